Context: an optimization exercise on an open-source flow, tuned for small area. The choices shown serve that exercise and are no tape-out recipe. RTL that was checked went through simulation tests only; none was proved equivalent to the original. Order is by start time. A run may have started before the one above it ended, and the first run may already hold edits. Some runs may be left out. An edit can pass the tests and still lose a function that they never use. Only the layout flow was run in runs 1 to 4; the RTL was not checked for function there. No driver is modelled on the clock port, so clocking that relies on it looks cheaper here than on a real chip.

==> flow/design.v <==
package sobel_pkg;
    localparam int IMG_W_DEF = 160;
    localparam int IMG_H_DEF = 120;
    typedef logic [7:0] pix_t;
    typedef enum logic [1:0] {
        IDLE,
        FILL,
        STREAM,
        DONE
    } state_t;
    function automatic pix_t rgb2gray(input pix_t r, input pix_t g, input pix_t b);
        logic [15:0] acc;
        acc = 16'd77 * 16'(r) + 16'd150 * 16'(g) + 16'd29 * 16'(b);
        rgb2gray = acc[15:8];
    endfunction
endpackage
module sobel_line_buf
#(
    parameter int DEPTH = 2 * sobel_pkg::IMG_W_DEF + 3
) (
    input  logic                 sys_clk_i,
    input  logic                 sh,
    input  sobel_pkg::pix_t      din,
    output logic [DEPTH*8-1:0]   q
);
    logic [DEPTH*8-1:0] nxt;
    logic [DEPTH*8-1:0] shm;
    assign shm = {(DEPTH*8){sh}};
    assign nxt = (shm & {q[DEPTH*8-9:0], din}) | (~shm & q);
    always_ff @(posedge sys_clk_i) begin
        q <= nxt;
    end
endmodule
module sobel_window_gen
#(
    parameter int IMG_W = sobel_pkg::IMG_W_DEF,
    parameter int IMG_H = sobel_pkg::IMG_H_DEF
) (
    input  logic        sys_clk_i,
    input  logic        sys_rst_ni,
    input  logic        pix_valid_i,
    input  logic        sof_i,
    input  sobel_pkg::pix_t        data_red_i,
    input  sobel_pkg::pix_t        data_green_i,
    input  sobel_pkg::pix_t        data_blue_i,
    output logic [71:0] win_o,
    output logic        win_valid_o,
    output logic        frame_done_o
);
    localparam int CW    = (IMG_W > 1) ? $clog2(IMG_W) : 1;
    localparam int RW    = (IMG_H > 1) ? $clog2(IMG_H) : 1;
    localparam int DEPTH = 2 * IMG_W + 3;
    sobel_pkg::state_t          state_q;
    logic [CW-1:0]   col_q, cur_col, nxt_col;
    logic [RW-1:0]   row_q, cur_row, nxt_row;
    logic            take, eol, last, win_gate;
    sobel_pkg::pix_t gray_q;
    logic            shift_q;
    logic [1:0]      vld_pipe, done_pipe;
    logic [DEPTH*8-1:0] sr;
    always_comb begin
        take     = pix_valid_i && (sof_i || state_q == sobel_pkg::FILL || state_q == sobel_pkg::STREAM);
        cur_col  = sof_i ? '0 : col_q;
        cur_row  = sof_i ? '0 : row_q;
        eol      = (cur_col == CW'(IMG_W - 1));
        last     = eol && (cur_row == RW'(IMG_H - 1));
        nxt_col  = eol ? '0 : cur_col + CW'(1);
        nxt_row  = eol ? (last ? '0 : cur_row + RW'(1)) : cur_row;
        win_gate = take && (cur_row >= RW'(2)) && (cur_col >= CW'(2));
    end
    always_ff @(posedge sys_clk_i or negedge sys_rst_ni) begin
        if (!sys_rst_ni) begin
            state_q <= sobel_pkg::IDLE;
            col_q   <= '0;
            row_q   <= '0;
        end else begin
            if (take) begin
                col_q <= nxt_col;
                row_q <= nxt_row;
            end
            case (state_q)
                sobel_pkg::IDLE:    if (take) state_q <= sobel_pkg::FILL;
                sobel_pkg::FILL:    if (take && !sof_i && eol && cur_row == RW'(1)) state_q <= sobel_pkg::STREAM;
                sobel_pkg::STREAM:  if (take) begin
                             if (sof_i)     state_q <= sobel_pkg::FILL;
                             else if (last) state_q <= sobel_pkg::DONE;
                         end
                sobel_pkg::DONE:    state_q <= take ? sobel_pkg::FILL : sobel_pkg::IDLE;
                default: state_q <= sobel_pkg::IDLE;
            endcase
        end
    end
    always_ff @(posedge sys_clk_i or negedge sys_rst_ni) begin
        if (!sys_rst_ni) begin
            vld_pipe  <= '0;
            done_pipe <= '0;
            shift_q   <= 1'b0;
        end else begin
            vld_pipe  <= {vld_pipe[0], win_gate};
            done_pipe <= {done_pipe[0], take && last};
            shift_q   <= take;
        end
    end
    always_ff @(posedge sys_clk_i) begin
        gray_q <= sobel_pkg::rgb2gray(data_red_i, data_green_i, data_blue_i);
    end
    sobel_line_buf #(
        .DEPTH (DEPTH)
    ) u_sr (
        .sys_clk_i (sys_clk_i),
        .sh        (shift_q),
        .din       (gray_q),
        .q         (sr)
    );
    assign win_o = {sr[(2*IMG_W+2)*8 +: 8], sr[(2*IMG_W+1)*8 +: 8], sr[(2*IMG_W)*8 +: 8],
                    sr[(IMG_W+2)*8 +: 8],   sr[(IMG_W+1)*8 +: 8],   sr[IMG_W*8 +: 8],
                    sr[2*8 +: 8],           sr[1*8 +: 8],           sr[0 +: 8]};
    assign win_valid_o  = vld_pipe[1];
    assign frame_done_o = done_pipe[1];
endmodule
==> flow/run.sh <==
#!/bin/bash
# synth_recipe.tcl (not shown) runs the flow's synth.tcl, then flattens the netlist and writes it again
# the make line also repeats each setting of config.mk as NAME=value (left out here)
make -C /OpenROAD-flow-scripts/flow DESIGN_CONFIG=/design/flow/config.mk WORK_HOME=/design/flow/orfs CLKGATE_MAP_FILE= SYNTH_SCRIPT=/design/flow/synth_recipe.tcl finish
==> flow/config.mk <==
export PLATFORM = sky130hd
export DESIGN_NAME = sobel_window_gen
export DESIGN_NICKNAME = sobel_window_gen
export VERILOG_FILES = /design/flow/design.v
export SDC_FILE = /design/flow/constraint.sdc
export NUM_CORES = 4
export LEC_CHECK = 0
export CAP_MARGIN = 20
export CORE_MARGIN = 2
export CORE_UTILIZATION = 65
export SLEW_MARGIN = 20
==> flow/constraint.sdc <==
create_clock -name core_clock -period 10.0 [get_ports {sys_clk_i}]
set_input_delay 2.0000 -clock core_clock [delete_from_list [all_inputs] [get_ports {sys_clk_i}]]
set_output_delay 2.0000 -clock core_clock [all_outputs]
set_load 0.01 [all_outputs]
==> flow_summary.json, run 1 <==
{
  "clock_insertion_delay_worst_skew_ns": 0.81,
  "vias": 28007,
  "finalMaxSlewViolations": 0,
  "io_pins": 102,
  "layout.nets": 3600,
  "yosysWarnings": 2,
  "post_cts.repair.setup_buffers": 0,
  "post-dp-hpwl_um": 41600,
  "die_area_mm2": 0.130,
  "outcome": "timing/DRC/antenna clean",
  "fin_skew_ns": 0.0193,
  "timing.setup.critical_path_class": "in2reg",
  "floorplan.die.height_um": 361,
  "synth_area_per_cell_um2": 26.3,
  "synthesized_netlist_cell_count": 3144,
  "multi_input_combinational_cell_area_mm2": 0.00352,
  "synth-seq-area-share_pct": 94.6,
  "hold_viol": 0,
  "postSynth.topFlopCell": "edfxtp_1",
  "synthArstFlopShare_pct": 0.842,
  "ctsHoldBuffers": 0,
  "grt.total_usage_pct": 14.7,
  "worst-slew-pin-transition_ns": 0.995,
  "placementRows": 130,
  "final_cell_area_mm2": 0.0929,
  "buffer_ports.inserted": 101,
  "start_kind": "input port",
  "final-setup-viol-count": 0,
  "first_pass_grt_wire_length_um": 152000,
  "clock_sinks": 2614,
  "grt_antenna_before_repair": 1,
  "timing.max_cap.violations": 0,
  "initial_core_util_pct": 65.7,
  "fmaxAchievable_mhz": 131,
  "finalCritPeriodShare_pct": 76.5,
  "tritoncts_buffers": 233,
  "final_gp_congestion": 0.740,
  "final_critical_path_setup_slack_ns": 2.35,
  "area_after_detailed_placement_mm2": 0.0856,
  "fillers": 6859,
  "cts.repair.resized": 0,
  "number_of_global_route_vias_before_repair": 27455,
  "edff_count_synth": 2584,
  "syn_area_mm2": 0.0828,
  "clockRootBuffer": "clkbuf_16",
  "mappedNetlistNets": 3321,
  "grt_setup_unrepaired": "no",
  "cts_max_path_buffers": 3,
  "die_w_um": 361,
  "cts.htree.levels": 4,
  "critPathTopFamily": "adder cells",
  "remaining_drc_errors": 0,
  "hold_class": "reg2reg",
  "worst_setup_path_end_kind": "flop",
  "place_worst_setup_slack_ns": 1.45,
  "critical-path-max-stage-delay_ns": 0.60,
  "crit_path_max_fanout": 5,
  "final_layout_size_suffix_gt1_share_pct": 9.75,
  "crit_path_cell_trace": "clkdlybuf4s50_1, ha_1, ha_1, ha_1, inv_1, fa_1, inv_1, ha_1, nand2_1, o211ai_1, xor2_1, fa_1, fa_1, inv_1, fa_1, fa_1, inv_1, ha_1, a21oi_1, o21ai_0, a211oi_1, o21bai_1, a21oi_1, xnor2_1",
  "worstPathRequired_ns": 10.73,
  "drt-wirelength-per-cell_um": 18.2,
  "max-slew-margin-rel_pct": 33.6,
  "gr-total-overflow": 0,
  "ys_types": 52,
  "drt-initial-drc-count": 2578,
  "postSynthRegisterBits": 2614,
  "crit_arrival_ns": 8.38,
  "drt_pass1_iterations": 5,
  "area.growth.synth_to_final_pct": 12.2,
  "finalSetupTns_ns": 0,
  "min_cycle_time_layout_ns": 7.65,
  "critical_path_buf_inv_count": 5,
  "routed_wirelength_um": 95900,
  "ant_nets": 0,
  "cp_slowest_cell": "clkdlybuf4s50_1",
  "pin_count_of_the_biggest_net_entering_global_routing": 215,
  "floorplan.core_area_mm2": 0.126,
  "area.sequential_mm2": 0.0783,
  "num_antenna_cells": 0,
  "route.detailed.vias_per_inst": 5.31,
  "clk_pin_slew_worst_paths_ns": 0.06,
  "tritoncts": "done"
}
placed cells by master (no fill, tap or decap), drive strengths merged, types with 3 or more instances in the layout:
cell type and n:
dfxtp 8, a21o 10, o21ai 23, nor2 23, dfrtp 22, xnor2 10
inv 106, a211oi 3, a22o 3, edfxtp 2584, nand4 5, a31oi 4
nor3 9, clkinvlp 3, nor2b 4, nand3 5, clkinv 130, o31ai 9
nor3b 3, nand2 26, clkbuf 282, xor2 8, a21oi 19, o211ai 6
clkdlybuf4s50 101, buf 23, nand2b 4, fa 55, ha 94, bufinv 15
layout make-up:
type                       instances  area share, %
sequential                      2614           84.3
clock buffer                     282           6.54
multi-input combinational        348           3.78
tap                             1650           2.22
timing repair buffer             124           1.45
clock inverter                   152           1.30
inverter                         102          0.412
worst register-to-register path, cell delays in order (launching register included):
cell	delay (ns)
dfrtp_4	0.84
buf_12	0.69
buf_4	0.83
buf_12	0.72
per-layer routing:
| metal | GRT usage (%) | routed length (um) |
|---|---|---|
| met1 | 24.9 | 50400 |
| met2 | 19.1 | 39800 |
| met5 | 0 | 0 |
| met4 | 4.64 | 1800 |
| met3 | 3.51 | 3900 |
cell families (layout without fill, tap and decap cells):
family | count (synthesis) | after routing | share of synthesized area [%]
DFF | 2614 | 2614 | 94.6
muxes | 2 | 2 | 0.0242
buffers and inverters | 182 | 660 | 1.18
xor gates and xnor gates | 18 | 18 | 0.190
adders and majority gates | 149 | 149 | 2.75
AOI/OAI and AO/OA | 89 | 89 | 0.691
and+or+nand+nor | 90 | 90 | 0.574
stage by stage:
| stage | std cells | hold WS (ns) | utilization (%) |
|---|---|---|---|
| after global routing | 5272 | 0.368 | 73.7 |
| after CTS | 5270 | 0.359 | 73.7 |
| after detailed placement | 4836 | 0.345 | 67.9 |
| after floorplan | 3144 | 0.331 | - |
| after global placement | 4836 | 0.338 | 67.9 |
| final | 5272 | 0.357 | 73.7 |
final timing paths:
| kind | slack [ns] | to | from | depth (start not counted) |
|---|---|---|---|---|
| max | 2.35 | gray_q[5] | data_green_i[5] | 24 |
| min | 0.36 | done_pipe[1] | done_pipe[0] | 0 |
| max reg2reg | 6.36 | flop | shift_q | 3 |
| min reg2reg | 0.36 | done_pipe[1] | done_pipe[0] | 0 |
| max in group asynchronous | 8.11 | shift_q | sys_rst_ni | 2 |
| min in group asynchronous | 1.46 | row_q[6] | sys_rst_ni | 1 |
Yosys cell counts, types with 5 or more instances:
| cell type | number | area [um^2] |
|---|---|---|
| nor2_1 | 22 | 82.6 |
| ha_1 | 94 | 1180 |
| o211ai_1 | 6 | 45.0 |
| xnor2_1 | 10 | 87.6 |
| dfxtp_1 | 8 | 160 |
| nor3_1 | 8 | 40.0 |
| o21ai_0 | 22 | 110 |
| a21oi_1 | 19 | 95.1 |
| nand3_1 | 5 | 25.0 |
| a21o_1 | 10 | 75.1 |
| edfxtp_1 | 2584 | 77600 |
| inv_1 | 102 | 383 |
| fa_1 | 55 | 1100 |
| buf_4 | 73 | 548 |
| xor2_1 | 8 | 70.1 |
| nand2_1 | 26 | 97.6 |
| dfrtp_1 | 22 | 551 |
| o31ai_1 | 9 | 67.6 |
Power of run 1 is not shown: the default activity estimate is doubtful for this run.
==> inputs of run 2 (changes only) <==
--- a/flow/design.v
+++ b/flow/design.v
@@ -8,27 +8,195 @@
         STREAM,
         DONE
     } state_t;
-    function automatic pix_t rgb2gray(input pix_t r, input pix_t g, input pix_t b);
-        logic [15:0] acc;
-        acc = 16'd77 * 16'(r) + 16'd150 * 16'(g) + 16'd29 * 16'(b);
-        rgb2gray = acc[15:8];
-    endfunction
 endpackage
+module sobel_gray (
+    input  logic [7:0] r,
+    input  logic [7:0] g,
+    input  logic [7:0] b,
+    output logic [7:0] y
+);
+    logic n1, n2, n3, n4, n5, n6, n7, n8, n9, n10, n11, n12, n13, n14, n15, n16, n17, n18, n19, n20, n21, n22, n23, n24, n25, n26, n27, n28, n29, n30, n31, n32, n33, n34, n35, n36, n37, n38, n39, n40, n41, n42, n43, n44, n45, n46, n47, n48, n49, n50, n51, n52, n53, n54, n55, n56, n57, n58, n59, n60, n61, n62, n63, n64, n65, n66, n67, n68, n69, n70, n71, n72, n73, n74, n75, n76, n77, n78, n79, n80, n81, n82, n83, n84, n85, n86, n87, n88, n89, n90, n91, n92, n93, n94, n95, n96, n97, n98, n99, n100, n101, n102, n103, n104, n105, n106, n107, n108, n109, n110, n111, n112, n113, n114, n115, n116, n117, n118, n119, n120, n121, n122, n123, n124, n125, n126, n127, n128, n129, n130, n131, n132, n133, n134, n135, n136, n137, n138, n139, n140, n141, n142, n143;
+    assign n1 = r[0] ^ b[0];
+    assign n2 = r[0] & b[0];
+    assign n3 = r[1] ^ b[1] ^ n2;
+    assign n4 = (r[1] & b[1]) | (r[1] & n2) | (b[1] & n2);
+    assign n5 = r[2] ^ b[2] ^ n4;
+    assign n6 = (r[2] & b[2]) | (r[2] & n4) | (b[2] & n4);
+    assign n7 = r[3] ^ b[3] ^ n6;
+    assign n8 = (r[3] & b[3]) | (r[3] & n6) | (b[3] & n6);
+    assign n9 = r[4] ^ b[4] ^ n8;
+    assign n10 = (r[4] & b[4]) | (r[4] & n8) | (b[4] & n8);
+    assign n11 = r[5] ^ b[5] ^ n10;
+    assign n12 = (r[5] & b[5]) | (r[5] & n10) | (b[5] & n10);
+    assign n13 = r[6] ^ b[6] ^ n12;
+    assign n14 = (r[6] & b[6]) | (r[6] & n12) | (b[6] & n12);
+    assign n15 = r[7] ^ b[7] ^ n14;
+    assign n16 = (r[7] & b[7]) | (r[7] & n14) | (b[7] & n14);
+    assign n17 = n9 ^ n5;
+    assign n18 = n9 & n5;
+    assign n19 = n11 ^ n7 ^ n5;
+    assign n20 = (n11 & n7) | (n11 & n5) | (n7 & n5);
+    assign n21 = n13 ^ n9 ^ n7;
+    assign n22 = (n13 & n9) | (n13 & n7) | (n9 & n7);
+    assign n23 = r[0] ^ b[2];
+    assign n24 = r[0] & b[2];
+    assign n25 = n15 ^ n11 ^ n9;
+    assign n26 = (n15 & n11) | (n15 & n9) | (n11 & n9);
+    assign n27 = r[1] ^ b[3] ^ g[6];
+    assign n28 = (r[1] & b[3]) | (r[1] & g[6]) | (b[3] & g[6]);
+    assign n29 = g[5] ^ g[3];
+    assign n30 = g[5] & g[3];
+    assign n31 = n16 ^ n13 ^ n11;
+    assign n32 = (n16 & n13) | (n16 & n11) | (n13 & n11);
+    assign n33 = r[2] ^ b[4] ^ g[7];
+    assign n34 = (r[2] & b[4]) | (r[2] & g[7]) | (b[4] & g[7]);
+    assign n35 = g[6] ^ g[4] ^ g[1];
+    assign n36 = (g[6] & g[4]) | (g[6] & g[1]) | (g[4] & g[1]);
+    assign n37 = n15 ^ n13 ^ r[3];
+    assign n38 = (n15 & n13) | (n15 & r[3]) | (n13 & r[3]);
+    assign n39 = b[5] ^ g[7] ^ g[5];
+    assign n40 = (b[5] & g[7]) | (b[5] & g[5]) | (g[7] & g[5]);
+    assign n41 = n16 ^ n15 ^ r[4];
+    assign n42 = (n16 & n15) | (n16 & r[4]) | (n15 & r[4]);
+    assign n43 = n7 ^ n3;
+    assign n44 = n7 & n3;
+    assign n45 = n17 ^ n3 ^ b[0];
+    assign n46 = (n17 & n3) | (n17 & b[0]) | (n3 & b[0]);
+    assign n47 = g[3] ^ g[2];
+    assign n48 = g[3] & g[2];
+    assign n49 = n18 ^ n19 ^ b[1];
+    assign n50 = (n18 & n19) | (n18 & b[1]) | (n19 & b[1]);
+    assign n51 = g[4] ^ g[3] ^ g[1];
+    assign n52 = (g[4] & g[3]) | (g[4] & g[1]) | (g[3] & g[1]);
+    assign n53 = n20 ^ n21 ^ n23;
+    assign n54 = (n20 & n21) | (n20 & n23) | (n21 & n23);
+    assign n55 = g[5] ^ g[4] ^ g[2];
+    assign n56 = (g[5] & g[4]) | (g[5] & g[2]) | (g[4] & g[2]);
+    assign n57 = n22 ^ n24 ^ n25;
+    assign n58 = (n22 & n24) | (n22 & n25) | (n24 & n25);
+    assign n59 = n27 ^ n29 ^ g[0];
+    assign n60 = (n27 & n29) | (n27 & g[0]) | (n29 & g[0]);
+    assign n61 = n26 ^ n28 ^ n30;
+    assign n62 = (n26 & n28) | (n26 & n30) | (n28 & n30);
+    assign n63 = n31 ^ n33 ^ n35;
+    assign n64 = (n31 & n33) | (n31 & n35) | (n33 & n35);
+    assign n65 = n32 ^ n34 ^ n36;
+    assign n66 = (n32 & n34) | (n32 & n36) | (n34 & n36);
+    assign n67 = n37 ^ n39 ^ g[2];
+    assign n68 = (n37 & n39) | (n37 & g[2]) | (n39 & g[2]);
+    assign n69 = n38 ^ n40 ^ n41;
+    assign n70 = (n38 & n40) | (n38 & n41) | (n40 & n41);
+    assign n71 = b[6] ^ g[6] ^ g[3];
+    assign n72 = (b[6] & g[6]) | (b[6] & g[3]) | (g[6] & g[3]);
+    assign n73 = n42 ^ n16 ^ r[5];
+    assign n74 = (n42 & n16) | (n42 & r[5]) | (n16 & r[5]);
+    assign n75 = b[7] ^ g[7] ^ g[4];
+    assign n76 = (b[7] & g[7]) | (b[7] & g[4]) | (g[7] & g[4]);
+    assign n77 = n5 ^ n1;
+    assign n78 = n5 & n1;
+    assign n79 = n43 ^ n1 ^ g[2];
+    assign n80 = (n43 & n1) | (n43 & g[2]) | (n1 & g[2]);
+    assign n81 = n44 ^ n45 ^ n47;
+    assign n82 = (n44 & n45) | (n44 & n47) | (n45 & n47);
+    assign n83 = n46 ^ n48 ^ n49;
+    assign n84 = (n46 & n48) | (n46 & n49) | (n48 & n49);
+    assign n85 = n50 ^ n52 ^ n53;
+    assign n86 = (n50 & n52) | (n50 & n53) | (n52 & n53);
+    assign n87 = n54 ^ n56 ^ n57;
+    assign n88 = (n54 & n56) | (n54 & n57) | (n56 & n57);
+    assign n89 = n58 ^ n60 ^ n61;
+    assign n90 = (n58 & n60) | (n58 & n61) | (n60 & n61);
+    assign n91 = n62 ^ n64 ^ n65;
+    assign n92 = (n62 & n64) | (n62 & n65) | (n64 & n65);
+    assign n93 = n66 ^ n68 ^ n69;
+    assign n94 = (n66 & n68) | (n66 & n69) | (n68 & n69);
+    assign n95 = n70 ^ n72 ^ n73;
+    assign n96 = (n70 & n72) | (n70 & n73) | (n72 & n73);
+    assign n97 = n74 ^ n76 ^ r[6];
+    assign n98 = (n74 & n76) | (n74 & r[6]) | (n76 & r[6]);
+    assign n99 = n77 ^ g[1];
+    assign n100 = n77 & g[1];
+    assign n101 = n78 ^ n79 ^ g[1];
+    assign n102 = (n78 & n79) | (n78 & g[1]) | (n79 & g[1]);
+    assign n103 = n80 ^ n81 ^ g[0];
+    assign n104 = (n80 & n81) | (n80 & g[0]) | (n81 & g[0]);
+    assign n105 = n82 ^ n83 ^ n51;
+    assign n106 = (n82 & n83) | (n82 & n51) | (n83 & n51);
+    assign n107 = n84 ^ n85 ^ n55;
+    assign n108 = (n84 & n85) | (n84 & n55) | (n85 & n55);
+    assign n109 = n86 ^ n87 ^ n59;
+    assign n110 = (n86 & n87) | (n86 & n59) | (n87 & n59);
+    assign n111 = n88 ^ n89 ^ n63;
+    assign n112 = (n88 & n89) | (n88 & n63) | (n89 & n63);
+    assign n113 = n90 ^ n91 ^ n67;
+    assign n114 = (n90 & n91) | (n90 & n67) | (n91 & n67);
+    assign n115 = n92 ^ n93 ^ n71;
+    assign n116 = (n92 & n93) | (n92 & n71) | (n93 & n71);
+    assign n117 = n94 ^ n95 ^ n75;
+    assign n118 = (n94 & n95) | (n94 & n75) | (n95 & n75);
+    assign n119 = n96 ^ n97 ^ g[5];
+    assign n120 = (n96 & n97) | (n96 & g[5]) | (n97 & g[5]);
+    assign n121 = n98 ^ r[7] ^ g[6];
+    assign n122 = (n98 & r[7]) | (n98 & g[6]) | (r[7] & g[6]);
+    assign n123 = n3 & g[0];
+    assign n124 = (n99 & g[0]) | (n99 & n123) | (g[0] & n123);
+    assign n125 = (n100 & n101) | (n100 & n124) | (n101 & n124);
+    assign n126 = (n102 & n103) | (n102 & n125) | (n103 & n125);
+    assign n127 = (n104 & n105) | (n104 & n126) | (n105 & n126);
+    assign n128 = (n106 & n107) | (n106 & n127) | (n107 & n127);
+    assign n129 = (n108 & n109) | (n108 & n128) | (n109 & n128);
+    assign n130 = n110 ^ n111 ^ n129;
+    assign n131 = (n110 & n111) | (n110 & n129) | (n111 & n129);
+    assign n132 = n112 ^ n113 ^ n131;
+    assign n133 = (n112 & n113) | (n112 & n131) | (n113 & n131);
+    assign n134 = n114 ^ n115 ^ n133;
+    assign n135 = (n114 & n115) | (n114 & n133) | (n115 & n133);
+    assign n136 = n116 ^ n117 ^ n135;
+    assign n137 = (n116 & n117) | (n116 & n135) | (n117 & n135);
+    assign n138 = n118 ^ n119 ^ n137;
+    assign n139 = (n118 & n119) | (n118 & n137) | (n119 & n137);
+    assign n140 = n120 ^ n121 ^ n139;
+    assign n141 = (n120 & n121) | (n120 & n139) | (n121 & n139);
+    assign n142 = n122 ^ g[7] ^ n141;
+    assign n143 = (n122 & g[7]) | (n122 & n141) | (g[7] & n141);
+    assign y = {n143, n142, n140, n138, n136, n134, n132, n130};
+endmodule
 module sobel_line_buf
 #(
-    parameter int DEPTH = 2 * sobel_pkg::IMG_W_DEF + 3
+    parameter int DEPTH = 2 * sobel_pkg::IMG_W_DEF + 3,
+    parameter logic [DEPTH-1:0] PLAIN = '1
 ) (
     input  logic                 sys_clk_i,
     input  logic                 sh,
+    input  logic                 sh_n,
+    input  logic                 pol,
     input  sobel_pkg::pix_t      din,
     output logic [DEPTH*8-1:0]   q
 );
-    logic [DEPTH*8-1:0] nxt;
-    logic [DEPTH*8-1:0] shm;
-    assign shm = {(DEPTH*8){sh}};
-    assign nxt = (shm & {q[DEPTH*8-9:0], din}) | (~shm & q);
-    always_ff @(posedge sys_clk_i) begin
-        q <= nxt;
+    for (genvar k = 0; k < DEPTH; k++) begin : g_w
+        sobel_pkg::pix_t prev, qk, nxt;
+        assign qk = q[k*8 +: 8];
+        if (k == 0) begin : g_in
+            if (PLAIN[0]) begin : g_p
+                assign prev = din;
+            end else begin : g_t
+                assign prev = din ^ {8{!pol}};
+            end
+        end else begin : g_mid
+            if (PLAIN[k] == PLAIN[k-1]) begin : g_same
+                assign prev = q[(k-1)*8 +: 8];
+            end else begin : g_cross
+                assign prev = q[(k-1)*8 +: 8] ^ {8{!pol}};
+            end
+        end
+        if (PLAIN[k]) begin : g_plain
+            assign nxt = ({8{sh}} | qk) & ({8{sh_n}} | prev);
+        end else begin : g_tog
+            assign nxt = ~(({8{sh}} | qk) & ({8{sh_n}} | prev));
+        end
+        always_ff @(posedge sys_clk_i) begin
+            q[k*8 +: 8] <= nxt;
+        end
     end
 endmodule
 module sobel_window_gen
@@ -54,8 +222,8 @@
     logic [CW-1:0]   col_q, cur_col, nxt_col;
     logic [RW-1:0]   row_q, cur_row, nxt_row;
     logic            take, eol, last, win_gate;
-    sobel_pkg::pix_t gray_q;
-    logic            shift_q;
+    sobel_pkg::pix_t gray, gray_q;
+    logic            shift_q, shift_nq, pol_q;
     logic [1:0]      vld_pipe, done_pipe;
     logic [DEPTH*8-1:0] sr;
     always_comb begin
@@ -95,20 +263,34 @@
             vld_pipe  <= '0;
             done_pipe <= '0;
             shift_q   <= 1'b0;
+            shift_nq  <= 1'b1;
+            pol_q     <= 1'b0;
         end else begin
             vld_pipe  <= {vld_pipe[0], win_gate};
             done_pipe <= {done_pipe[0], take && last};
             shift_q   <= take;
-        end
-    end
+            shift_nq  <= !take;
+            pol_q     <= !pol_q;
+        end
+    end
+    sobel_gray u_gray (
+        .r (data_red_i),
+        .g (data_green_i),
+        .b (data_blue_i),
+        .y (gray)
+    );
     always_ff @(posedge sys_clk_i) begin
-        gray_q <= sobel_pkg::rgb2gray(data_red_i, data_green_i, data_blue_i);
-    end
+        gray_q <= gray;
+    end
+    localparam logic [DEPTH-1:0] PLAIN = (DEPTH'(7) << (2 * IMG_W)) | (DEPTH'(7) << IMG_W) | DEPTH'(7);
     sobel_line_buf #(
-        .DEPTH (DEPTH)
+        .DEPTH (DEPTH),
+        .PLAIN (PLAIN)
     ) u_sr (
         .sys_clk_i (sys_clk_i),
         .sh        (shift_q),
+        .sh_n      (shift_nq),
+        .pol       (pol_q),
         .din       (gray_q),
         .q         (sr)
     );
==> flow/flow/run.sh (new file) <==
#!/bin/bash
# Standard layout, with two changes passed to the ORFS scripts through their
# own environment hooks: port buffers use the smallest buffer, and clock tree
# synthesis uses larger sink clusters and no dummy loads.
set -euo pipefail
export BUFFER_PORTS_ARGS="-buffer_cell sky130_fd_sc_hd__buf_1"
export CTS_ARGS="-sink_clustering_enable -repair_clock_nets -sink_clustering_size 30 -sink_clustering_max_diameter 80 -buf_list {sky130_fd_sc_hd__clkbuf_8 sky130_fd_sc_hd__clkbuf_16} -dont_use_dummy_load"
bash standard.sh > standard.log 2>&1
==> flow/standard.sh (new file) <==
#!/bin/bash
# synth_recipe.tcl (not shown) runs the flow's synth.tcl, then flattens the netlist and writes it again
# the make line also repeats each setting of config.mk as NAME=value (left out here)
make -C /OpenROAD-flow-scripts/flow DESIGN_CONFIG=/design/flow/config.mk WORK_HOME=/design/flow/orfs CLKGATE_MAP_FILE= SYNTH_SCRIPT=/design/flow/synth_recipe.tcl "${@:-finish}"
removed: flow/run.sh
==> flow_summary.json, run 2 <==
{
  "outcome": "timing/DRC/antenna clean",
  "pin_count_of_the_biggest_net_entering_global_routing": 243,
  "critical-path-max-stage-delay_ns": 0.53,
  "final_core_utilization_pct": 68.3,
  "synth_area_per_cell_um2": 12.1,
  "finalMaxSlewViolations": 0,
  "drt_pass1_iterations": 4,
  "post_synthesis_cell_type_with_the_largest_combined_area": "dfxtp_1",
  "ctsHoldBuffers": 0,
  "largest_register_ffs": 2584,
  "buffer_ports.inserted": 101,
  "path_common_cell": "fa_1",
  "final_layout_size_suffix_gt1_share_pct": 2.85,
  "crit_arrival_ns": 10.18,
  "fin_skew_ns": 0.0804,
  "synthArstFlopShare_pct": 0.917,
  "cts_max_path_buffers": 3,
  "num_antenna_cells": 0,
  "post-dp-hpwl_um": 59200,
  "gr-total-overflow": 0,
  "finalCritPeriodShare_pct": 96.1,
  "postSynthRegisterBits": 2616,
  "routed_wirelength_um": 110000,
  "layout.cells.most_common": "dfxtp_1",
  "first_pass_grt_wire_length_um": 192000,
  "clk_pin_slew_worst_paths_ns": 0.11,
  "ant_nets": 0,
  "cts.htree.levels": 3,
  "placementRows": 123,
  "final_gp_congestion": 0.787,
  "layout.nets": 5867,
  "timing.max_cap.violations": 0,
  "start_kind": "input port",
  "hold_ws_ns": 0.371,
  "syn_area_mm2": 0.0739,
  "final_cell_area_mm2": 0.0770,
  "clock_sinks": 2616,
  "crit_path_max_fanout": 3,
  "drt-wirelength-per-cell_um": 15.2,
  "worst_setup_path_end_kind": "flop",
  "hold_class": "reg2reg",
  "edff_count_synth": 0,
  "synthesized_netlist_cell_count": 6096,
  "cp_slowest_cell": "fa_1",
  "ys_types": 61,
  "die_w_um": 341,
  "mappedNetlistNets": 6202,
  "vias": 43961,
  "final-setup-viol-count": 0,
  "tritoncts_buffers": 98,
  "hold_viol": 0,
  "area_after_detailed_placement_mm2": 0.0745,
  "synthTopCellsByCount": "dfxtp_1, o22ai_1, clkbuf_1, inv_1, o22a_1",
  "yosys.cell_count.top_type": "dfxtp_1",
  "floorplan.die.height_um": 341,
  "yosysWarnings": 2,
  "reg_top3": "u_sr.q: 2584 flops, col_q: 8 flops, gray_q: 8 flops",
  "clockRootBuffer": "clkbuf_16",
  "initial_core_util_pct": 65.6,
  "route.detailed.vias_per_inst": 6.06,
  "synth.top_cell.area_share_pct": 70.2,
  "number_of_global_route_vias_before_repair": 41436,
  "grt_antenna_before_repair": 0,
  "postSynth.topFlopCell": "dfxtp_1",
  "drt-initial-drc-count": 2616,
  "synth-seq-area-share_pct": 71.1,
  "area.growth.synth_to_final_pct": 4.16,
  "post_cts.repair.setup_buffers": 0,
  "floorplan.core_area_mm2": 0.113,
  "min_cycle_time_layout_ns": 9.61,
  "grt_setup_unrepaired": "no",
  "worst-slew-pin-transition_ns": 1.07,
  "worstPathRequired_ns": 10.57,
  "io_pins": 102,
  "die_area_mm2": 0.116,
  "fmaxAchievable_mhz": 104,
  "final_cell_mix": "dfxtp_1, o22ai_1, buf_1, clkbuf_16, inv_1",
  "top_register": "u_sr.q",
  "tritoncts": "done",
  "remaining_drc_errors": 0,
  "max-slew-margin-rel_pct": 28.5,
  "timing.setup.critical_path_class": "in2reg",
  "grt.total_usage_pct": 18.4,
  "clock_insertion_delay_worst_skew_ns": 0.69,
  "top_cells_by_area_synth": "dfxtp_1, o22ai_1, clkbuf_1, fa_1, o22a_1",
  "finalSetupTns_ns": 0
}
-- run 2: changes by cell type in the layout (fill, tap and decap cells not counted), sizes merged, moves of 72 or more --
cell,before,now
o22a,0,72
o22ai,1,2513
clkdlybuf4s50,101,0
buf,23,150
clkbuf,282,98
ha,94,18
clkinv,130,0
edfxtp,2584,0
dfxtp,8,2592
-- run 2: metal layers --
metal | global-route usage [%] | vias up | wire length, um
met3 | 2.21 | 116 | 2180
met5 | 0 | - | 0
li1 | - | 22722 | -
met2 | 30.0 | 239 | 47200
met1 | 26.5 | 20884 | 58700
met4 | 4.17 | 0 | 1980
-- run 2: path summary, 6_finish.rpt --
check,startpoint,end,slack [ns],cells after the start
setup / recovery,data_blue_i[0],gray_q[6],0.39,30
hold / removal,vld_pipe[0],vld_pipe[1],0.37,0
setup reg to reg,shift_q,u_sr.q[1909],6.55,4
hold reg to reg,vld_pipe[0],vld_pipe[1],0.37,0
max in group asynchronous,sys_rst_ni,shift_nq,8.43,2
min in group asynchronous,sys_rst_ni,row_q[3],1.28,2
-- run 2: cells by family (layout without fill, tap and decap cells) --
group	Yosys count	count (layout)	share of synthesized area, %
multiplexers	3	3	0.0406
XOR/XNOR	32	32	0.379
adder cells (fa/ha/maj)	80	80	1.96
AND/OR/NAND/NOR	62	62	0.505
AO/OA/AOI/OAI	2634	2634	22.6
flip-flops	2616	2616	71.1
buffers and inverters	669	332	3.43
-- run 2: area by class of cell --
class / instances / area, um^2
timing repair buffer: 150 / 951
tap: 1500 / 1880
sequential: 2616 / 52500
clock buffer: 98 / 2450
multi-input combinational: 2811 / 18900
inverter: 84 / 315
fill: 8428 / 35700
-- run 2: worst max-delay path, delay by kind of cell --
family	cells	cell delay [ns]
AOI/OAI and AO/OA	2	0.31
buffers and inverters	9	0.59
adders and majority gates	19	7.27
-- run 2: what timing repair did --
| action | 4_1_cts | 5_1_grt |
|---|---|---|
| endpoints found under the hold margin | 0 | 0 |
| gates resized for setup | 0 | 1 |
| setup endpoints to repair | 0 | 1 |
-- run 2: per-stage QoR --
stage | setup WS, ns | instances
final | 0.394 | 7259
after global routing | 0.0241 | 7259
after CTS | 0.346 | 7259
after detailed placement | -0.422 | 7161
after global placement | -0.349 | 7161
after floorplan | 0.124 | 6096
Power of run 2 is not shown: the default activity estimate is doubtful for this run.
==> inputs of run 3 (changes only) <==
==> flow/run.sh (new file) <==
#!/bin/bash
# synth_recipe.tcl (not shown) runs the flow's synth.tcl, then flattens the netlist and writes it again
# the make line also repeats each setting of config.mk as NAME=value (left out here)
make -C /OpenROAD-flow-scripts/flow DESIGN_CONFIG=/design/flow/config.mk WORK_HOME=/design/flow/orfs CLKGATE_MAP_FILE= SYNTH_SCRIPT=/design/flow/synth_recipe.tcl finish
--- a/flow/config.mk
+++ b/flow/config.mk
@@ -8,4 +8,7 @@
 export CAP_MARGIN = 20
 export CORE_MARGIN = 2
 export CORE_UTILIZATION = 65
+export CTS_BUF_LIST = sky130_fd_sc_hd__clkbuf_8 sky130_fd_sc_hd__clkbuf_16
+export CTS_CLUSTER_DIAMETER = 80
+export CTS_CLUSTER_SIZE = 30
 export SLEW_MARGIN = 20
removed: flow/flow/run.sh
removed: flow/standard.sh
==> flow_summary.json, run 3 <==
{
  "reg_top3": "u_sr.q: 2584 flops, col_q: 8 flops, gray_q: 8 flops",
  "layout.cells.most_common": "dfxtp_1",
  "worst_setup_path_end_kind": "flop",
  "synth.top_cell.area_share_pct": 70.2,
  "routed_wirelength_um": 111000,
  "post_cts.repair.setup_buffers": 0,
  "final_gp_congestion": 0.770,
  "worstPathRequired_ns": 10.57,
  "area.growth.synth_to_final_pct": 5.33,
  "mux_contribution_to_synthesized_area_pct": 0.0406,
  "finalMaxSlewViolations": 0,
  "vias": 44205,
  "crit_path_max_fanout": 3,
  "clock_sinks": 2616,
  "synthSimpleGateAreaFrac_pct": 0.505,
  "synthTopCellsByCount": "dfxtp_1, o22ai_1, clkbuf_1, inv_1, o22a_1",
  "post-dp-hpwl_um": 59600,
  "top_cells_by_area_synth": "dfxtp_1, o22ai_1, clkbuf_1, fa_1, o22a_1",
  "drt-initial-drc-count": 2542,
  "outcome": "timing/DRC/antenna clean",
  "min_cycle_time_layout_ns": 9.67,
  "buffer_ports.inserted": 101,
  "yosysWarnings": 2,
  "floorplan.core_area_mm2": 0.113,
  "post_synthesis_cell_type_with_the_largest_combined_area": "dfxtp_1",
  "mappedNetlistNets": 6202,
  "path_common_cell": "fa_1",
  "synth-seq-area-share_pct": 71.1,
  "fin_skew_ns": 0.0209,
  "max-slew-margin-rel_pct": 24.9,
  "clock_insertion_delay_worst_skew_ns": 0.71,
  "startpoint": "data_red_i[0]",
  "fmaxAchievable_mhz": 103,
  "worst-slew-pin-transition_ns": 1.13,
  "final_cell_count_no_fill": 7274,
  "die_w_um": 341,
  "synthesized_netlist_cell_count": 6096,
  "yosys.cell_count.top_type": "dfxtp_1",
  "layout.nets": 5869,
  "initial_core_util_pct": 65.6,
  "clk_pin_slew_worst_paths_ns": 0.11,
  "ys_types": 61,
  "hp-start": "done_pipe[0]",
  "syn_area_mm2": 0.0739,
  "cts.htree.levels": 3,
  "hold_viol": 0,
  "ctsHoldBuffers": 0,
  "area.sequential_mm2": 0.0525,
  "critical-path-max-stage-delay_ns": 0.53,
  "multi_input_combinational_cell_area_mm2": 0.0189,
  "grt_antenna_before_repair": 0,
  "postSynth.topFlopCell": "dfxtp_1",
  "die_area_mm2": 0.116,
  "top_register": "u_sr.q",
  "final-setup-viol-count": 0,
  "synth_compound_area_share_pct": 22.6,
  "synth_comb_area_leader": "compound AO/OA/AOI/OAI gates",
  "route.detailed.vias_per_inst": 6.08,
  "edff_count_synth": 0,
  "cp_slowest_cell": "fa_1",
  "synthArstFlopShare_pct": 0.917,
  "regToRegSetupSlack_ns": 6.75,
  "hold_ws_ns": 0.388,
  "start_kind": "input port",
  "first_pass_grt_wire_length_um": 194000,
  "largest_register_ffs": 2584,
  "pin_count_of_the_biggest_net_entering_global_routing": 279,
  "final_cell_mix": "dfxtp_1, o22ai_1, clkdlybuf4s50_1, clkbuf_16, inv_1",
  "timing.setup.critical_path_class": "in2reg",
  "yosys.area_share.xor_xnor_pct": 0.379,
  "dpl.cell_count": 7161,
  "number_of_global_route_vias_before_repair": 41967,
  "floorplan.die.height_um": 341,
  "io_pins": 102,
  "r2r_start": "shift_q",
  "hold_class": "reg2reg",
  "drt-wirelength-per-cell_um": 15.3,
  "grt.total_usage_pct": 18.6,
  "tritoncts_buffers": 98,
  "crit_arrival_ns": 10.24,
  "tritoncts": "done",
  "cts.repair.resized": 0,
  "ant_nets": 0,
  "synth_adder_area_share_pct": 1.96,
  "finalCritPeriodShare_pct": 96.7,
  "postSynthRegisterBits": 2616,
  "synth_area_per_cell_um2": 12.1,
  "remaining_drc_errors": 0,
  "timing.max_cap.violations": 0,
  "gr-total-overflow": 0,
  "drt_pass1_iterations": 5,
  "cts_max_path_buffers": 3,
  "final_layout_size_suffix_gt1_share_pct": 3.24,
  "clockRootBuffer": "clkbuf_16",
  "num_antenna_cells": 0,
  "placementRows": 123,
  "fillers": 8303
}
==> run 3: critical path, delay by kind of cell <==
| kind | cells | cell delay, ns |
|---|---|---|
| buffers and inverters | 9 | 0.91 |
| adder cells (fa/ha/maj) | 19 | 7.07 |
| AO/OA/AOI/OAI | 2 | 0.27 |
==> run 3: final timing paths <==
check / endpoint / depth (start not counted)
setup / recovery: gray_q[6] / 30
hold / removal: done_pipe[1] / 0
setup reg to reg: u_sr.q[2293] / 3
hold reg to reg: done_pipe[1] / 0
max in group asynchronous: shift_nq / 2
min in group asynchronous: row_q[2] / 2
==> run 3: logic make-up (layout without fill, tap and decap cells) <==
group                    Yosys count  count (layout)
AO/OA/AOI/OAI                   2634            2634
XOR/XNOR                          32              32
adder cells (fa/ha/maj)           80              80
buffers and inverters            669             347
flip-flops                      2616            2616
multiplexers                       3               3
AND/OR/NAND/NOR                   62              62
==> run 3: layer usage <==
layer  share of wire, %  GRT usage, %  wire (um)  vias to the layer above
li1                   -             -          -                    22746
met1                 53          26.8      58800                    21078
met2                 44          30.5      48600                      262
met3                2.0          2.35       2180                      119
met4                1.7          3.85       1910                        0
met5                  0             0          0                        -
==> run 3: layout make-up <==
cell class | instances | share of cell area, %
multi-input combinational | 2811 | 24.3
timing repair buffer | 152 | 2.08
clock inverter | 10 | 0.124
clock buffer | 101 | 3.23
inverter | 84 | 0.405
tap | 1500 | 2.41
sequential | 2616 | 67.5
==> run 3: stage by stage <==
step / instance area [um^2] / utilization (%) / TNS [ns] / worst slack [ns]
5_1_grt: 77800 / 69.1 / -0.000858 / -0.000858
3_5_place_dp: 75100 / 66.7 / -1.77 / -0.779
3_3_place_gp: 75100 / 66.7 / -1.71 / -0.739
2_1_floorplan: 73900 / - / 0 / 0.124
6_report: 77800 / 69.1 / 0 / 0.328
4_1_cts: 77700 / 69.0 / 0 / 0.0150
Power of run 3 is not shown: the default activity estimate is doubtful for this run.
==> inputs of run 4 (changes only) <==
==> flow/flow/run.sh (new file) <==
#!/bin/bash
# Standard layout, with two changes passed to the ORFS scripts through their
# own environment hooks: port buffers use the smallest buffer, and clock tree
# synthesis uses larger sink clusters and no dummy loads.
set -euo pipefail
export BUFFER_PORTS_ARGS="-buffer_cell sky130_fd_sc_hd__buf_1"
export CTS_ARGS="-sink_clustering_enable -repair_clock_nets -sink_clustering_size 22 -sink_clustering_max_diameter 50 -buf_list {sky130_fd_sc_hd__clkbuf_8} -dont_use_dummy_load"
bash standard.sh > standard.log 2>&1
==> flow/standard.sh (new file) <==
#!/bin/bash
# synth_recipe.tcl (not shown) runs the flow's synth.tcl, then flattens the netlist and writes it again
# the make line also repeats each setting of config.mk as NAME=value (left out here)
make -C /OpenROAD-flow-scripts/flow DESIGN_CONFIG=/design/flow/config.mk WORK_HOME=/design/flow/orfs CLKGATE_MAP_FILE= SYNTH_SCRIPT=/design/flow/synth_recipe.tcl "${@:-finish}"
==> flow/config.mk (replaced) <==
export PLATFORM = sky130hd
export DESIGN_NAME = sobel_window_gen
export DESIGN_NICKNAME = sobel_window_gen
export VERILOG_FILES = /design/flow/design.v
export SDC_FILE = /design/flow/constraint.sdc
export NUM_CORES = 4
export LEC_CHECK = 0
export CAP_MARGIN = 20
export CORE_MARGIN = 2
export CORE_UTILIZATION = 75
export SLEW_MARGIN = 20
removed: flow/run.sh
==> flow_summary.json, run 4 <==
{
  "final-setup-viol-count": 0,
  "cp_slowest_cell": "fa_1",
  "fin_skew_ns": 0.114,
  "mappedNetlistNets": 6202,
  "post-dp-hpwl_um": 61200,
  "cts.repair.resized": 0,
  "start_kind": "input port",
  "drt-wirelength-per-cell_um": 15.8,
  "die_area_mm2": 0.101,
  "timing.max_cap.violations": 0,
  "crit_arrival_ns": 10.19,
  "number_of_global_route_vias_before_repair": 42549,
  "hold_class": "reg2reg",
  "clk_pin_slew_worst_paths_ns": 0.07,
  "ctsHoldBuffers": 0,
  "routed_wirelength_um": 112000,
  "yosys.cell_count.top_type": "dfxtp_1",
  "area.growth.synth_to_final_pct": 3.29,
  "critPathTopFamily": "adder cells",
  "post_cts.repair.setup_buffers": 0,
  "drt_pass1_iterations": 6,
  "postSynth.topFlopCell": "dfxtp_1",
  "postSynthRegisterBits": 2616,
  "floorplan.die.height_um": 318,
  "finalMaxSlewViolations": 0,
  "grt_antenna_before_repair": 1,
  "top_cells_by_area_synth": "dfxtp_1, o22ai_1, clkbuf_1, fa_1, o22a_1",
  "ys_types": 61,
  "outcome": "timing/DRC/antenna clean",
  "grt.total_usage_pct": 21.8,
  "grt_setup_unrepaired": "no",
  "final_layout_size_suffix_gt1_share_pct": 3.68,
  "critical_path_buf_inv_count": 9,
  "largest_register_ffs": 2584,
  "die_w_um": 318,
  "path_common_cell": "fa_1",
  "initial_core_util_pct": 75.4,
  "worstPathRequired_ns": 10.67,
  "tritoncts_buffers": 153,
  "min_cycle_time_layout_ns": 9.53,
  "top_register": "u_sr.q",
  "synth_area_per_cell_um2": 12.1,
  "worst_setup_path_end_kind": "flop",
  "floorplan.core_area_mm2": 0.0980,
  "synthTopCellsByCount": "dfxtp_1, o22ai_1, clkbuf_1, inv_1, o22a_1",
  "pin_count_of_the_biggest_net_entering_global_routing": 270,
  "layout.cells.most_common": "dfxtp_1",
  "placementRows": 115,
  "max-slew-margin-rel_pct": 23.9,
  "yosysWarnings": 2,
  "finalCritPeriodShare_pct": 95.3,
  "drt-initial-drc-count": 2851,
  "ant_nets": 0,
  "synthesized_netlist_cell_count": 6096,
  "edff_count_synth": 0,
  "io_pins": 102,
  "buffer_ports.inserted": 101,
  "timing.setup.critical_path_class": "in2reg",
  "tritoncts": "done",
  "synth-seq-area-share_pct": 71.1,
  "layout.nets": 5918,
  "gr-total-overflow": 0,
  "first_pass_grt_wire_length_um": 196000,
  "critical-path-max-stage-delay_ns": 0.53,
  "post_synthesis_cell_type_with_the_largest_combined_area": "dfxtp_1",
  "remaining_drc_errors": 0,
  "finalSetupTns_ns": 0,
  "syn_area_mm2": 0.0739,
  "hold_viol": 0,
  "synth.top_cell.area_share_pct": 70.2,
  "clock_insertion_delay_worst_skew_ns": 0.86,
  "final_cell_count_no_fill": 7098,
  "final_cell_mix": "dfxtp_1, o22ai_1, clkbuf_8, buf_1, inv_1",
  "final_gp_congestion": 0.780,
  "reg_top3": "u_sr.q: 2584 flops, col_q: 8 flops, gray_q: 8 flops",
  "fmaxAchievable_mhz": 105,
  "route.detailed.vias_per_inst": 6.26,
  "crit_path_max_fanout": 3,
  "cts.htree.levels": 4,
  "vias": 44458,
  "worst-slew-pin-transition_ns": 1.14,
  "clock_sinks": 2616,
  "synthArstFlopShare_pct": 0.917,
  "clockRootBuffer": "clkbuf_8",
  "cts_max_path_buffers": 3,
  "dpl.cell_count": 6944
}
==> run 4: cell counts after synthesis <==
No cell type changed its count.
==> run 4: final cells by class <==
type	count	area, um^2
antenna	1	2.50
clock buffer	153	2110
fill	6311	21700
inverter	84	315
multi-input combinational	2811	18900
sequential	2616	52500
tap	1287	1610
timing repair buffer	146	921
==> run 4: worst reg2reg max path, stage by stage (launching register included) <==
cell	delay [ns]
dfstp_4	1.21
buf_4	0.93
buf_12	0.64
o22ai_1	0.48
==> run 4: through the flow <==
stage | setup WS (ns) | instance area (um^2) | util, % | hold slack [ns]
2_1_floorplan | 0.124 | 73900 | - | 0.331
3_3_place_gp | -0.321 | 74200 | 75.7 | 0.337
3_5_place_dp | -0.404 | 74200 | 75.7 | 0.341
4_1_cts | 0.470 | 76300 | 77.9 | 0.354
5_1_grt | 0.0524 | 76300 | 77.9 | 0.356
6_report | 0.474 | 76300 | 77.9 | 0.352
==> run 4: cells by family (layout without fill, tap and decap cells) <==
family          Yosys count  in the layout  synth area share (%)
fa+ha+maj                80             80                  1.96
other cells               0              1                     0
mux                       3              3                0.0406
simple gates             62             62                 0.505
buf+inv                 669            383                  3.43
flops                  2616           2616                  71.1
compound gates         2634           2634                  22.6
xor+xnor                 32             32                 0.379
==> run 4: routing by layer <==
metal | up-vias | part of all wire (%) | track usage [%]
met5 | - | 0 | 0
met4 | 0 | 1.7 | 5.67
met3 | 146 | 2.7 | 3.31
met2 | 370 | 44 | 35.2
met1 | 21109 | 51 | 31.0
li1 | 22833 | - | -
==> run 4: final timing paths <==
kind	end	from	slack, ns	depth (start not counted)
worst min register to register	vld_pipe[1]	vld_pipe[0]	0.35	0
worst min-delay path	vld_pipe[1]	vld_pipe[0]	0.35	0
worst max register to register	u_sr.q[853]	shift_nq	6.57	3
worst max-delay path	gray_q[6]	data_red_i[0]	0.47	30
max in group asynchronous	shift_q	sys_rst_ni	8.55	2
min in group asynchronous	col_q[2]	sys_rst_ni	1.08	2
Power of run 4 is not shown: the default activity estimate is doubtful for this run.
==> inputs of run 5 (changes only) <==
==> flow/design.v (replaced) <==
package sobel_pkg;
    localparam int IMG_W_DEF = 160;
    localparam int IMG_H_DEF = 120;
    typedef logic [7:0] pix_t;
    typedef enum logic [1:0] {
        IDLE,
        FILL,
        STREAM,
        DONE
    } state_t;
endpackage
module sobel_fa (
    input  logic a, b, c,
    output logic s, co
);
    assign s  = a ^ b ^ c;
    assign co = (a & b) | (a & c) | (b & c);
endmodule
module sobel_ha (
    input  logic a, b,
    output logic s, co
);
    assign s  = a ^ b;
    assign co = a & b;
endmodule
module sobel_maj (
    input  logic a, b, c,
    output logic co
);
    assign co = (a & b) | (a & c) | (b & c);
endmodule
module sobel_gray (
    input  logic [7:0] r,
    input  logic [7:0] g,
    input  logic [7:0] b,
    output logic [7:0] y
);
    logic n1_c, n2_s, n3_c, n4_s, n5_c, n6_s, n7_c, n8_s, n9_c, n10_s, n11_c, n12_s, n13_c, n14_s, n15_c, n16_s, n17_c, n18_s, n19_c, n20_s, n21_c, n22_s, n23_c, n24_s, n25_c, n26_s, n27_c, n28_s, n29_c, n30_s, n31_c, n32_s, n33_c, n34_s, n35_c, n36_s, n37_c, n38_s, n39_c, n40_s, n41_c, n42_s, n43_c, n44_s, n45_c, n46_s, n47_c, n48_s, n49_c, n50_s, n51_c, n52_s, n53_c, n54_s, n55_c, n56_s, n57_c, n58_s, n59_c, n60_s, n61_c, n62_s, n63_c, n64_s, n65_c, n66_s, n67_c, n68_s, n69_c, n70_s, n71_c, n72_s, n73_c, n74_s, n75_c, n76_s, n77_c, n78_s, n79_c, n80_s, n81_c, n82_s, n83_c, n84_s, n85_c, n86_s, n87_c, n88_s, n89_c, n90_s, n91_c, n92_s, n93_c, n94_s, n95_c, n96_s, n97_c, n98_s, n99_c, n100_s, n101_c, n102_s, n103_c, n104_s, n105_c, n106_s, n107_c, n108_s, n109_c, n110_s, n111_c, n112_s, n113_c, n114_s, n115_c, n116_s, n117_c, n118_s, n119_c, n120_s, n121_c, n122_s, n123_c, n124_c, n125_c, n126_c, n127_c, n128_c, n129_c, n130_c, n131_s, n132_c, n133_s, n134_c, n135_s, n136_c, n137_s, n138_c, n139_s, n140_c, n141_s, n142_c, n143_s;
    assign n123_c = n4_s & g[0];
    sobel_ha u_n2 (.a(r[0]), .b(b[0]), .s(n2_s), .co(n1_c));
    sobel_fa u_n4 (.a(r[1]), .b(b[1]), .c(n1_c), .s(n4_s), .co(n3_c));
    sobel_fa u_n6 (.a(r[2]), .b(b[2]), .c(n3_c), .s(n6_s), .co(n5_c));
    sobel_fa u_n8 (.a(r[3]), .b(b[3]), .c(n5_c), .s(n8_s), .co(n7_c));
    sobel_fa u_n10 (.a(r[4]), .b(b[4]), .c(n7_c), .s(n10_s), .co(n9_c));
    sobel_fa u_n12 (.a(r[5]), .b(b[5]), .c(n9_c), .s(n12_s), .co(n11_c));
    sobel_fa u_n14 (.a(r[6]), .b(b[6]), .c(n11_c), .s(n14_s), .co(n13_c));
    sobel_fa u_n16 (.a(r[7]), .b(b[7]), .c(n13_c), .s(n16_s), .co(n15_c));
    sobel_ha u_n18 (.a(n10_s), .b(n6_s), .s(n18_s), .co(n17_c));
    sobel_fa u_n20 (.a(n12_s), .b(n8_s), .c(n6_s), .s(n20_s), .co(n19_c));
    sobel_fa u_n22 (.a(n14_s), .b(n10_s), .c(n8_s), .s(n22_s), .co(n21_c));
    sobel_ha u_n24 (.a(r[0]), .b(b[2]), .s(n24_s), .co(n23_c));
    sobel_fa u_n26 (.a(n16_s), .b(n12_s), .c(n10_s), .s(n26_s), .co(n25_c));
    sobel_fa u_n28 (.a(r[1]), .b(b[3]), .c(g[6]), .s(n28_s), .co(n27_c));
    sobel_ha u_n30 (.a(g[5]), .b(g[3]), .s(n30_s), .co(n29_c));
    sobel_fa u_n32 (.a(n15_c), .b(n14_s), .c(n12_s), .s(n32_s), .co(n31_c));
    sobel_fa u_n34 (.a(r[2]), .b(b[4]), .c(g[7]), .s(n34_s), .co(n33_c));
    sobel_fa u_n36 (.a(g[6]), .b(g[4]), .c(g[1]), .s(n36_s), .co(n35_c));
    sobel_fa u_n38 (.a(n16_s), .b(n14_s), .c(r[3]), .s(n38_s), .co(n37_c));
    sobel_fa u_n40 (.a(b[5]), .b(g[7]), .c(g[5]), .s(n40_s), .co(n39_c));
    sobel_fa u_n42 (.a(n15_c), .b(n16_s), .c(r[4]), .s(n42_s), .co(n41_c));
    sobel_ha u_n44 (.a(n8_s), .b(n4_s), .s(n44_s), .co(n43_c));
    sobel_fa u_n46 (.a(n18_s), .b(n4_s), .c(b[0]), .s(n46_s), .co(n45_c));
    sobel_ha u_n48 (.a(g[3]), .b(g[2]), .s(n48_s), .co(n47_c));
    sobel_fa u_n50 (.a(n17_c), .b(n20_s), .c(b[1]), .s(n50_s), .co(n49_c));
    sobel_fa u_n52 (.a(g[4]), .b(g[3]), .c(g[1]), .s(n52_s), .co(n51_c));
    sobel_fa u_n54 (.a(n19_c), .b(n22_s), .c(n24_s), .s(n54_s), .co(n53_c));
    sobel_fa u_n56 (.a(g[5]), .b(g[4]), .c(g[2]), .s(n56_s), .co(n55_c));
    sobel_fa u_n58 (.a(n21_c), .b(n23_c), .c(n26_s), .s(n58_s), .co(n57_c));
    sobel_fa u_n60 (.a(n28_s), .b(n30_s), .c(g[0]), .s(n60_s), .co(n59_c));
    sobel_fa u_n62 (.a(n25_c), .b(n27_c), .c(n29_c), .s(n62_s), .co(n61_c));
    sobel_fa u_n64 (.a(n32_s), .b(n34_s), .c(n36_s), .s(n64_s), .co(n63_c));
    sobel_fa u_n66 (.a(n31_c), .b(n33_c), .c(n35_c), .s(n66_s), .co(n65_c));
    sobel_fa u_n68 (.a(n38_s), .b(n40_s), .c(g[2]), .s(n68_s), .co(n67_c));
    sobel_fa u_n70 (.a(n37_c), .b(n39_c), .c(n42_s), .s(n70_s), .co(n69_c));
    sobel_fa u_n72 (.a(b[6]), .b(g[6]), .c(g[3]), .s(n72_s), .co(n71_c));
    sobel_fa u_n74 (.a(n41_c), .b(n15_c), .c(r[5]), .s(n74_s), .co(n73_c));
    sobel_fa u_n76 (.a(b[7]), .b(g[7]), .c(g[4]), .s(n76_s), .co(n75_c));
    sobel_ha u_n78 (.a(n6_s), .b(n2_s), .s(n78_s), .co(n77_c));
    sobel_fa u_n80 (.a(n44_s), .b(n2_s), .c(g[2]), .s(n80_s), .co(n79_c));
    sobel_fa u_n82 (.a(n43_c), .b(n46_s), .c(n48_s), .s(n82_s), .co(n81_c));
    sobel_fa u_n84 (.a(n45_c), .b(n47_c), .c(n50_s), .s(n84_s), .co(n83_c));
    sobel_fa u_n86 (.a(n49_c), .b(n51_c), .c(n54_s), .s(n86_s), .co(n85_c));
    sobel_fa u_n88 (.a(n53_c), .b(n55_c), .c(n58_s), .s(n88_s), .co(n87_c));
    sobel_fa u_n90 (.a(n57_c), .b(n59_c), .c(n62_s), .s(n90_s), .co(n89_c));
    sobel_fa u_n92 (.a(n61_c), .b(n63_c), .c(n66_s), .s(n92_s), .co(n91_c));
    sobel_fa u_n94 (.a(n65_c), .b(n67_c), .c(n70_s), .s(n94_s), .co(n93_c));
    sobel_fa u_n96 (.a(n69_c), .b(n71_c), .c(n74_s), .s(n96_s), .co(n95_c));
    sobel_fa u_n98 (.a(n73_c), .b(n75_c), .c(r[6]), .s(n98_s), .co(n97_c));
    sobel_ha u_n100 (.a(n78_s), .b(g[1]), .s(n100_s), .co(n99_c));
    sobel_fa u_n102 (.a(n77_c), .b(n80_s), .c(g[1]), .s(n102_s), .co(n101_c));
    sobel_fa u_n104 (.a(n79_c), .b(n82_s), .c(g[0]), .s(n104_s), .co(n103_c));
    sobel_fa u_n106 (.a(n81_c), .b(n84_s), .c(n52_s), .s(n106_s), .co(n105_c));
    sobel_fa u_n108 (.a(n83_c), .b(n86_s), .c(n56_s), .s(n108_s), .co(n107_c));
    sobel_fa u_n110 (.a(n85_c), .b(n88_s), .c(n60_s), .s(n110_s), .co(n109_c));
    sobel_fa u_n112 (.a(n87_c), .b(n90_s), .c(n64_s), .s(n112_s), .co(n111_c));
    sobel_fa u_n114 (.a(n89_c), .b(n92_s), .c(n68_s), .s(n114_s), .co(n113_c));
    sobel_fa u_n116 (.a(n91_c), .b(n94_s), .c(n72_s), .s(n116_s), .co(n115_c));
    sobel_fa u_n118 (.a(n93_c), .b(n96_s), .c(n76_s), .s(n118_s), .co(n117_c));
    sobel_fa u_n120 (.a(n95_c), .b(n98_s), .c(g[5]), .s(n120_s), .co(n119_c));
    sobel_fa u_n122 (.a(n97_c), .b(r[7]), .c(g[6]), .s(n122_s), .co(n121_c));
    sobel_maj u_n124 (.a(n100_s), .b(g[0]), .c(n123_c), .co(n124_c));
    sobel_maj u_n125 (.a(n99_c), .b(n102_s), .c(n124_c), .co(n125_c));
    sobel_maj u_n126 (.a(n101_c), .b(n104_s), .c(n125_c), .co(n126_c));
    sobel_maj u_n127 (.a(n103_c), .b(n106_s), .c(n126_c), .co(n127_c));
    sobel_maj u_n128 (.a(n105_c), .b(n108_s), .c(n127_c), .co(n128_c));
    sobel_maj u_n129 (.a(n107_c), .b(n110_s), .c(n128_c), .co(n129_c));
    sobel_fa u_n131 (.a(n109_c), .b(n112_s), .c(n129_c), .s(n131_s), .co(n130_c));
    sobel_fa u_n133 (.a(n111_c), .b(n114_s), .c(n130_c), .s(n133_s), .co(n132_c));
    sobel_fa u_n135 (.a(n113_c), .b(n116_s), .c(n132_c), .s(n135_s), .co(n134_c));
    sobel_fa u_n137 (.a(n115_c), .b(n118_s), .c(n134_c), .s(n137_s), .co(n136_c));
    sobel_fa u_n139 (.a(n117_c), .b(n120_s), .c(n136_c), .s(n139_s), .co(n138_c));
    sobel_fa u_n141 (.a(n119_c), .b(n122_s), .c(n138_c), .s(n141_s), .co(n140_c));
    sobel_fa u_n143 (.a(n121_c), .b(g[7]), .c(n140_c), .s(n143_s), .co(n142_c));
    assign y = {n142_c, n143_s, n141_s, n139_s, n137_s, n135_s, n133_s, n131_s};
endmodule
module sobel_line_buf
#(
    parameter int DEPTH = 2 * sobel_pkg::IMG_W_DEF + 3,
    parameter logic [DEPTH-1:0] PLAIN = '1
) (
    input  logic                 sh,
    input  logic                 sh_n,
    input  logic                 pol,
    input  sobel_pkg::pix_t      din,
    input  logic [DEPTH*8-1:0]   q,
    output logic [DEPTH*8-1:0]   nxt
);
    for (genvar k = 0; k < DEPTH; k++) begin : g_w
        sobel_pkg::pix_t prev, qk;
        assign qk = q[k*8 +: 8];
        if (k == 0) begin : g_in
            if (PLAIN[0]) begin : g_p
                assign prev = din;
            end else begin : g_t
                assign prev = din ^ {8{!pol}};
            end
        end else begin : g_mid
            if (PLAIN[k] == PLAIN[k-1]) begin : g_same
                assign prev = q[(k-1)*8 +: 8];
            end else begin : g_cross
                assign prev = q[(k-1)*8 +: 8] ^ {8{!pol}};
            end
        end
        if (PLAIN[k]) begin : g_plain
            assign nxt[k*8 +: 8] = ({8{sh}} | qk) & ({8{sh_n}} | prev);
        end else begin : g_tog
            assign nxt[k*8 +: 8] = ~(({8{sh}} | qk) & ({8{sh_n}} | prev));
        end
    end
endmodule
module sobel_window_gen
#(
    parameter int IMG_W = sobel_pkg::IMG_W_DEF,
    parameter int IMG_H = sobel_pkg::IMG_H_DEF
) (
    input  logic        sys_clk_i,
    input  logic        sys_rst_ni,
    input  logic        pix_valid_i,
    input  logic        sof_i,
    input  sobel_pkg::pix_t        data_red_i,
    input  sobel_pkg::pix_t        data_green_i,
    input  sobel_pkg::pix_t        data_blue_i,
    output logic [71:0] win_o,
    output logic        win_valid_o,
    output logic        frame_done_o
);
    localparam int CW    = (IMG_W > 1) ? $clog2(IMG_W) : 1;
    localparam int RW    = (IMG_H > 1) ? $clog2(IMG_H) : 1;
    localparam int DEPTH = 2 * IMG_W + 3;
    sobel_pkg::state_t          state_q;
    logic [CW-1:0]   col_q, cur_col, nxt_col;
    logic [RW-1:0]   row_q, cur_row, nxt_row;
    logic            take, eol, last, win_gate;
    sobel_pkg::pix_t gray, gray_q;
    logic            shift_q, shift_nq, pol_q;
    logic [1:0]      vld_pipe, done_pipe;
    logic [DEPTH*8-1:0] sr, sr_nxt;
    always_comb begin
        take     = pix_valid_i && (sof_i || state_q == sobel_pkg::FILL || state_q == sobel_pkg::STREAM);
        cur_col  = sof_i ? '0 : col_q;
        cur_row  = sof_i ? '0 : row_q;
        eol      = (cur_col == CW'(IMG_W - 1));
        last     = eol && (cur_row == RW'(IMG_H - 1));
        nxt_col  = eol ? '0 : cur_col + CW'(1);
        nxt_row  = eol ? (last ? '0 : cur_row + RW'(1)) : cur_row;
        win_gate = take && (cur_row >= RW'(2)) && (cur_col >= CW'(2));
    end
    always_ff @(posedge sys_clk_i or negedge sys_rst_ni) begin
        if (!sys_rst_ni) begin
            state_q <= sobel_pkg::IDLE;
            col_q   <= '0;
            row_q   <= '0;
        end else begin
            if (take) begin
                col_q <= nxt_col;
                row_q <= nxt_row;
            end
            case (state_q)
                sobel_pkg::IDLE:    if (take) state_q <= sobel_pkg::FILL;
                sobel_pkg::FILL:    if (take && !sof_i && eol && cur_row == RW'(1)) state_q <= sobel_pkg::STREAM;
                sobel_pkg::STREAM:  if (take) begin
                             if (sof_i)     state_q <= sobel_pkg::FILL;
                             else if (last) state_q <= sobel_pkg::DONE;
                         end
                sobel_pkg::DONE:    state_q <= take ? sobel_pkg::FILL : sobel_pkg::IDLE;
                default: state_q <= sobel_pkg::IDLE;
            endcase
        end
    end
    always_ff @(posedge sys_clk_i or negedge sys_rst_ni) begin
        if (!sys_rst_ni) begin
            vld_pipe  <= '0;
            done_pipe <= '0;
            shift_q   <= 1'b0;
            shift_nq  <= 1'b1;
            pol_q     <= 1'b0;
        end else begin
            vld_pipe  <= {vld_pipe[0], win_gate};
            done_pipe <= {done_pipe[0], take && last};
            shift_q   <= take;
            shift_nq  <= !take;
            pol_q     <= !pol_q;
        end
    end
    sobel_gray u_gray (
        .r (data_red_i),
        .g (data_green_i),
        .b (data_blue_i),
        .y (gray)
    );
    always_ff @(posedge sys_clk_i) begin
        gray_q <= gray;
    end
    localparam logic [DEPTH-1:0] PLAIN = (DEPTH'(7) << (2 * IMG_W)) | (DEPTH'(7) << IMG_W) | DEPTH'(7);
    sobel_line_buf #(
        .DEPTH (DEPTH),
        .PLAIN (PLAIN)
    ) u_sr (
        .sh        (shift_q),
        .sh_n      (shift_nq),
        .pol       (pol_q),
        .din       (gray_q),
        .q         (sr),
        .nxt       (sr_nxt)
    );
    always_ff @(posedge sys_clk_i) begin
        sr <= sr_nxt;
    end
    assign win_o = {sr[(2*IMG_W+2)*8 +: 8], sr[(2*IMG_W+1)*8 +: 8], sr[(2*IMG_W)*8 +: 8],
                    sr[(IMG_W+2)*8 +: 8],   sr[(IMG_W+1)*8 +: 8],   sr[IMG_W*8 +: 8],
                    sr[2*8 +: 8],           sr[1*8 +: 8],           sr[0 +: 8]};
    assign win_valid_o  = vld_pipe[1];
    assign frame_done_o = done_pipe[1];
endmodule
==> flow/flow/run.sh (replaced) <==
#!/bin/bash
# Standard layout, with two changes passed to the ORFS scripts through their
# own environment hooks: port buffers use the smallest buffer, and clock tree
# synthesis uses larger sink clusters and no dummy loads.
set -euo pipefail
export BUFFER_PORTS_ARGS="-buffer_cell sky130_fd_sc_hd__buf_1"
export CTS_ARGS="-sink_clustering_enable -repair_clock_nets -sink_clustering_size 36 -sink_clustering_max_diameter 60 -buf_list {sky130_fd_sc_hd__clkbuf_16} -dont_use_dummy_load"
bash standard.sh > standard.log 2>&1
--- a/flow/config.mk
+++ b/flow/config.mk
@@ -9,3 +9,4 @@
 export CORE_MARGIN = 2
 export CORE_UTILIZATION = 75
 export SLEW_MARGIN = 20
+export SYNTH_HIERARCHICAL = 1
==> flow_summary.json, run 5 <==
{
  "worstPathRequired_ns": 10.60,
  "path_common_cell": "fa_1",
  "post_cts.repair.setup_buffers": 0,
  "final_cell_count_no_fill": 7005,
  "die_w_um": 322,
  "cts.htree.levels": 4,
  "yosys.cell_count.top_type": "dfxtp_1",
  "crit_path_cell_trace": "buf_1, ha_1, fa_1, fa_1, fa_2, fa_2, fa_2, fa_2, fa_2, fa_1, fa_1, fa_1, fa_1, maj3_2, fa_1, fa_1, fa_1, fa_1, fa_1, fa_1, fa_1",
  "dpl.cell_count": 6868,
  "outcome": "timing/DRC/antenna clean",
  "max-slew-margin-rel_pct": 28.3,
  "syn_area_mm2": 0.0758,
  "postSynth.topFlopCell": "dfxtp_1",
  "tritoncts": "done",
  "fin_skew_ns": 0.0767,
  "critical-path-max-stage-delay_ns": 0.57,
  "post-dp-hpwl_um": 60600,
  "hold_class": "reg2reg",
  "layout.cells.most_common": "dfxtp_1",
  "clock_sinks": 2616,
  "crit_path_max_fanout": 3,
  "postSynthRegisterBits": 2616,
  "top_cells_by_area_synth": "dfxtp_1, o22ai_1, buf_6, buf_2, fa_1",
  "drt-initial-drc-count": 2783,
  "remaining_drc_errors": 0,
  "critical_path_buf_inv_count": 1,
  "final_cell_mix": "dfxtp_1, o22ai_1, clkbuf_16, buf_1, o22a_1",
  "clock_insertion_delay_worst_skew_ns": 0.76,
  "initial_core_util_pct": 75.7,
  "finalSetupTns_ns": 0,
  "floorplan.core_area_mm2": 0.100,
  "drt-wirelength-per-cell_um": 15.9,
  "tritoncts_buffers": 136,
  "synth.top_cell.area_share_pct": 68.5,
  "top_register": "sr",
  "critPathTopFamily": "adder cells",
  "grt_setup_unrepaired": "no",
  "route.detailed.vias_per_inst": 6.27,
  "clk_pin_slew_worst_paths_ns": 0.09,
  "edff_count_synth": 0,
  "final_critical_path_setup_slack_ns": 0.575,
  "synth_area_per_cell_um2": 12.4,
  "synth-seq-area-share_pct": 69.3,
  "largest_register_ffs": 2584,
  "fmaxAchievable_mhz": 106,
  "mappedNetlistNets": 6197,
  "io_pins": 102,
  "min_cycle_time_layout_ns": 9.42,
  "cp_slowest_cell": "fa_1",
  "final-setup-viol-count": 0,
  "timing.max_cap.violations": 0,
  "finalCritPeriodShare_pct": 94.2,
  "final_core_utilization_pct": 77.1,
  "routed_wirelength_um": 112000,
  "floorplan.die.height_um": 322,
  "worst-slew-pin-transition_ns": 1.08,
  "synthTopCellsByCount": "dfxtp_1, o22ai_1, buf_2, buf_6, buf_4",
  "gr-total-overflow": 0,
  "vias": 43895,
  "num_antenna_cells": 0,
  "number_of_global_route_vias_before_repair": 41061,
  "fillers": 6455,
  "hold_viol": 0,
  "final_layout_size_suffix_gt1_share_pct": 3.47,
  "start_kind": "input port",
  "placementRows": 116,
  "die_area_mm2": 0.104,
  "cts_max_path_buffers": 3,
  "area.growth.synth_to_final_pct": 1.90,
  "clockRootBuffer": "clkbuf_16",
  "post_synthesis_cell_type_with_the_largest_combined_area": "dfxtp_1",
  "place_worst_setup_slack_ns": -0.235,
  "first_pass_grt_wire_length_um": 191000,
  "regToRegSetupSlack_ns": 6.51,
  "synthesized_netlist_cell_count": 6091,
  "timing.setup.critical_path_class": "in2reg",
  "ys_types": 44,
  "cts.repair.resized": 0,
  "pin_count_of_the_biggest_net_entering_global_routing": 263,
  "ant_nets": 0,
  "ctsHoldBuffers": 0,
  "buffer_ports.inserted": 101,
  "grt_antenna_before_repair": 1,
  "final_gp_congestion": 0.761,
  "reg_top3": "sr: 2584 flops, col_q: 8 flops, gray_q: 8 flops",
  "yosysWarnings": 7,
  "grt.total_usage_pct": 21.0,
  "synthArstFlopShare_pct": 0.917,
  "finalMaxSlewViolations": 0,
  "worst_setup_path_end_kind": "flop",
  "drt_pass1_iterations": 5,
  "crit_arrival_ns": 10.02,
  "layout.nets": 5815
}
[run 5: worst paths after layout]
kind                                    start  cells after the start      endpoint
worst max register to register        shift_q                      3      sr[1473]
worst min register to register   done_pipe[0]                      0  done_pipe[1]
min in group asynchronous          sys_rst_ni                      2    state_q[0]
worst min-delay path             done_pipe[0]                      0  done_pipe[1]
worst max-delay path            data_red_i[0]                     21     gray_q[6]
max in group asynchronous          sys_rst_ni                      2      shift_nq
[run 5: cell type report]
class | instances | area [um^2] | share of cell area [%]
repair buffers | 145 | 930 | 1.20
flip-flops and latches | 2616 | 52500 | 68.0
multi-input cells | 2802 | 18700 | 24.3
clock buffers | 136 | 3400 | 4.41
well taps | 1298 | 1620 | 2.10
inverters | 8 | 30.0 | 0.0389
[run 5: metal layers]
| layer | track usage, % | vias up | wire length, um |
|---|---|---|---|
| met3 | 2.77 | 146 | 2630 |
| met5 | 0 | - | 0 |
| li1 | - | 22589 | - |
| met2 | 33.2 | 358 | 49500 |
| met1 | 30.8 | 20802 | 57700 |
| met4 | 5.77 | 0 | 1870 |
[run 5: metrics by stage]
step	hold slack (ns)	instance area, um^2
after detailed placement	0.343	73800
after floorplan	0.331	75800
after global placement	0.351	73800
final	0.364	77200
after CTS	0.366	77200
after global routing	0.369	77200
[run 5: kinds of logic after synthesis]
family	after synthesis	synth area share, %
XOR/XNOR	32	0.370
buffers and inverters	673	6.03
AND/OR/NAND/NOR	57	0.423
adder cells (fa/ha/maj)	84	1.97
multiplexers	1	0.0132
AO/OA/AOI/OAI	2628	21.9
flip-flops	2616	69.3
[run 5: Yosys stat by module (local to each module, per instance), a selection]
module            cells inside  flops+latches  cell area (um^2)  copies in the design
sobel_window_gen          2814           2616             53800                     1
sobel_maj                    1              0              11.3                     6
sobel_ha                     1              0              12.5                     8
sobel_fa                     1              0              20.0                    60
sobel_gray                   9              0              66.3                     1
Power of run 5 is not shown: the default activity estimate is doubtful for this run.
==> inputs of run 6 (changes only) <==
==> flow/flow/run.sh (replaced) <==
#!/bin/bash
# Standard layout, with two changes passed to the ORFS scripts through their
# own environment hooks: port buffers use the smallest buffer, and clock tree
# synthesis uses larger sink clusters and no dummy loads.
set -euo pipefail
export BUFFER_PORTS_ARGS="-buffer_cell sky130_fd_sc_hd__buf_1"
export CTS_ARGS="-sink_clustering_enable -repair_clock_nets -sink_clustering_size 22 -sink_clustering_max_diameter 50 -buf_list {sky130_fd_sc_hd__clkbuf_8} -dont_use_dummy_load"
bash standard.sh > standard.log 2>&1
==> flow_summary.json, run 6 <==
{
  "largest_register_ffs": 2584,
  "first_pass_grt_wire_length_um": 188000,
  "number_of_global_route_vias_before_repair": 41319,
  "max-slew-margin-rel_pct": 24.3,
  "timing.setup.critical_path_class": "in2reg",
  "regToRegSetupSlack_ns": 6.52,
  "syn_area_mm2": 0.0758,
  "cts.htree.levels": 4,
  "clock_sinks": 2616,
  "final_gp_congestion": 0.761,
  "worstHoldEndpoint": "done_pipe[1]",
  "r2r_start": "shift_q",
  "synth_area_per_cell_um2": 12.4,
  "fmaxAchievable_mhz": 107,
  "hold_viol": 0,
  "gr-total-overflow": 0,
  "synthesized_netlist_cell_count": 6091,
  "tritoncts_buffers": 151,
  "place_worst_setup_slack_ns": -0.235,
  "start_kind": "input port",
  "worst_setup_path_end_kind": "flop",
  "hp-start": "done_pipe[0]",
  "final_cell_mix": "dfxtp_1, o22ai_1, clkbuf_8, buf_1, o22a_1",
  "io_pins": 102,
  "synth_comb_area_leader": "compound AO/OA/AOI/OAI gates",
  "vias": 43857,
  "tritoncts": "done",
  "final_core_utilization_pct": 75.8,
  "synthTopCellsByCount": "dfxtp_1, o22ai_1, buf_2, buf_6, buf_4",
  "synthArstFlopShare_pct": 0.917,
  "mappedNetlistNets": 6197,
  "area_after_detailed_placement_mm2": 0.0738,
  "final_layout_size_suffix_gt1_share_pct": 3.72,
  "die_area_mm2": 0.104,
  "drt_pass1_iterations": 5,
  "top_register": "sr",
  "timing.max_cap.violations": 0,
  "routed_wirelength_um": 110000,
  "synth_compound_area_share_pct": 21.9,
  "top_cells_by_area_synth": "dfxtp_1, o22ai_1, buf_6, buf_2, fa_1",
  "finalMaxSlewViolations": 0,
  "layout.nets": 5830,
  "remaining_drc_errors": 0,
  "die_w_um": 322,
  "reg_top3": "sr: 2584 flops, col_q: 8 flops, gray_q: 8 flops",
  "synth-seq-area-share_pct": 69.3,
  "final-setup-viol-count": 0,
  "clock_insertion_delay_worst_skew_ns": 0.87,
  "cts_max_path_buffers": 3,
  "area.growth.synth_to_final_pct": 0.154,
  "grt_antenna_before_repair": 1,
  "yosys.cell_count.top_type": "dfxtp_1",
  "route.detailed.vias_per_inst": 6.25,
  "buffer_ports.inserted": 101,
  "initial_core_util_pct": 75.7,
  "crit_arrival_ns": 10.02,
  "mux_contribution_to_synthesized_area_pct": 0.0132,
  "clockRootBuffer": "clkbuf_8",
  "min_cycle_time_layout_ns": 9.37,
  "worstPathRequired_ns": 10.66,
  "crit_path_max_fanout": 3,
  "grt.total_usage_pct": 20.7,
  "r2r-end": "sr[1306]",
  "postSynth.topFlopCell": "dfxtp_1",
  "drt-wirelength-per-cell_um": 15.6,
  "fin_skew_ns": 0.0997,
  "placementRows": 116,
  "post_synthesis_cell_type_with_the_largest_combined_area": "dfxtp_1",
  "synthSimpleGateAreaFrac_pct": 0.423,
  "floorplan.die.height_um": 322,
  "ys_types": 44,
  "yosysWarnings": 7,
  "ant_nets": 0,
  "floorplan.core_area_mm2": 0.100,
  "worst-slew-pin-transition_ns": 1.14,
  "ctsHoldBuffers": 0,
  "yosys.area_share.xor_xnor_pct": 0.370,
  "layout.cells.most_common": "dfxtp_1",
  "postSynthRegisterBits": 2616,
  "finalCritPeriodShare_pct": 93.7,
  "synth_adder_area_share_pct": 1.97,
  "pin_count_of_the_biggest_net_entering_global_routing": 263,
  "hold_ws_ns": 0.316,
  "post-dp-hpwl_um": 60600,
  "cts.repair.resized": 0,
  "drt-initial-drc-count": 2778,
  "edff_count_synth": 0,
  "outcome": "timing/DRC/antenna clean",
  "final_critical_path_setup_slack_ns": 0.631,
  "hold_class": "reg2reg",
  "grt_setup_unrepaired": "no",
  "synth.top_cell.area_share_pct": 68.5,
  "reg2regPathDepth": 3,
  "clk_pin_slew_worst_paths_ns": 0.12,
  "post_cts.repair.setup_buffers": 0,
  "final_cell_area_mm2": 0.0759,
  "worst_hold_path_stage_count": 0
}
## run 6: area by class of cell
cell class / instances / area (um^2)
fill: 6675 / 24200
sequential: 2616 / 52500
timing repair buffer: 145 / 930
multi-input combinational: 2802 / 18700
clock buffer: 151 / 2080
inverter: 8 / 30.0
antenna: 1 / 2.50
tap: 1298 / 1620
## run 6: worst max-delay path by stage
stage / slack (ns) / to / from
2_1_floorplan: 0.01 / gray_q[6] / data_red_i[0]
3_3_place_gp: -0.23 / gray_q[6] / data_red_i[0]
3_5_place_dp: -0.24 / gray_q[6] / data_red_i[0]
4_1_cts: 0.64 / gray_q[6] / data_red_i[0]
5_1_grt: 0.42 / gray_q[6] / data_red_i[0]
6_report: 0.63 / gray_q[6] / data_red_i[0]
## run 6: critical path: stages
cell,delay [ns]
buf_1,0.09
ha_1,0.20
fa_1,0.38
fa_1,0.40
fa_2,0.35
fa_2,0.34
fa_2,0.34
fa_2,0.35
fa_2,0.52
fa_1,0.57
fa_1,0.44
fa_1,0.52
fa_1,0.42
maj3_2,0.33
fa_1,0.38
fa_1,0.39
fa_1,0.38
fa_1,0.40
fa_1,0.39
fa_1,0.39
fa_1,0.43
## run 6: modules after synthesis (local to each module, per instance), excerpt
module,area [um^2],cells inside
sobel_ha,12.5,1
sobel_maj,11.3,1
sobel_fa,20.0,1
sobel_gray,66.3,9
sobel_window_gen,53800,2814
## run 6: cell families after synthesis
family                   Yosys count
AO/OA/AOI/OAI                   2628
XOR/XNOR                          32
adder cells (fa/ha/maj)           84
buffers and inverters            673
flip-flops                      2616
multiplexers                       1
AND/OR/NAND/NOR                   57
## run 6: per-stage QoR
| stage | std cells | TNS [ns] |
|---|---|---|
| finish | 7021 | 0 |
| global placement | 6868 | -0.377 |
| floorplan | 6091 | 0 |
| CTS | 7019 | 0 |
| global route | 7021 | 0 |
| detailed placement | 6868 | -0.398 |
## run 6: routing by layer
| metal | up-vias | global-route usage (%) | part of all wire [%] |
|---|---|---|---|
| met4 | 0 | 5.29 | 1.6 |
| met3 | 148 | 3.24 | 2.6 |
| met2 | 371 | 33.5 | 44 |
| li1 | 22590 | - | - |
| met1 | 20748 | 29.4 | 52 |
| met5 | - | 0 | 0 |
Power of run 6 is not shown: the default activity estimate is doubtful for this run.
==> inputs of run 7 (changes only) <==
==> flow/run.sh (new file) <==
#!/bin/bash
# synth_recipe.tcl (not shown) runs the flow's synth.tcl, then flattens the netlist and writes it again
# the make line also repeats each setting of config.mk as NAME=value (left out here)
make -C /OpenROAD-flow-scripts/flow DESIGN_CONFIG=/design/flow/config.mk WORK_HOME=/design/flow/orfs CLKGATE_MAP_FILE= SYNTH_SCRIPT=/design/flow/synth_recipe.tcl finish
--- a/flow/config.mk
+++ b/flow/config.mk
@@ -8,5 +8,8 @@
 export CAP_MARGIN = 20
 export CORE_MARGIN = 2
 export CORE_UTILIZATION = 75
+export CTS_BUF_LIST = sky130_fd_sc_hd__clkbuf_16
+export CTS_CLUSTER_DIAMETER = 80
+export CTS_CLUSTER_SIZE = 30
 export SLEW_MARGIN = 20
 export SYNTH_HIERARCHICAL = 1
removed: flow/flow/run.sh
removed: flow/standard.sh
==> flow_summary.json, run 7 <==
{
  "top_register": "sr",
  "hold_ws_ns": 0.362,
  "die_area_mm2": 0.104,
  "fmaxAchievable_mhz": 102,
  "cts.htree.levels": 3,
  "worstPathRequired_ns": 10.58,
  "final_cell_mix": "dfxtp_1, o22ai_1, clkbuf_16, clkdlybuf4s50_1, o22a_1",
  "start_kind": "input port",
  "clock_sinks": 2616,
  "hold_class": "reg2reg",
  "multi_input_combinational_cell_area_mm2": 0.0187,
  "crit_arrival_ns": 10.35,
  "top_cells_by_area_synth": "dfxtp_1, o22ai_1, buf_6, buf_2, fa_1",
  "largest_register_ffs": 2584,
  "final_cell_area_mm2": 0.0770,
  "worst_setup_path_end_kind": "flop",
  "mappedNetlistNets": 6197,
  "syn_area_mm2": 0.0758,
  "remaining_drc_errors": 0,
  "ant_nets": 0,
  "pin_count_of_the_biggest_net_entering_global_routing": 287,
  "ys_types": 44,
  "drt_pass1_iterations": 5,
  "final-setup-viol-count": 0,
  "route.detailed.vias_per_inst": 6.24,
  "clock_insertion_delay_worst_skew_ns": 0.71,
  "synthTopCellsByCount": "dfxtp_1, o22ai_1, buf_2, buf_6, buf_4",
  "synth_area_per_cell_um2": 12.4,
  "die_w_um": 322,
  "finalMaxSlewViolations": 0,
  "timing.max_cap.violations": 0,
  "area_after_detailed_placement_mm2": 0.0744,
  "timing.setup.critical_path_class": "in2reg",
  "min_cycle_time_layout_ns": 9.77,
  "placementRows": 116,
  "first_pass_grt_wire_length_um": 187000,
  "outcome": "timing/DRC/antenna clean",
  "max-slew-margin-rel_pct": 24.3,
  "yosys.cell_count.top_type": "dfxtp_1",
  "cts_max_path_buffers": 3,
  "num_antenna_cells": 0,
  "tritoncts_buffers": 97,
  "floorplan.core_area_mm2": 0.100,
  "initial_core_util_pct": 75.7,
  "routed_wirelength_um": 109000,
  "yosysWarnings": 7,
  "area.sequential_mm2": 0.0525,
  "area.growth.synth_to_final_pct": 1.60,
  "drt-wirelength-per-cell_um": 15.6,
  "vias": 43506,
  "grt_antenna_before_repair": 0,
  "worst-slew-pin-transition_ns": 1.14,
  "final_gp_congestion": 0.747,
  "postSynth.topFlopCell": "dfxtp_1",
  "post_synthesis_cell_type_with_the_largest_combined_area": "dfxtp_1",
  "crit_path_max_fanout": 3,
  "layout.cells.most_common": "dfxtp_1",
  "synth.top_cell.area_share_pct": 68.5,
  "synth-seq-area-share_pct": 69.3,
  "tritoncts": "done",
  "io_pins": 102,
  "fillers": 6541,
  "synthArstFlopShare_pct": 0.917,
  "ctsHoldBuffers": 0,
  "layout.nets": 5774,
  "floorplan.die.height_um": 322,
  "synthesized_netlist_cell_count": 6091,
  "clockRootBuffer": "clkbuf_16",
  "edff_count_synth": 0,
  "finalCritPeriodShare_pct": 97.7,
  "final_core_utilization_pct": 76.9,
  "post-dp-hpwl_um": 59400,
  "hold_viol": 0,
  "grt.total_usage_pct": 20.5,
  "grt_setup_unrepaired": "no",
  "number_of_global_route_vias_before_repair": 41115,
  "buffer_ports.inserted": 101,
  "drt-initial-drc-count": 2774,
  "fin_skew_ns": 0.0264,
  "reg_top3": "sr: 2584 flops, col_q: 8 flops, gray_q: 8 flops",
  "postSynthRegisterBits": 2616,
  "clk_pin_slew_worst_paths_ns": 0.10,
  "finalSetupTns_ns": 0,
  "gr-total-overflow": 0,
  "final_layout_size_suffix_gt1_share_pct": 2.94
}
run 7: final cells by class:
| cell class | instances | share of cell area, % |
|---|---|---|
| Tap cell | 1298 | 2.11 |
| Sequential cell | 2616 | 68.2 |
| Clock inverter | 8 | 0.0747 |
| Inverter | 8 | 0.0390 |
| Multi-Input combinational cell | 2802 | 24.3 |
| Timing Repair Buffer | 143 | 1.97 |
| Clock buffer | 101 | 3.28 |
run 7: cell families after synthesis:
logic type / share of synthesized area, %
compound gates: 21.9
fa+ha+maj: 1.97
flops: 69.3
buf+inv: 6.03
xor+xnor: 0.370
simple gates: 0.423
mux: 0.0132
run 7: critical path, cell delays in order:
cell and delay, ns:
clkdlybuf4s50_1 0.44, ha_1 0.22, fa_1 0.38, fa_1 0.40
fa_2 0.35, fa_2 0.34, fa_2 0.34, fa_2 0.35
fa_2 0.60, fa_1 0.42, fa_1 0.51, fa_1 0.44
fa_1 0.47, maj3_2 0.33, fa_1 0.39, fa_2 0.35
fa_1 0.39, fa_1 0.39, fa_1 0.41, fa_1 0.39
fa_1 0.43
run 7: path summary, 6_finish.rpt:
kind,start,to,slack (ns),cells past startpoint
min,done_pipe[0],done_pipe[1],0.36,0
max reg2reg,shift_nq,sr[1591],6.57,3
max in group asynchronous,sys_rst_ni,pol_q,8.34,1
min in group asynchronous,sys_rst_ni,row_q[3],1.26,1
min reg2reg,done_pipe[0],done_pipe[1],0.36,0
max,data_red_i[0],gray_q[6],0.23,21
run 7: repair_timing:
item | CTS | global route
setup buffers | 0 | 1
endpoints found under the hold margin | 0 | 0
resized for setup | 0 | 1
setup endpoints to repair | 0 | 1
run 7: layer usage:
layer  wire, um  vias up  track usage (%)  part of all wire [%]
met5          0        -                0                     0
met4       1670        0             4.32                   1.5
met3       2190      117             2.60                   2.0
met2      48900      269             34.2                    45
met1      56200    20591             28.9                    52
li1           -    22529                -                     -
run 7: through the flow:
stage	worst slack (ns)	instances
final	0.233	6976
after global routing	0.0494	6976
after CTS	0.142	6974
after detailed placement	-0.631	6865
after global placement	-0.591	6865
after floorplan	0.0116	6091
run 7: modules after synthesis, one instance, submodules excluded, a selection:
module            cells inside  flip-flops and latches  area, um^2  copies in the design
sobel_gray                   9                       0        66.3                     1
sobel_maj                    1                       0        11.3                     6
sobel_ha                     1                       0        12.5                     8
sobel_fa                     1                       0        20.0                    60
sobel_window_gen          2814                    2616       53800                     1
Power of run 7 is not shown: the default activity estimate is doubtful for this run.
==> inputs of run 8 (changes only) <==
--- a/flow/design.v
+++ b/flow/design.v
@@ -2,12 +2,6 @@
     localparam int IMG_W_DEF = 160;
     localparam int IMG_H_DEF = 120;
     typedef logic [7:0] pix_t;
-    typedef enum logic [1:0] {
-        IDLE,
-        FILL,
-        STREAM,
-        DONE
-    } state_t;
 endpackage
 module sobel_fa (
     input  logic a, b, c,
@@ -167,7 +161,7 @@
     localparam int CW    = (IMG_W > 1) ? $clog2(IMG_W) : 1;
     localparam int RW    = (IMG_H > 1) ? $clog2(IMG_H) : 1;
     localparam int DEPTH = 2 * IMG_W + 3;
-    sobel_pkg::state_t          state_q;
+    logic            run_q;
     logic [CW-1:0]   col_q, cur_col, nxt_col;
     logic [RW-1:0]   row_q, cur_row, nxt_row;
     logic            take, eol, last, win_gate;
@@ -176,7 +170,7 @@
     logic [1:0]      vld_pipe, done_pipe;
     logic [DEPTH*8-1:0] sr, sr_nxt;
     always_comb begin
-        take     = pix_valid_i && (sof_i || state_q == sobel_pkg::FILL || state_q == sobel_pkg::STREAM);
+        take     = pix_valid_i && (sof_i || run_q);
         cur_col  = sof_i ? '0 : col_q;
         cur_row  = sof_i ? '0 : row_q;
         eol      = (cur_col == CW'(IMG_W - 1));
@@ -187,24 +181,13 @@
     end
     always_ff @(posedge sys_clk_i or negedge sys_rst_ni) begin
         if (!sys_rst_ni) begin
-            state_q <= sobel_pkg::IDLE;
-            col_q   <= '0;
-            row_q   <= '0;
-        end else begin
-            if (take) begin
-                col_q <= nxt_col;
-                row_q <= nxt_row;
-            end
-            case (state_q)
-                sobel_pkg::IDLE:    if (take) state_q <= sobel_pkg::FILL;
-                sobel_pkg::FILL:    if (take && !sof_i && eol && cur_row == RW'(1)) state_q <= sobel_pkg::STREAM;
-                sobel_pkg::STREAM:  if (take) begin
-                             if (sof_i)     state_q <= sobel_pkg::FILL;
-                             else if (last) state_q <= sobel_pkg::DONE;
-                         end
-                sobel_pkg::DONE:    state_q <= take ? sobel_pkg::FILL : sobel_pkg::IDLE;
-                default: state_q <= sobel_pkg::IDLE;
-            endcase
+            run_q <= 1'b0;
+            col_q <= '0;
+            row_q <= '0;
+        end else if (take) begin
+            run_q <= !last;
+            col_q <= nxt_col;
+            row_q <= nxt_row;
         end
     end
     always_ff @(posedge sys_clk_i or negedge sys_rst_ni) begin
==> flow/flow/run.sh (new file) <==
#!/bin/bash
# Standard layout, with two changes passed to the ORFS scripts through their
# own environment hooks: port buffers use the smallest buffer, and clock tree
# synthesis uses larger sink clusters and no dummy loads.
set -euo pipefail
export BUFFER_PORTS_ARGS="-buffer_cell sky130_fd_sc_hd__buf_1"
export CTS_ARGS="-sink_clustering_enable -repair_clock_nets -sink_clustering_size 22 -sink_clustering_max_diameter 50 -buf_list {sky130_fd_sc_hd__clkbuf_8} -dont_use_dummy_load"
bash standard.sh > standard.log 2>&1
==> flow/standard.sh (new file) <==
#!/bin/bash
# synth_recipe.tcl (not shown) runs the flow's synth.tcl, then flattens the netlist and writes it again
# the make line also repeats each setting of config.mk as NAME=value (left out here)
make -C /OpenROAD-flow-scripts/flow DESIGN_CONFIG=/design/flow/config.mk WORK_HOME=/design/flow/orfs CLKGATE_MAP_FILE= SYNTH_SCRIPT=/design/flow/synth_recipe.tcl "${@:-finish}"
--- a/flow/config.mk
+++ b/flow/config.mk
@@ -8,8 +8,5 @@
 export CAP_MARGIN = 20
 export CORE_MARGIN = 2
 export CORE_UTILIZATION = 75
-export CTS_BUF_LIST = sky130_fd_sc_hd__clkbuf_16
-export CTS_CLUSTER_DIAMETER = 80
-export CTS_CLUSTER_SIZE = 30
 export SLEW_MARGIN = 20
 export SYNTH_HIERARCHICAL = 1
removed: flow/run.sh
==> flow_summary.json, run 8 <==
{
  "top_cells_by_area_synth": "dfxtp_1, o22ai_1, buf_6, buf_2, fa_1",
  "worst-slew-pin-transition_ns": 1.11,
  "edff_count_synth": 0,
  "top_register": "sr",
  "cp_slowest_cell": "fa_1",
  "ant_nets": 0,
  "final_cell_count_no_fill": 7005,
  "ys_types": 47,
  "synth.top_cell.area_share_pct": 68.6,
  "synthTopCellsByCount": "dfxtp_1, o22ai_1, buf_2, buf_6, buf_4",
  "hold_viol": 0,
  "yosysWarnings": 7,
  "largest_register_ffs": 2584,
  "finalMaxSlewViolations": 0,
  "final_layout_size_suffix_gt1_share_pct": 3.86,
  "worst_setup_path_end_kind": "flop",
  "start_kind": "input port",
  "post_synthesis_cell_type_with_the_largest_combined_area": "dfxtp_1",
  "layout.cells.most_common": "dfxtp_1",
  "synth_adder_area_share_pct": 1.83,
  "drt-initial-drc-count": 2353,
  "worstPathRequired_ns": 10.72,
  "min_cycle_time_layout_ns": 9.30,
  "reg_top3": "sr: 2584 flops, col_q: 8 flops, gray_q: 8 flops",
  "placementRows": 116,
  "path_common_cell": "fa_1",
  "final_core_utilization_pct": 75.8,
  "io_pins": 102,
  "grt_setup_unrepaired": "no",
  "remaining_drc_errors": 0,
  "syn_area_mm2": 0.0756,
  "final-setup-viol-count": 0,
  "worst_hold_path_stage_count": 0,
  "postSynthRegisterBits": 2615,
  "ctsHoldBuffers": 0,
  "tritoncts_buffers": 153,
  "mappedNetlistNets": 6169,
  "synth_comb_area_leader": "compound AO/OA/AOI/OAI gates",
  "pin_count_of_the_biggest_net_entering_global_routing": 280,
  "max-slew-margin-rel_pct": 25.9,
  "final_gp_congestion": 0.731,
  "final_critical_path_setup_slack_ns": 0.702,
  "grt_antenna_before_repair": 2,
  "dpl.cell_count": 6851,
  "place_worst_setup_slack_ns": -0.204,
  "initial_core_util_pct": 75.6,
  "drt-wirelength-per-cell_um": 15.5,
  "synthesized_netlist_cell_count": 6072,
  "cts_max_path_buffers": 3,
  "drt_pass1_iterations": 5,
  "hold_class": "reg2reg",
  "grt.total_usage_pct": 20.4,
  "number_of_global_route_vias_before_repair": 40939,
  "tritoncts": "done",
  "post_cts.repair.setup_buffers": 0,
  "yosys.cell_count.top_type": "dfxtp_1",
  "clockRootBuffer": "clkbuf_8",
  "synth_compound_area_share_pct": 21.9,
  "yosys.area_share.xor_xnor_pct": 0.371,
  "timing.setup.critical_path_class": "in2reg",
  "post-dp-hpwl_um": 60100,
  "clock_sinks": 2615,
  "outcome": "timing/DRC/antenna clean",
  "layout.nets": 5805,
  "buffer_ports.inserted": 101,
  "crit_arrival_ns": 10.02,
  "routed_wirelength_um": 108000,
  "fmaxAchievable_mhz": 108,
  "cts.htree.levels": 4,
  "finalCritPeriodShare_pct": 93.0,
  "final_cell_mix": "dfxtp_1, o22ai_1, clkbuf_8, buf_1, o22a_1",
  "synth-seq-area-share_pct": 69.4,
  "vias": 43571,
  "first_pass_grt_wire_length_um": 185000,
  "route.detailed.vias_per_inst": 6.22,
  "timing.max_cap.violations": 0,
  "die_area_mm2": 0.103,
  "postSynth.topFlopCell": "dfxtp_1",
  "reg2regPathDepth": 3,
  "clk_pin_slew_worst_paths_ns": 0.11,
  "synthArstFlopShare_pct": 0.880,
  "floorplan.die.height_um": 322,
  "gr-total-overflow": 0,
  "synthSimpleGateAreaFrac_pct": 0.478,
  "area.growth.synth_to_final_pct": 0.161,
  "fin_skew_ns": 0.0599,
  "crit_path_max_fanout": 2,
  "synth_area_per_cell_um2": 12.5,
  "clock_insertion_delay_worst_skew_ns": 0.84,
  "mux_contribution_to_synthesized_area_pct": 0.0794,
  "cts.repair.resized": 0,
  "fillers": 6747,
  "critical-path-max-stage-delay_ns": 0.57,
  "floorplan.core_area_mm2": 0.100,
  "die_w_um": 322,
  "crit_path_cell_trace": "buf_1, ha_1, fa_1, fa_1, fa_2, fa_2, fa_2, fa_2, fa_2, fa_1, fa_1, fa_1, fa_1, maj3_2, fa_1, fa_1, fa_1, fa_1, fa_1, fa_1, fa_1"
}
## run 8: through the flow
step,TNS [ns],area [um^2],hold WS (ns)
final,0,75800,0.355
after global routing,0,75800,0.365
after CTS,0,75800,0.363
after detailed placement,-0.321,73600,0.338
after global placement,-0.280,73600,0.346
after floorplan,0,75600,0.331
## run 8: worst paths after layout
| path | from | to | slack (ns) |
|---|---|---|---|
| worst max-delay path | data_red_i[0] | gray_q[6] | 0.70 |
| worst min-delay path | vld_pipe[0] | vld_pipe[1] | 0.35 |
| worst max register to register | shift_nq | sr[1471] | 6.75 |
| worst min register to register | vld_pipe[0] | vld_pipe[1] | 0.35 |
| max in group asynchronous | sys_rst_ni | shift_nq | 8.57 |
| min in group asynchronous | sys_rst_ni | done_pipe[0] | 1.11 |
## run 8: critical path, delay by kind of cell
kind	cells	cell delay, ns
buffers and inverters	1	0.09
adder cells (fa/ha/maj)	20	7.92
## run 8: kinds of logic (layout without fill, tap and decap cells)
group | Yosys count | in the layout
AND/OR/NAND/NOR | 60 | 60
XOR/XNOR | 32 | 32
AO/OA/AOI/OAI | 2612 | 2612
flip-flops | 2615 | 2615
adder cells (fa/ha/maj) | 75 | 75
buffers and inverters | 672 | 306
multiplexers | 6 | 6
other | 0 | 1
## run 8: layout make-up
cell class | count | area (um^2) | share of cell area, %
timing repair buffer | 147 | 900 | 1.19
tap | 1298 | 1620 | 2.14
sequential | 2615 | 52500 | 69.3
clock buffer | 153 | 2110 | 2.78
antenna | 1 | 2.50 | 0.00330
inverter | 6 | 22.5 | 0.0297
multi-input combinational | 2785 | 18600 | 24.6
## run 8: per-layer routing
metal  vias up  track usage [%]  part of all wire, %
met5         -                0                    0
met4         0             6.00                  1.8
met3       141             2.90                  2.4
met2       307             33.0                   44
met1     20621             28.8                   52
li1      22502                -                    -
## run 8: Yosys stat by module (local to each module, per instance), a selection
module	cells	times used	area, um^2
sobel_gray	9	1	66.3
sobel_window_gen	2795	1	53700
sobel_fa	1	60	20.0
sobel_maj	1	6	11.3
sobel_ha	1	8	12.5
Power of run 8 is not shown: the default activity estimate is doubtful for this run.
==> inputs of run 9 (changes only) <==
--- a/flow/design.v
+++ b/flow/design.v
@@ -162,8 +162,8 @@
     localparam int RW    = (IMG_H > 1) ? $clog2(IMG_H) : 1;
     localparam int DEPTH = 2 * IMG_W + 3;
     logic            run_q;
-    logic [CW-1:0]   col_q, cur_col, nxt_col;
-    logic [RW-1:0]   row_q, cur_row, nxt_row;
+    logic [CW-1:0]   col_q, nxt_col;
+    logic [RW-1:0]   row_q, nxt_row;
     logic            take, eol, last, win_gate;
     sobel_pkg::pix_t gray, gray_q;
     logic            shift_q, shift_nq, pol_q;
@@ -171,13 +171,11 @@
     logic [DEPTH*8-1:0] sr, sr_nxt;
     always_comb begin
         take     = pix_valid_i && (sof_i || run_q);
-        cur_col  = sof_i ? '0 : col_q;
-        cur_row  = sof_i ? '0 : row_q;
-        eol      = (cur_col == CW'(IMG_W - 1));
-        last     = eol && (cur_row == RW'(IMG_H - 1));
-        nxt_col  = eol ? '0 : cur_col + CW'(1);
-        nxt_row  = eol ? (last ? '0 : cur_row + RW'(1)) : cur_row;
-        win_gate = take && (cur_row >= RW'(2)) && (cur_col >= CW'(2));
+        eol      = !sof_i && (col_q == CW'(IMG_W - 1));
+        last     = eol && (row_q == RW'(IMG_H - 1));
+        nxt_col  = sof_i ? CW'(1) : ((col_q == CW'(IMG_W - 1)) ? '0 : col_q + CW'(1));
+        nxt_row  = eol ? (last ? '0 : row_q + RW'(1)) : (sof_i ? '0 : row_q);
+        win_gate = take && !sof_i && (row_q >= RW'(2)) && (col_q >= CW'(2));
     end
     always_ff @(posedge sys_clk_i or negedge sys_rst_ni) begin
         if (!sys_rst_ni) begin
--- a/flow/config.mk
+++ b/flow/config.mk
@@ -7,6 +7,6 @@
 export LEC_CHECK = 0
 export CAP_MARGIN = 20
 export CORE_MARGIN = 2
-export CORE_UTILIZATION = 75
+export CORE_UTILIZATION = 85
 export SLEW_MARGIN = 20
 export SYNTH_HIERARCHICAL = 1
==> flow_summary.json, run 9 <==
{
  "reg_top3": "sr: 2584 flops, col_q: 8 flops, gray_q: 8 flops",
  "yosysWarnings": 7,
  "grt_antenna_before_repair": 5,
  "outcome": "timing/DRC/antenna clean",
  "hp-start": "done_pipe[0]",
  "area.growth.synth_to_final_pct": -0.187,
  "ant_nets": 0,
  "synth_area_per_cell_um2": 12.5,
  "grt_setup_unrepaired": "no",
  "cts.repair.resized": 0,
  "post_synthesis_cell_type_with_the_largest_combined_area": "dfxtp_1",
  "synthArstFlopShare_pct": 0.880,
  "ys_types": 44,
  "fin_skew_ns": 0.0653,
  "fillers": 4615,
  "clock_insertion_delay_worst_skew_ns": 0.87,
  "dpl.cell_count": 6697,
  "startpoint": "data_red_i[0]",
  "routed_wirelength_um": 115000,
  "clk_pin_slew_worst_paths_ns": 0.12,
  "max-slew-margin-rel_pct": 22.0,
  "crit_path_max_fanout": 2,
  "final_gp_congestion": 0.733,
  "layout.cells.most_common": "dfxtp_1",
  "post_cts.repair.setup_buffers": 0,
  "cts.htree.levels": 4,
  "remaining_drc_errors": 0,
  "critical-path-max-stage-delay_ns": 0.57,
  "drt-initial-drc-count": 3070,
  "grt.total_usage_pct": 24.3,
  "crit_arrival_ns": 10.01,
  "final-setup-viol-count": 0,
  "pin_count_of_the_biggest_net_entering_global_routing": 283,
  "critPathTopFamily": "adder cells",
  "hold_class": "reg2reg",
  "worstPathRequired_ns": 10.75,
  "vias": 44071,
  "first_pass_grt_wire_length_um": 191000,
  "yosys.cell_count.top_type": "dfxtp_1",
  "path_common_cell": "fa_1",
  "crit_path_cell_trace": "buf_1, ha_1, fa_1, fa_1, fa_2, fa_2, fa_2, fa_2, fa_2, fa_1, fa_1, fa_1, fa_1, maj3_2, fa_1, fa_1, fa_1, fa_1, fa_1, fa_1, fa_1",
  "tritoncts_buffers": 144,
  "hold_viol": 0,
  "top_register": "sr",
  "critical_path_buf_inv_count": 1,
  "final_layout_size_suffix_gt1_share_pct": 3.54,
  "ctsHoldBuffers": 0,
  "synth-seq-area-share_pct": 69.4,
  "mappedNetlistNets": 6156,
  "die_area_mm2": 0.0913,
  "clockRootBuffer": "clkbuf_8",
  "final_cell_mix": "dfxtp_1, o22ai_1, clkbuf_8, buf_1, o22a_1",
  "drt_pass1_iterations": 5,
  "route.detailed.vias_per_inst": 6.44,
  "gr-total-overflow": 0,
  "final_cell_count_no_fill": 6846,
  "start_kind": "input port",
  "worst-slew-pin-transition_ns": 1.17,
  "clock_sinks": 2615,
  "buffer_ports.inserted": 101,
  "edff_count_synth": 0,
  "floorplan.die.height_um": 302,
  "synthTopCellsByCount": "dfxtp_1, o22ai_1, buf_2, buf_6, buf_4",
  "finalCritPeriodShare_pct": 92.6,
  "timing.max_cap.violations": 0,
  "postSynthRegisterBits": 2615,
  "synth.top_cell.area_share_pct": 68.7,
  "tritoncts": "done",
  "postSynth.topFlopCell": "dfxtp_1",
  "placementRows": 109,
  "post-dp-hpwl_um": 64200,
  "synthesized_netlist_cell_count": 6056,
  "initial_core_util_pct": 85.6,
  "min_cycle_time_layout_ns": 9.26,
  "cts_max_path_buffers": 3,
  "syn_area_mm2": 0.0756,
  "timing.setup.critical_path_class": "in2reg",
  "largest_register_ffs": 2584,
  "finalMaxSlewViolations": 0,
  "worst_setup_path_end_kind": "flop",
  "top_cells_by_area_synth": "dfxtp_1, o22ai_1, buf_6, buf_2, fa_1",
  "fmaxAchievable_mhz": 108,
  "cp_slowest_cell": "fa_1",
  "die_w_um": 302,
  "number_of_global_route_vias_before_repair": 40628,
  "drt-wirelength-per-cell_um": 16.8,
  "floorplan.core_area_mm2": 0.0882,
  "layout.nets": 5779,
  "io_pins": 102,
  "r2r_start": "shift_q"
}
==> run 9: cell types whose count changed in the layout (fill, tap and decap cells not counted), moves of 3 or more <==
cell / before / now
clkbuf_8: 153 / 144
nand2_1: 16 / 12
nand2b_1: 4 / 0
o31ai_1: 0 / 3
xnor2_1: 32 / 35
ha_1: 9 / 12
o21ai_1: 3 / 0
buf_4: 32 / 18
diode_2: 1 / 4
buf_12: 14 / 18
==> run 9: cells by family (layout without fill, tap and decap cells) <==
| family | Yosys count | count (layout) | share of synthesized area, % |
|---|---|---|---|
| AND/OR/NAND/NOR | 47 | 47 | 0.351 |
| flip-flops | 2615 | 2615 | 69.4 |
| multiplexers | 4 | 4 | 0.0530 |
| XOR/XNOR | 35 | 35 | 0.406 |
| AO/OA/AOI/OAI | 2609 | 2609 | 21.9 |
| buffers and inverters | 668 | 289 | 6.02 |
| adder cells (fa/ha/maj) | 78 | 78 | 1.88 |
| other | 0 | 4 | 0 |
==> run 9: per-layer routing <==
| layer | global-route usage, % | vias to the layer above | wire length (um) |
|---|---|---|---|
| li1 | - | 22420 | - |
| met1 | 35.7 | 21073 | 56100 |
| met2 | 37.7 | 416 | 53700 |
| met3 | 3.81 | 160 | 3000 |
| met4 | 7.05 | 2 | 2050 |
| met5 | 0 | - | 13 |
==> run 9: final timing paths <==
check	cells after the start	end	slack, ns
setup / recovery	21	gray_q[6]	0.74
hold / removal	0	done_pipe[1]	0.36
setup reg to reg	4	sr[272]	6.44
hold reg to reg	0	done_pipe[1]	0.36
max in group asynchronous	2	shift_nq	8.58
min in group asynchronous	2	pol_q	1.11
==> run 9: per-module statistics from Yosys, one instance, submodules excluded, excerpt <==
module            area, um^2  copies in the design
sobel_fa                20.0                    60
sobel_gray              66.3                     1
sobel_ha                12.5                     8
sobel_maj               11.3                     6
sobel_window_gen       53600                     1
==> run 9: stage by stage <==
step / TNS (ns) / hold slack [ns] / area, um^2 / utilization (%) / setup slack [ns]
after global routing: 0 / 0.377 / 75400 / 85.5 / 0.580
after CTS: 0 / 0.365 / 75400 / 85.4 / 0.792
after floorplan: 0 / 0.331 / 75600 / - / 0.0116
after detailed placement: -0.295 / 0.347 / 73400 / 83.2 / -0.184
after global placement: -0.238 / 0.345 / 73400 / 83.2 / -0.157
final: 0 / 0.363 / 75400 / 85.5 / 0.743
==> run 9: cell type report <==
type / count / area (um^2) / share of cell area [%]
sequential: 2615 / 52500 / 69.6
multi-input combinational: 2773 / 18600 / 24.6
clock buffer: 144 / 1980 / 2.63
tap: 1165 / 1460 / 1.93
timing repair buffer: 139 / 913 / 1.21
inverter: 6 / 22.5 / 0.0299
antenna: 4 / 10.0 / 0.0133
==> run 9: worst register-to-register path, cell delays in order, from the launching register on <==
cell and delay (ns):
dfrtp_4 0.99, buf_12 0.64, buf_12 0.82, buf_4 0.76
o22ai_1 0.23
Power of run 9 is not shown: the default activity estimate is doubtful for this run.
==> inputs of run 10 (changes only) <==
--- a/flow/config.mk
+++ b/flow/config.mk
@@ -7,6 +7,6 @@
 export LEC_CHECK = 0
 export CAP_MARGIN = 20
 export CORE_MARGIN = 2
-export CORE_UTILIZATION = 85
+export CORE_UTILIZATION = 75
 export SLEW_MARGIN = 20
 export SYNTH_HIERARCHICAL = 1
==> flow_summary.json, run 10 <==
{
  "outcome": "timing/DRC/antenna clean",
  "timing.max_cap.violations": 0,
  "largest_register_ffs": 2584,
  "grt.total_usage_pct": 20.4,
  "pin_count_of_the_biggest_net_entering_global_routing": 272,
  "timing.setup.critical_path_class": "in2reg",
  "finalSetupTns_ns": 0,
  "mappedNetlistNets": 6156,
  "worst_hold_path_stage_count": 1,
  "crit_path_cell_trace": "buf_1, ha_1, fa_1, fa_1, fa_2, fa_2, fa_2, fa_2, fa_2, fa_1, fa_1, fa_1, fa_1, maj3_2, fa_1, fa_1, fa_1, fa_1, fa_1, fa_1, fa_1",
  "clock_insertion_delay_worst_skew_ns": 0.86,
  "clockRootBuffer": "clkbuf_8",
  "synth-seq-area-share_pct": 69.4,
  "cts.repair.resized": 0,
  "first_pass_grt_wire_length_um": 185000,
  "top_register": "sr",
  "io_pins": 102,
  "synthesized_netlist_cell_count": 6056,
  "synthArstFlopShare_pct": 0.880,
  "synth_area_per_cell_um2": 12.5,
  "final_gp_congestion": 0.768,
  "post-dp-hpwl_um": 59900,
  "reg2regPathDepth": 3,
  "floorplan.core_area_mm2": 0.100,
  "hold_viol": 0,
  "layout.cells.most_common": "dfxtp_1",
  "post_cts.repair.setup_buffers": 0,
  "finalCritPeriodShare_pct": 93.5,
  "finalMaxSlewViolations": 0,
  "critical-path-max-stage-delay_ns": 0.57,
  "cp_slowest_cell": "fa_1",
  "tritoncts": "done",
  "regToRegSetupSlack_ns": 6.58,
  "final-setup-viol-count": 0,
  "hold_class": "reg2reg",
  "fin_skew_ns": 0.0704,
  "fillers": 6751,
  "yosys.cell_count.top_type": "dfxtp_1",
  "routed_wirelength_um": 108000,
  "tritoncts_buffers": 149,
  "cts_max_path_buffers": 3,
  "fmaxAchievable_mhz": 107,
  "cts.htree.levels": 4,
  "edff_count_synth": 0,
  "placementRows": 116,
  "path_common_cell": "fa_1",
  "drt-initial-drc-count": 2715,
  "ctsHoldBuffers": 0,
  "floorplan.die.height_um": 321,
  "start_kind": "input port",
  "remaining_drc_errors": 0,
  "die_area_mm2": 0.103,
  "grt_antenna_before_repair": 1,
  "layout.nets": 5782,
  "clock_sinks": 2615,
  "drt_pass1_iterations": 6,
  "worst_setup_path_end_kind": "flop",
  "postSynthRegisterBits": 2615,
  "final_layout_size_suffix_gt1_share_pct": 3.59,
  "worstPathRequired_ns": 10.67,
  "synth.top_cell.area_share_pct": 68.7,
  "final_cell_mix": "dfxtp_1, o22ai_1, clkbuf_8, buf_1, o22a_1",
  "syn_area_mm2": 0.0756,
  "gr-total-overflow": 0,
  "crit_arrival_ns": 10.01,
  "reg_top3": "sr: 2584 flops, col_q: 8 flops, gray_q: 8 flops",
  "postSynth.topFlopCell": "dfxtp_1",
  "min_cycle_time_layout_ns": 9.35,
  "max-slew-margin-rel_pct": 20.0,
  "die_w_um": 321,
  "initial_core_util_pct": 75.6,
  "clk_pin_slew_worst_paths_ns": 0.12,
  "ant_nets": 0,
  "post_synthesis_cell_type_with_the_largest_combined_area": "dfxtp_1",
  "ys_types": 44,
  "route.detailed.vias_per_inst": 6.21,
  "worst-slew-pin-transition_ns": 1.20,
  "final_core_utilization_pct": 75.6,
  "area.growth.synth_to_final_pct": 0.0463,
  "synthTopCellsByCount": "dfxtp_1, o22ai_1, buf_2, buf_6, buf_4",
  "top_cells_by_area_synth": "dfxtp_1, o22ai_1, buf_6, buf_2, fa_1",
  "vias": 43338,
  "number_of_global_route_vias_before_repair": 40956,
  "crit_path_max_fanout": 2,
  "buffer_ports.inserted": 101,
  "yosysWarnings": 7,
  "drt-wirelength-per-cell_um": 15.5,
  "grt_setup_unrepaired": "no"
}
## run 10: cell types whose count changed in the layout (fill, tap and decap cells not counted)
cell / previous run / this run
buf_4: 18 / 19
buf_12: 18 / 17
buf_16: 1 / 0
diode_2: 4 / 1
buf_6: 1 / 0
clkbuf_8: 144 / 149
## run 10: cell families after synthesis
kind of cell             Yosys count  share of synthesized area, %
XOR/XNOR                          35                         0.406
flip-flops                      2615                          69.4
adder cells (fa/ha/maj)           78                          1.88
AO/OA/AOI/OAI                   2609                          21.9
buffers and inverters            668                          6.02
multiplexers                       4                        0.0530
AND/OR/NAND/NOR                   47                         0.351
## run 10: final cells by class
class | instances | area (um^2) | area share (%)
Antenna cell | 1 | 2.50 | 0.00331
Multi-Input combinational cell | 2773 | 18600 | 24.5
Tap cell | 1298 | 1620 | 2.15
Inverter | 6 | 22.5 | 0.0298
Sequential cell | 2615 | 52500 | 69.4
Timing Repair Buffer | 137 | 862 | 1.14
Clock buffer | 149 | 2050 | 2.71
## run 10: routing by layer
layer	vias up	share of wire, %	track usage, %
met5	-	0	0
met4	0	1.6	5.33
met3	156	2.3	3.07
met2	279	45	33.8
met1	20453	51	28.3
li1	22450	-	-
## run 10: final timing paths
kind | start | to
min in group asynchronous | sys_rst_ni | row_q[0]
max reg2reg | shift_nq | sr[522]
min | sr[158] | sr[166]
max in group asynchronous | sys_rst_ni | shift_nq
min reg2reg | sr[158] | sr[166]
max | data_red_i[0] | gray_q[6]
## run 10: critical path: cells and delay by family
kind       cells  cell delay [ns]
fa+ha+maj     20             7.91
buf+inv        1             0.09
## run 10: modules after synthesis (local to each module, per instance), a selection
module | cells inside | times used | cell area (um^2)
sobel_window_gen | 2779 | 1 | 53600
sobel_gray | 9 | 1 | 66.3
sobel_fa | 1 | 60 | 20.0
sobel_ha | 1 | 8 | 12.5
sobel_maj | 1 | 6 | 11.3
## run 10: per-stage QoR
step                hold slack (ns)  cells  area (um^2)  setup slack (ns)
finish                        0.356   6979        75600             0.652
global route                  0.364   6979        75600             0.456
CTS                           0.356   6978        75600             0.678
detailed placement            0.336   6829        73500            -0.211
global placement              0.344   6829        73500            -0.167
floorplan                     0.331   6056        75600            0.0116
Power of run 10 is not shown: the default activity estimate is doubtful for this run.
==> inputs of run 11 (changes only) <==
==> flow/run.sh (new file) <==
#!/bin/bash
# synth_recipe.tcl (not shown) runs the flow's synth.tcl, then flattens the netlist and writes it again
# the make line also repeats each setting of config.mk as NAME=value (left out here)
make -C /OpenROAD-flow-scripts/flow DESIGN_CONFIG=/design/flow/config.mk WORK_HOME=/design/flow/orfs CLKGATE_MAP_FILE= SYNTH_SCRIPT=/design/flow/synth_recipe.tcl finish
--- a/flow/config.mk
+++ b/flow/config.mk
@@ -8,5 +8,8 @@
 export CAP_MARGIN = 20
 export CORE_MARGIN = 2
 export CORE_UTILIZATION = 75
+export CTS_BUF_LIST = sky130_fd_sc_hd__clkbuf_16
+export CTS_CLUSTER_DIAMETER = 80
+export CTS_CLUSTER_SIZE = 30
 export SLEW_MARGIN = 20
 export SYNTH_HIERARCHICAL = 1
removed: flow/flow/run.sh
removed: flow/standard.sh
==> flow_summary.json, run 11 <==
{
  "area.growth.synth_to_final_pct": 1.64,
  "fin_skew_ns": 0.0410,
  "crit_arrival_ns": 10.35,
  "clock_insertion_delay_worst_skew_ns": 0.70,
  "grt_setup_unrepaired": "no",
  "tritoncts": "done",
  "synthArstFlopShare_pct": 0.880,
  "timing.max_cap.violations": 0,
  "top_register": "sr",
  "route.detailed.vias_per_inst": 6.25,
  "start_kind": "input port",
  "drt_pass1_iterations": 5,
  "final_gp_congestion": 0.749,
  "initial_core_util_pct": 75.6,
  "synth-seq-area-share_pct": 69.4,
  "num_antenna_cells": 0,
  "final_layout_size_suffix_gt1_share_pct": 2.97,
  "outcome": "timing/DRC/antenna clean",
  "worst-slew-pin-transition_ns": 1.10,
  "routed_wirelength_um": 109000,
  "synthesized_netlist_cell_count": 6056,
  "ctsHoldBuffers": 0,
  "hold_class": "reg2reg",
  "hold_ws_ns": 0.359,
  "vias": 43432,
  "postSynth.topFlopCell": "dfxtp_1",
  "drt-wirelength-per-cell_um": 15.7,
  "floorplan.die.height_um": 321,
  "clockRootBuffer": "clkbuf_16",
  "tritoncts_buffers": 97,
  "post-dp-hpwl_um": 61200,
  "finalMaxSlewViolations": 0,
  "post_cts.repair.setup_buffers": 0,
  "cts_max_path_buffers": 3,
  "largest_register_ffs": 2584,
  "path_common_cell": "fa_1",
  "finalSetupTns_ns": 0,
  "cp_slowest_cell": "fa_1",
  "buffer_ports.inserted": 101,
  "mappedNetlistNets": 6156,
  "placementRows": 116,
  "r2r-end": "sr[2453]",
  "worstHoldEndpoint": "done_pipe[1]",
  "timing.setup.critical_path_class": "in2reg",
  "post_synthesis_cell_type_with_the_largest_combined_area": "dfxtp_1",
  "critPathTopFamily": "adder cells",
  "final_critical_path_setup_slack_ns": 0.221,
  "min_cycle_time_layout_ns": 9.78,
  "crit_path_max_fanout": 2,
  "first_pass_grt_wire_length_um": 188000,
  "floorplan.core_area_mm2": 0.100,
  "hp-start": "done_pipe[0]",
  "synth_area_per_cell_um2": 12.5,
  "ys_types": 44,
  "synth.top_cell.area_share_pct": 68.7,
  "grt_antenna_before_repair": 0,
  "fillers": 6495,
  "r2r_start": "shift_q",
  "gr-total-overflow": 0,
  "cts.repair.resized": 0,
  "worst_hold_path_stage_count": 0,
  "postSynthRegisterBits": 2615,
  "remaining_drc_errors": 0,
  "edff_count_synth": 0,
  "die_w_um": 321,
  "final-setup-viol-count": 0,
  "syn_area_mm2": 0.0756,
  "yosys.cell_count.top_type": "dfxtp_1",
  "critical_path_buf_inv_count": 1,
  "worstPathRequired_ns": 10.57,
  "finalCritPeriodShare_pct": 97.8,
  "clock_sinks": 2615,
  "reg2regPathDepth": 3,
  "cts.htree.levels": 3,
  "final_cell_count_no_fill": 6947,
  "hold_viol": 0,
  "fmaxAchievable_mhz": 102,
  "layout.cells.most_common": "dfxtp_1",
  "ant_nets": 0,
  "io_pins": 102,
  "grt.total_usage_pct": 20.7,
  "critical-path-max-stage-delay_ns": 0.57,
  "regToRegSetupSlack_ns": 6.69,
  "worst_setup_path_end_kind": "flop",
  "clk_pin_slew_worst_paths_ns": 0.11,
  "dpl.cell_count": 6837,
  "die_area_mm2": 0.103,
  "top_cells_by_area_synth": "dfxtp_1, o22ai_1, buf_6, buf_2, fa_1",
  "number_of_global_route_vias_before_repair": 41478,
  "crit_path_cell_trace": "clkdlybuf4s50_1, ha_1, fa_1, fa_1, fa_2, fa_2, fa_2, fa_2, fa_2, fa_1, fa_1, fa_1, fa_1, maj3_2, fa_1, fa_1, fa_1, fa_1, fa_1, fa_1, fa_1",
  "place_worst_setup_slack_ns": -0.545,
  "synthTopCellsByCount": "dfxtp_1, o22ai_1, buf_2, buf_6, buf_4",
  "yosysWarnings": 7,
  "layout.nets": 5739,
  "max-slew-margin-rel_pct": 26.7,
  "reg_top3": "sr: 2584 flops, col_q: 8 flops, gray_q: 8 flops",
  "final_cell_mix": "dfxtp_1, o22ai_1, clkbuf_16, clkdlybuf4s50_1, o22a_1",
  "pin_count_of_the_biggest_net_entering_global_routing": 265,
  "drt-initial-drc-count": 2507
}
## run 11: cell count changes in the layout (fill, tap and decap cells not counted)
cell and delta:
clkbuf_16 +100, clkdlybuf4s50_1 +100, inv_6 +1, clkinv_16 +1, buf_16 +1, buf_12 -3
buf_2 +1, clkbuf_8 -149, buf_1 -101, diode_2 -1, clkinv_8 +1, inv_1 +6
buf_4 +11
## run 11: routing by layer
| metal | track usage [%] | up-vias | share of wire, % |
|---|---|---|---|
| met3 | 2.66 | 127 | 2.1 |
| met5 | 0 | - | 0 |
| met2 | 35.2 | 280 | 46 |
| li1 | - | 22404 | - |
| met1 | 28.6 | 20621 | 51 |
| met4 | 4.15 | 0 | 1.6 |
## run 11: cell families after synthesis
family          after synthesis  synth area share, %
compound gates             2609                 21.9
xor+xnor                     35                0.406
fa+ha+maj                    78                 1.88
buf+inv                     668                 6.02
flops                      2615                 69.4
mux                           4               0.0530
simple gates                 47                0.351
## run 11: area by class of cell
class | instances | area (um^2) | share of cell area (%)
flip-flops and latches | 2615 | 52500 | 68.3
multi-input cells | 2773 | 18600 | 24.2
clock buffers | 100 | 2500 | 3.26
well taps | 1298 | 1620 | 2.11
repair buffers | 146 | 1540 | 2.00
clock inverters | 9 | 77.6 | 0.101
inverters | 6 | 22.5 | 0.0293
## run 11: metrics by stage
| step | util, % | cell area, um^2 |
|---|---|---|
| after floorplan | - | 75600 |
| after CTS | 76.8 | 76800 |
| after global placement | 74.2 | 74200 |
| after global routing | 76.8 | 76800 |
| after detailed placement | 74.2 | 74200 |
| final | 76.8 | 76800 |
## run 11: how the worst max path moves through the flow
stage / startpoint / to / slack [ns] / cells after the start
floorplan: data_red_i[0] / gray_q[6] / 0.01 / 21
global placement: data_red_i[0] / gray_q[6] / -0.55 / 21
detailed placement: data_red_i[0] / gray_q[6] / -0.54 / 21
CTS: data_red_i[0] / gray_q[6] / 0.20 / 21
global route: data_red_i[0] / gray_q[6] / 0.04 / 21
finish: data_red_i[0] / gray_q[6] / 0.22 / 21
## run 11: modules after synthesis (local to each module, per instance), a selection
| module | cells | cell area (um^2) |
|---|---|---|
| sobel_fa | 1 | 20.0 |
| sobel_gray | 9 | 66.3 |
| sobel_ha | 1 | 12.5 |
| sobel_maj | 1 | 11.3 |
| sobel_window_gen | 2779 | 53600 |
Power of run 11 is not shown: the default activity estimate is doubtful for this run.
==> inputs of run 12 (changes only) <==
==> flow/flow/run.sh (new file) <==
#!/bin/bash
# Standard layout, with two changes passed to the ORFS scripts through their
# own environment hooks: port buffers use the smallest buffer, and clock tree
# synthesis uses larger sink clusters and no dummy loads.
set -euo pipefail
export BUFFER_PORTS_ARGS="-buffer_cell sky130_fd_sc_hd__buf_1"
export CTS_ARGS="-sink_clustering_enable -repair_clock_nets -sink_clustering_size 34 -sink_clustering_max_diameter 80 -buf_list {sky130_fd_sc_hd__clkbuf_16} -dont_use_dummy_load"
bash standard.sh > standard.log 2>&1
==> flow/standard.sh (new file) <==
#!/bin/bash
# synth_recipe.tcl (not shown) runs the flow's synth.tcl, then flattens the netlist and writes it again
# the make line also repeats each setting of config.mk as NAME=value (left out here)
make -C /OpenROAD-flow-scripts/flow DESIGN_CONFIG=/design/flow/config.mk WORK_HOME=/design/flow/orfs CLKGATE_MAP_FILE= SYNTH_SCRIPT=/design/flow/synth_recipe.tcl "${@:-finish}"
--- a/flow/config.mk
+++ b/flow/config.mk
@@ -8,8 +8,5 @@
 export CAP_MARGIN = 20
 export CORE_MARGIN = 2
 export CORE_UTILIZATION = 75
-export CTS_BUF_LIST = sky130_fd_sc_hd__clkbuf_16
-export CTS_CLUSTER_DIAMETER = 80
-export CTS_CLUSTER_SIZE = 30
 export SLEW_MARGIN = 20
 export SYNTH_HIERARCHICAL = 1
removed: flow/run.sh
==> flow_summary.json, run 12 <==
{
  "initial_core_util_pct": 75.6,
  "grt.total_usage_pct": 20.3,
  "crit_arrival_ns": 10.02,
  "buffer_ports.inserted": 101,
  "placementRows": 116,
  "synthArstFlopShare_pct": 0.880,
  "timing.max_cap.violations": 0,
  "remaining_drc_errors": 0,
  "gr-total-overflow": 0,
  "edff_count_synth": 0,
  "post_synthesis_cell_type_with_the_largest_combined_area": "dfxtp_1",
  "critical-path-max-stage-delay_ns": 0.57,
  "vias": 43112,
  "worst-slew-pin-transition_ns": 1.11,
  "crit_path_max_fanout": 2,
  "cts.repair.resized": 0,
  "timing.setup.critical_path_class": "in2reg",
  "syn_area_mm2": 0.0756,
  "ant_nets": 0,
  "min_cycle_time_layout_ns": 9.48,
  "die_w_um": 321,
  "area.growth.synth_to_final_pct": 0.210,
  "start_kind": "input port",
  "synth.top_cell.area_share_pct": 68.7,
  "clock_sinks": 2615,
  "final_gp_congestion": 0.768,
  "critPathTopFamily": "adder cells",
  "hold_class": "reg2reg",
  "fmaxAchievable_mhz": 106,
  "synthesized_netlist_cell_count": 6056,
  "pin_count_of_the_biggest_net_entering_global_routing": 272,
  "cp_slowest_cell": "fa_1",
  "cts_max_path_buffers": 3,
  "die_area_mm2": 0.103,
  "crit_path_cell_trace": "buf_1, ha_1, fa_1, fa_1, fa_2, fa_2, fa_2, fa_2, fa_2, fa_1, fa_1, fa_1, fa_1, maj3_2, fa_1, fa_1, fa_1, fa_1, fa_1, fa_1, fa_1",
  "worstPathRequired_ns": 10.54,
  "largest_register_ffs": 2584,
  "mappedNetlistNets": 6156,
  "fin_skew_ns": 0.0814,
  "synth-seq-area-share_pct": 69.4,
  "layout.nets": 5720,
  "path_common_cell": "fa_1",
  "worst_setup_path_end_kind": "flop",
  "finalCritPeriodShare_pct": 94.8,
  "routed_wirelength_um": 108000,
  "reg_top3": "sr: 2584 flops, col_q: 8 flops, gray_q: 8 flops",
  "grt_setup_unrepaired": "no",
  "ys_types": 44,
  "postSynth.topFlopCell": "dfxtp_1",
  "synthTopCellsByCount": "dfxtp_1, o22ai_1, buf_2, buf_6, buf_4",
  "postSynthRegisterBits": 2615,
  "grt_antenna_before_repair": 0,
  "synth_area_per_cell_um2": 12.5,
  "final-setup-viol-count": 0,
  "clock_insertion_delay_worst_skew_ns": 0.69,
  "final_layout_size_suffix_gt1_share_pct": 2.53,
  "max-slew-margin-rel_pct": 25.9,
  "ctsHoldBuffers": 0,
  "route.detailed.vias_per_inst": 6.23,
  "yosysWarnings": 7,
  "floorplan.core_area_mm2": 0.100,
  "post_cts.repair.setup_buffers": 0,
  "floorplan.die.height_um": 321,
  "tritoncts_buffers": 87,
  "first_pass_grt_wire_length_um": 185000,
  "tritoncts": "done",
  "yosys.cell_count.top_type": "dfxtp_1",
  "critical_path_buf_inv_count": 1,
  "top_register": "sr",
  "post-dp-hpwl_um": 59900,
  "finalSetupTns_ns": 0,
  "outcome": "timing/DRC/antenna clean",
  "top_cells_by_area_synth": "dfxtp_1, o22ai_1, buf_6, buf_2, fa_1",
  "drt-wirelength-per-cell_um": 15.6,
  "finalMaxSlewViolations": 0,
  "clk_pin_slew_worst_paths_ns": 0.11,
  "io_pins": 102,
  "number_of_global_route_vias_before_repair": 40614,
  "hold_viol": 0,
  "num_antenna_cells": 0,
  "drt-initial-drc-count": 2691,
  "final_cell_mix": "dfxtp_1, o22ai_1, buf_1, clkbuf_16, o22a_1",
  "cts.htree.levels": 3,
  "layout.cells.most_common": "dfxtp_1",
  "fillers": 6703,
  "clockRootBuffer": "clkbuf_16",
  "drt_pass1_iterations": 5
}
## run 12: area by class of cell
cell class	instances	area, um^2	area share [%]
inverter	6	22.5	0.0297
sequential	2615	52500	69.3
clock buffer	87	2180	2.88
timing repair buffer	137	862	1.14
tap	1298	1620	2.14
multi-input combinational	2773	18600	24.5
## run 12: final timing paths
kind	from	to	slack [ns]	cells after the start
max	data_red_i[0]	gray_q[6]	0.52	21
min	sr[1346]	sr[1354]	0.36	1
max reg2reg	shift_nq	sr[1599]	6.59	3
min reg2reg	sr[1346]	sr[1354]	0.36	1
max in group asynchronous	sys_rst_ni	shift_nq	8.45	2
min in group asynchronous	sys_rst_ni	vld_pipe[1]	1.26	2
## run 12: logic make-up (layout without fill, tap and decap cells)
group | count (synthesis) | in the layout | share of synthesized area [%]
xor+xnor | 35 | 35 | 0.406
simple gates | 47 | 47 | 0.351
compound gates | 2609 | 2609 | 21.9
fa+ha+maj | 78 | 78 | 1.88
flops | 2615 | 2615 | 69.4
mux | 4 | 4 | 0.0530
buf+inv | 668 | 230 | 6.02
## run 12: through the flow
step | utilization [%] | worst slack [ns] | cell area, um^2 | instances | hold slack, ns
after global placement | 73.5 | -0.167 | 73500 | 6829 | 0.344
final | 75.7 | 0.524 | 75700 | 6916 | 0.363
after detailed placement | 73.5 | -0.211 | 73500 | 6829 | 0.336
after global routing | 75.7 | 0.325 | 75700 | 6916 | 0.371
after floorplan | - | 0.0116 | 75600 | 6056 | 0.331
after CTS | 75.7 | 0.524 | 75700 | 6916 | 0.362
## run 12: per-layer routing
| layer | routed length (um) | up-vias | global-route usage, % | part of all wire, % |
|---|---|---|---|---|
| met5 | 0 | - | 0 | 0 |
| met4 | 1850 | 0 | 4.25 | 1.7 |
| li1 | - | 22355 | - | - |
| met2 | 49100 | 235 | 34.5 | 45 |
| met1 | 55000 | 20410 | 28.1 | 51 |
| met3 | 1970 | 112 | 2.52 | 1.8 |
## run 12: Yosys stat by module, one instance, submodules excluded, excerpt
| module | cells | flops+latches | copies in the design |
|---|---|---|---|
| sobel_window_gen | 2779 | 2615 | 1 |
| sobel_gray | 9 | 0 | 1 |
| sobel_fa | 1 | 0 | 60 |
| sobel_ha | 1 | 0 | 8 |
| sobel_maj | 1 | 0 | 6 |
Power of run 12 is not shown: the default activity estimate is doubtful for this run.

[re-timing with driven ports]
The results above use ideal ports. As a check the final layouts listed here were re-extracted and re-timed, cells and wires unchanged.
Step 1 assumes that a clkbuf_16 drives the clock port and a buf_2 every other input.
Step 2, shift: input delay + t, output delay - t, t = (earliest + latest rising clock arrival at the registers) / 2. This alone moves slack from input paths to output paths.
Three values: ideal ports, drivers, drivers and shift; two values: the first two.
run | t (ns) | setup slack, ns | hold WS [ns] | worst data-port slew with drivers (ns)
run 1 | 0.867 | 2.345 / 2.389 / 1.523 | 0.357 / 0.357 / 0.357 | 0.04
run 2 | 0.731 | 0.394 / 0.441 / -0.290 | 0.371 / 0.371 / 0.371 | 0.04
run 3 | 0.763 | 0.328 / 0.372 / -0.391 | 0.388 / 0.388 / 0.388 | 0.04
run 4 | 0.878 | 0.474 / 0.509 / -0.369 | 0.352 / 0.352 / 0.352 | 0.04
run 5 | 0.789 | 0.575 / 0.619 / -0.170 | 0.364 / 0.364 / 0.364 | 0.03
run 6 | 0.889 | 0.631 / 0.672 / -0.217 | 0.316 / 0.316 / 0.316 | 0.03
run 7 | 0.762 | 0.233 / 0.281 / -0.481 | 0.362 / 0.362 / 0.362 | 0.04
run 8 | 0.882 | 0.702 / 0.751 / -0.131 | 0.355 / 0.355 / 0.355 | 0.03
run 9 | 0.911 | 0.743 / 0.792 / -0.120 | 0.363 / 0.363 / 0.363 | 0.03
run 10 | 0.885 | 0.652 / 0.697 / -0.187 | 0.356 / 0.356 / 0.356 | 0.03
run 11 | 0.751 | 0.221 / 0.267 / -0.484 | 0.359 / 0.359 / 0.359 | 0.04
run 12 | 0.722 | 0.524 / 0.572 / -0.150 | 0.363 / 0.363 / 0.363 | 0.04
With both steps, setup timing fails in 11 of these runs, where it was met with ideal ports. For run 9, which loses most, drivers alone change the setup slack by +0.049 ns; drivers and shift together by -0.863 ns.
